Background: an optimization exercise with open tools, aiming at small area, a short achievable clock period and few clock cycles. Do not read the settings as production practice. RTL that was checked went through simulation tests only; none was proved equivalent to the original. Order is by start time. A run may have started before the one above it ended, and the first run may already hold edits. Some runs may be left out. An edit can pass the tests and still lose a function that they never use. Function not checked in run 1: the RTL went through the layout flow alone. No activity file was given, so power comes from the tool's default toggle rates.

File: flow/config.mk
export PLATFORM = sky130hd
export DESIGN_NAME = automaton_top
export DESIGN_NICKNAME = automaton_top
export VERILOG_FILES = /design/flow/design.v
export SDC_FILE = /design/flow/constraint.sdc
export NUM_CORES = 4
export LEC_CHECK = 0
export CAP_MARGIN = 20
export CORE_MARGIN = 2
export CORE_UTILIZATION = 40
export SETUP_SLACK_MARGIN = 2.3
export SLEW_MARGIN = 20
File: flow/constraint.sdc
create_clock -name core_clock -period 5.0 [get_ports {clk}]
set_input_delay 1.0000 -clock core_clock [delete_from_list [all_inputs] [get_ports {clk}]]
set_output_delay 1.0000 -clock core_clock [all_outputs]
set_load 0.01 [all_outputs]
File: flow/design.v
`default_nettype none
package automaton_pkg;
  typedef logic [8-1:0]        ste_vec_t;        
  typedef logic [8-1:0]     symbol_t;
  typedef logic [10-1:0]     wb_adr_t;
  typedef logic [32-1:0]    wb_data_t;        
  typedef logic [$clog2(8)-1:0] ste_idx_t;
  typedef logic [16-1:0] report_count_t;
  typedef enum logic {
    BUS_IDLE,
    BUS_ACK
  } bus_state_t;
endpackage
`default_nettype wire
`default_nettype none
module wb_config_port (
  input  logic                          cyc,
  input  logic                          stb,
  input  logic                          we,
  input  automaton_pkg::wb_adr_t        adr,
  output automaton_pkg::wb_data_t       dat_r,
  output logic                          ack,
  output logic                          cfg_we,
  output logic                          step,
  output logic                          clear,
  input  automaton_pkg::ste_vec_t       active,
  input  automaton_pkg::report_count_t  report_count
);
  logic req;
  logic wr;
  assign req = cyc && stb;
  assign ack = req;
  assign wr  = req && we;
  assign cfg_we = wr && (adr[10-1:7] == '0);
  assign step   = wr && (adr == 10'h200);
  assign clear  = wr && (adr == 10'h203);
  always_comb begin
    dat_r = '0;
    if (adr == 10'h201) dat_r[8-1:0]        = active;
    if (adr == 10'h202)  dat_r[16-1:0] = report_count;
  end
endmodule
`default_nettype wire
`default_nettype none
module ste_cell #(
  parameter int STE_ID = 0
) (
  input  logic                     clk,
  input  logic                     rst,
  input  logic                     cfg_we,
  input  logic [3:0]               cfg_ofs,
  input  logic [2:0]               cfg_ste,
  input  automaton_pkg::wb_data_t  wdata,      
  input  logic [255:0]             sym_oh,     
  output logic                     class_bit,
  output automaton_pkg::ste_vec_t  succ,
  output logic                     start,
  output logic                     rep
);
  automaton_pkg::wb_data_t class_q [8];   
  logic [255:0]            class_flat;
  logic                    sel;
  assign sel = cfg_we && (cfg_ste == 3'(STE_ID));
  for (genvar k = 0; k < 8; k++) begin : g_word
    always_ff @(posedge clk) begin
      if (rst || (sel && cfg_ofs == 4'(k))) class_q[k] <= wdata;
    end
    assign class_flat[32*k +: 32] = class_q[k];
  end
  always_ff @(posedge clk) begin
    if (rst || (sel && cfg_ofs == 4'd8)) succ <= wdata[8-1:0];
    if (rst || (sel && cfg_ofs == 4'd9)) begin
      start <= wdata[0];
      rep   <= wdata[1];
    end
  end
  assign class_bit = |(class_flat & sym_oh);
endmodule
`default_nettype wire
`default_nettype none
module activation_router (
  input  logic                          clk,
  input  logic                          rst,
  input  logic                          step,
  input  logic                          clear,
  input  automaton_pkg::ste_vec_t       class_bits,   
  input  logic [8*8-1:0]      succ,         
  input  automaton_pkg::ste_vec_t       start,
  input  automaton_pkg::ste_vec_t       rep,
  output automaton_pkg::ste_vec_t       active,
  output automaton_pkg::report_count_t  report_count,
  output logic                          report
);
  automaton_pkg::ste_vec_t match;
  automaton_pkg::ste_vec_t next_active;
  logic                    any_hit;
  assign match = (active | start) & class_bits;
  always_comb begin
    next_active = '0;
    for (int i = 0; i < 8; i++) begin
      if (match[i]) next_active = next_active | succ[i*8 +: 8];
    end
  end
  assign any_hit = |(match & rep);
  always_ff @(posedge clk) begin
    if (rst || clear) begin
      active       <= '0;
      report       <= 1'b0;
      report_count <= '0;
    end else if (step) begin
      active <= next_active;
      report <= any_hit;
      if (any_hit) begin
        report_count <= report_count + 1'b1;   
      end
    end else begin
      report <= 1'b0;   
    end
  end
endmodule
`default_nettype wire
`default_nettype none
module automaton_top (
  input  logic                     clk,
  input  logic                     rst,
  input  logic                     cyc,
  input  logic                     stb,
  input  logic                     we,
  input  automaton_pkg::wb_adr_t   adr,
  input  automaton_pkg::wb_data_t  dat_w,
  output automaton_pkg::wb_data_t  dat_r,
  output logic                     ack,
  output logic                     report
);
  logic                         cfg_we;
  logic                         step;
  logic                         clear;
  automaton_pkg::wb_data_t      wdata;
  logic [255:0]                 sym_oh;
  logic [31:0]                  lo_oh;
  logic [7:0]                   hi_oh;
  automaton_pkg::ste_vec_t      class_bits;
  logic [8*8-1:0]     succ;             
  automaton_pkg::ste_vec_t      start;
  automaton_pkg::ste_vec_t      rep;
  automaton_pkg::ste_vec_t      active;
  automaton_pkg::report_count_t report_count;
  wb_config_port port_i (
    .cyc          (cyc),
    .stb          (stb),
    .we           (we),
    .adr          (adr),
    .dat_r        (dat_r),
    .ack          (ack),
    .cfg_we       (cfg_we),
    .step         (step),
    .clear        (clear),
    .active       (active),
    .report_count (report_count)
  );
  assign wdata = rst ? '0 : dat_w;
  for (genvar b = 0; b < 32; b++) begin : g_lo
    assign lo_oh[b] = (dat_w[4:0] == 5'(b));
  end
  for (genvar k = 0; k < 8; k++) begin : g_hi
    assign hi_oh[k] = (dat_w[7:5] == 3'(k));
  end
  for (genvar s = 0; s < 256; s++) begin : g_sym
    assign sym_oh[s] = hi_oh[s / 32] && lo_oh[s % 32];
  end
  for (genvar g = 0; g < 8; g++) begin : g_ste
    ste_cell #(
      .STE_ID (g)
    ) cell_i (
      .clk       (clk),
      .rst       (rst),
      .cfg_we    (cfg_we),
      .cfg_ofs   (adr[3:0]),
      .cfg_ste   (adr[6:4]),
      .wdata     (wdata),
      .sym_oh    (sym_oh),
      .class_bit (class_bits[g]),
      .succ      (succ[g*8 +: 8]),
      .start     (start[g]),
      .rep       (rep[g])
    );
  end
  activation_router router_i (
    .clk        (clk),
    .rst        (rst),
    .step       (step),
    .clear      (clear),
    .class_bits (class_bits),
    .succ       (succ),
    .start      (start),
    .rep        (rep),
    .active       (active),
    .report_count (report_count),
    .report     (report)
  );
endmodule
`default_nettype wire
File: flow/run.sh
#!/bin/bash
# synth_recipe.tcl (not shown) runs the flow's synth.tcl, then flattens the netlist and writes it again
# the make line also repeats each setting of config.mk as NAME=value (left out here)
make -C /OpenROAD-flow-scripts/flow DESIGN_CONFIG=/design/flow/config.mk WORK_HOME=/design/flow/orfs CLKGATE_MAP_FILE= SYNTH_SCRIPT=/design/flow/synth_recipe.tcl finish
==> qor.txt, run 1 <==
Clock Latency Late Sink: 0.91 ns
Leakage power: 37.1 nW
Initial antenna violation count: 36
Commonest non-fill, non-tap cell in the layout: edfxtp_1
Yosys cell types: 99
M2 GR Usage: 51.8%
CTS clk-pin slew, worst paths: 0.06 ns
Final net count: 6161
Residual DRC count: 0
Slew @ Worst Pin: 1.33 ns
DPL Wire Length: 253000 um
Layout cell share with drive strength beyond 1: 28.1%
Critical-path maximum fanout: 17
Required time worst endpoint: 5.79 ns
Fmax: 245 MHz
Most frequent cells in the layout: edfxtp_1 (2128), buf_4 (668), nand3_1 (464), a22oi_1 (255), clkbuf_16 (222)
Hold-fix buffers at CTS: 0
Power density cells: 389 nW/um2
Port bufs: 64
Cells on worst reg2reg path: 13
Crit path kind: in -> reg
Worst vdd ir: 0.310 mV
Met3 Usage GRT: 10.9%
Slew Limit Fails: 0
Top post-synthesis cells by area: edfxtp_1 (75%), nand3_1 (2.8%), mux2i_1 (2.5%)
Ys Warns: 18
CP endpoint: router_i.report
Ports: 81
Vias per inst: 6.90
Number of synthesized register bits: 2153
Synth Flop Type: edfxtp_1
GR Overflow Total: 0
R2R Path End: router_i.report
Status: finished clean
Setup Total Neg Slack: 0 ns
Via Count: 63000
R2R Setup Slk: 0.95 ns
Wire per inst: 44.1 um
Drt initial violations: 13500
Final hold violation count: 0
Total global-route track usage: 36.3%
Crit. Startpoint: dat_w[2]
Met1 global-route usage: 48.0%
Non-Filler Instances: 9139
WP data arrival: 4.87 ns
Max clock buf depth: 3
Die W: 465 um
Wire length of the first global-routing pass: 527000 um
Area grow syn2layout: 26.5%
RSZ-0062 raised after global routing: yes
Routed Antenna Nets: 0
Pin count of the biggest net entering global routing: 70
Hold Crit Class: reg -> reg
Number of buffers created by CTS: 214
H-tree Lvls: 4
Die H: 465 um
CTS sink cnt: 2153
Full die area: 217000 um2
Final Skew: 0.0383 ns
GP Congestion: 1.05
Post-synthesis sequential area ratio: 75.7%
TritonRoute pass-1 iters: 6
Yosys top cell by area: edfxtp_1
GR peak layer: met2
Crit start category: primary input
Initial core utilization: 40.2%
Final worst setup slack: 0.925 ns
Root Driver: clkbuf_16
Core Region: 212000 um2
Row count: 169
Async S/R FF share, synth: 0%
CP Capture Type: flip-flop
Mapped Avg Cell Area: 16.2 um2
CTS tree: built
Post-synth EDFFs: 2128
Yosys top cell area share: 75.1%
Worst rel slew slack: 10.4%
Total wire length: 403000 um
Synth Cell Area: 85100 um2
Min Tclk post-route: 4.07 ns
Tcrit/Tclk final: 81.5%
Reg2reg start: g_ste[2].cell_i.class_q[6][7]
Number of max-cap violations: 0
Synth Instances: 5239
Endpoints failing setup: 0
Dpl cells: 8559
Vias in the first global route: 56900
Pre-CTS WS: -0.607 ns
-- what timing repair did --
item	4_1_cts	5_1_grt
gates resized for setup	485	141
gates cloned	12	6
setup endpoints to repair	1632	1035
pin swaps	94	50
setup buffers	102	37
-- synthesized netlist by cell type (12+ instances only) --
library cell	n
a2111oi_0	33
a21o_1	43
a21oi_1	114
a221oi_1	39
a222oi_1	30
a22o_1	67
a22oi_1	261
a31oi_1	41
a32o_1	26
a32oi_1	39
a41oi_1	22
and2_1	24
and3_1	122
and3b_1	12
and4_1	17
and4b_1	14
buf_1	28
buf_2	131
buf_4	37
buf_6	29
clkbuf_1	158
dfxtp_1	25
edfxtp_1	2128
mux2_1	19
mux2_2	53
mux2i_1	215
nand2_1	139
nand2b_1	24
nand3_1	471
nand4_1	113
nor2_1	118
nor2b_1	48
nor3_1	47
nor3b_1	30
nor4_1	51
nor4bb_1	21
o2111ai_1	20
o211ai_1	32
o21ai_0	61
o21bai_1	40
o22a_1	12
o22ai_1	60
o31ai_1	15
or3_1	14
or4_1	14
-- kinds of logic after synthesis --
family                   Yosys count  synth area share, %
AO/OA/AOI/OAI                   1055                 9.43
AND/OR/NAND/NOR                 1344                 8.94
other                              1              0.00441
flip-flops                      2153                 75.7
multiplexers                     292                 3.60
adder cells (fa/ha/maj)            1               0.0147
buffers and inverters            393                 2.35
-- worst min-delay path by stage --
| stage | slack, ns | cells after the start | from | to |
|---|---|---|---|---|
| 5_1_grt | 0.52 | 2 | router_i.report_count[4] | router_i.report_count[4] |
| 2_1_floorplan | 0.44 | 2 | router_i.report_count[15] | router_i.report_count[15] |
| 6_report | 0.49 | 2 | router_i.report_count[7] | router_i.report_count[7] |
| 3_3_place_gp | 0.47 | 2 | router_i.report_count[15] | router_i.report_count[15] |
| 4_1_cts | 0.48 | 2 | router_i.report_count[15] | router_i.report_count[15] |
| 3_5_place_dp | 0.47 | 2 | router_i.report_count[15] | router_i.report_count[15] |
-- flip-flops by register name, summed over array words and instances (netlist names) --
register               flops
g_ste.cell_i.succ         64
g_ste.cell_i.rep           8
g_ste.cell_i.start         8
router_i.report            1
router_i.active            8
g_ste.cell_i.class_q    2048
router_i.report_count     16
-- per-layer routing --
layer / vias up / routed length (um)
met4: 10 / 33300
met3: 1401 / 61800
met2: 6354 / 167000
met5: - / 67
li1: 23300 / -
met1: 31900 / 140000
-- layout make-up --
cell class / instances / area [um2]
clock inverters: 132 / 1320
well taps: 2821 / 3530
repair buffers: 1023 / 11000
clock buffers: 265 / 5610
multi-input cells: 2712 / 21700
fillers: 17400 / 104000
diodes: 24 / 60.1
flip-flops and latches: 2153 / 64400
inverters: 9 / 38.8
-- worst max-delay path, cell delays in order --
cell	delay, ns
buf_16	0.14
buf_4	0.20
and2_4	0.27
buf_12	0.22
buf_4	0.20
and3_1	0.18
nor4_2	0.30
o22a_1	0.23
nand4b_1	0.17
nor4_4	0.66
buf_4	0.26
a211oi_2	0.09
a2111oi_4	0.32
buf_6	0.19
buf_12	0.14
a21oi_4	0.07
and2_1	0.14
-- metrics by stage --
step	utilization, %	hold slack [ns]	instance area (um2)	total power, W
2_1_floorplan	-	0.443	86100	0.0234
3_3_place_gp	45.7	0.472	96700	0.0255
3_5_place_dp	45.7	0.468	96800	0.0256
4_1_cts	50.3	0.480	107000	0.0416
5_1_grt	50.8	0.523	108000	0.0426
6_report	50.8	0.488	108000	0.0419
-- report_power, final --
| group | total [W] | leakage, nW | internal [W] | switching [W] |
|---|---|---|---|---|
| clock network | 0.0162 | 3.36 | 0.00905 | 0.00716 |
| registers | 0.0218 | 20.7 | 0.0214 | 0.000374 |
| logic | 0.00393 | 13.0 | 0.00119 | 0.00274 |
| total | 0.0419 | 37.1 | 0.0317 | 0.0103 |
==> run 2: changes to the inputs <==
--- a/flow/design.v
+++ b/flow/design.v
@@ -15,2 +15,18 @@
 `default_nettype none
+module rd_bit (
+  input  logic [10-1:0] adr,
+  input  logic                 act,    
+  input  logic                 cnt,    
+  output logic                 y
+);
+  assign y = (adr[10-1:2] == 10'h201 >> 2) &&
+             ((adr[1:0] == 2'(10'h201) && act) || (adr[1:0] == 2'(10'h202) && cnt));
+endmodule
+module rd_bit_cnt (
+  input  logic [10-1:0] adr,
+  input  logic                 cnt,
+  output logic                 y
+);
+  assign y = (adr == 10'h202) && cnt;
+endmodule
 module wb_config_port (
@@ -36,10 +52,40 @@
   assign clear  = wr && (adr == 10'h203);
-  always_comb begin
-    dat_r = '0;
-    if (adr == 10'h201) dat_r[8-1:0]        = active;
-    if (adr == 10'h202)  dat_r[16-1:0] = report_count;
-  end
-endmodule
-`default_nettype wire
-`default_nettype none
+  for (genvar b = 0; b < 32; b++) begin : g_rd
+    if (b < 8) begin : g_lo
+      rd_bit u (.adr (adr), .act (active[b]), .cnt (report_count[b]), .y (dat_r[b]));
+    end else if (b < 16) begin : g_mid
+      rd_bit_cnt u (.adr (adr), .cnt (report_count[b]), .y (dat_r[b]));
+    end else begin : g_hi
+      assign dat_r[b] = 1'b0;
+    end
+  end
+endmodule
+`default_nettype wire
+`default_nettype none
+module lk_grp8 (
+  input  logic [7:0] c,
+  input  logic [7:0] s,
+  output logic       y
+);
+  assign y = |(c & s);
+endmodule
+module lk_nor2 (
+  input  logic [1:0] a,
+  output logic       y
+);
+  assign y = ~|a;
+endmodule
+module lk_nand2 (
+  input  logic [1:0] a,
+  output logic       y
+);
+  assign y = ~&a;
+endmodule
+module lk_hisel (
+  input  logic [7:0] word,
+  input  logic [7:0] hi,
+  output logic       y
+);
+  assign y = |(word & hi);
+endmodule
 module ste_cell #(
@@ -53,3 +99,4 @@
   input  automaton_pkg::wb_data_t  wdata,      
-  input  logic [255:0]             sym_oh,     
+  input  logic [31:0]              lo_oh,      
+  input  logic [7:0]               hi_oh,      
   output logic                     class_bit,
@@ -76,6 +123,38 @@
   end
-  assign class_bit = |(class_flat & sym_oh);
-endmodule
-`default_nettype wire
-`default_nettype none
+  logic [31:0] grp;
+  logic [15:0] half_n;
+  logic [7:0]  word;
+  for (genvar m = 0; m < 32; m++) begin : g_grp
+    lk_grp8 u (.c (class_flat[8*m +: 8]), .s (lo_oh[8*(m%4) +: 8]), .y (grp[m]));
+  end
+  for (genvar k = 0; k < 8; k++) begin : g_wrd
+    lk_nor2  u_lo (.a (grp[4*k +: 2]),     .y (half_n[2*k]));
+    lk_nor2  u_hi (.a (grp[4*k + 2 +: 2]), .y (half_n[2*k+1]));
+    lk_nand2 u    (.a (half_n[2*k +: 2]),  .y (word[k]));
+  end
+  lk_hisel u_hi (.word (word), .hi (hi_oh), .y (class_bit));
+endmodule
+`default_nettype wire
+`default_nettype none
+module rt_sel8 (
+  input  logic [7:0] cls,
+  input  logic [7:0] g,
+  output logic       y
+);
+  assign y = |(cls & g);
+endmodule
+module rt_mux2 (
+  input  logic s,
+  input  logic a,    
+  input  logic b,    
+  output logic y
+);
+  assign y = s ? b : a;
+endmodule
+module rt_inc16 (
+  input  logic [15:0] a,
+  output logic [15:0] y
+);
+  assign y = a + 16'd1;
+endmodule
 module activation_router (
@@ -85,4 +164,4 @@
   input  logic                          clear,
-  input  automaton_pkg::ste_vec_t       class_bits,   
-  input  logic [8*8-1:0]      succ,         
+  input  automaton_pkg::ste_vec_t       class_bits,     
+  input  logic [8*8-1:0]      succ,           
   input  automaton_pkg::ste_vec_t       start,
@@ -93,27 +172,43 @@
 );
-  automaton_pkg::ste_vec_t match;
-  automaton_pkg::ste_vec_t next_active;
-  logic                    any_hit;
-  assign match = (active | start) & class_bits;
-  always_comb begin
-    next_active = '0;
-    for (int i = 0; i < 8; i++) begin
-      if (match[i]) next_active = next_active | succ[i*8 +: 8];
-    end
-  end
-  assign any_hit = |(match & rep);
+  automaton_pkg::ste_vec_t      en;
+  automaton_pkg::ste_vec_t      hit_g;
+  automaton_pkg::ste_vec_t      next;
+  automaton_pkg::ste_vec_t      active_d;
+  automaton_pkg::report_count_t count_inc;
+  automaton_pkg::report_count_t count_hold;
+  automaton_pkg::report_count_t count_step;
+  automaton_pkg::report_count_t count_d;
+  logic                         kill;
+  logic                         step_ok;
+  logic [3:0]                   hit;    
+  assign en      = active | start;
+  assign hit_g   = en & rep;
+  assign kill    = rst || clear;
+  assign step_ok = step && !kill;
+  for (genvar j = 0; j < 8; j++) begin : g_next
+    automaton_pkg::ste_vec_t g;   
+    for (genvar i = 0; i < 8; i++) begin : g_src
+      assign g[i] = en[i] & succ[i*8 + j];
+    end
+    rt_sel8 u_sel (.cls (class_bits), .g (g), .y (next[j]));
+    rt_mux2 u_mux (
+      .s (step_ok),
+      .a (!kill && active[j]),
+      .b (next[j]),
+      .y (active_d[j])
+    );
+  end
+  for (genvar c = 0; c < 4; c++) begin : g_hit
+    rt_sel8 u_hit (.cls (class_bits), .g (hit_g), .y (hit[c]));
+  end
+  rt_inc16 u_inc (.a (report_count), .y (count_inc));
+  assign count_hold = kill ? '0 : report_count;
+  assign count_step = step_ok ? count_inc : count_hold;
+  for (genvar k = 0; k < 16; k++) begin : g_cnt
+    rt_mux2 u_mux (.s (hit[k/4]), .a (count_hold[k]), .b (count_step[k]), .y (count_d[k]));
+  end
   always_ff @(posedge clk) begin
-    if (rst || clear) begin
-      active       <= '0;
-      report       <= 1'b0;
-      report_count <= '0;
-    end else if (step) begin
-      active <= next_active;
-      report <= any_hit;
-      if (any_hit) begin
-        report_count <= report_count + 1'b1;   
-      end
-    end else begin
-      report <= 1'b0;   
-    end
+    active       <= active_d;
+    report       <= step_ok && hit[0];   
+    report_count <= count_d;            
   end
@@ -138,3 +233,2 @@
   automaton_pkg::wb_data_t      wdata;
-  logic [255:0]                 sym_oh;
   logic [31:0]                  lo_oh;
@@ -167,5 +261,2 @@
   end
-  for (genvar s = 0; s < 256; s++) begin : g_sym
-    assign sym_oh[s] = hi_oh[s / 32] && lo_oh[s % 32];
-  end
   for (genvar g = 0; g < 8; g++) begin : g_ste
@@ -180,3 +271,4 @@
       .wdata     (wdata),
-      .sym_oh    (sym_oh),
+      .lo_oh     (lo_oh),
+      .hi_oh     (hi_oh),
       .class_bit (class_bits[g]),
--- a/flow/config.mk
+++ b/flow/config.mk
@@ -12 +12,2 @@
 export SLEW_MARGIN = 20
+export SYNTH_HIERARCHICAL = 1
==> run 2 against run 1 <==
Effect of this change:
- still clean on timing, DRC and antenna
- register-to-register slack improved by 1.1 ns
- combinational power decreased by 34%
- via count decreased by 24%
- non-clock buffer count decreased by 544
- sequential power about the same
- first-iteration DRC count decreased by 49%
==> qor.txt, run 2 <==
Status: finished clean
Finished Core Util: 48.8% (-2.0 points)
Wire per inst: 32.0 um (-27%)
Min Tclk post-route: 3.72 ns (-0.360 ns)
Commonest non-fill, non-tap cell in the layout: edfxtp_1
Filler cells: 16300 (-6.6%)
CTS tree: built
Clock Latency Late Sink: 0.85 ns (-0.06 ns)
Largest Register: g_ste.cell_i.class_q
DPL Wire Length: 141000 um (-44%)
Crit start category: primary input
Layout cell share with drive strength beyond 1: 21.4% (-6.7 points)
Combinational group share of total power: 6.6% (-2.8 points)
CTS sink cnt: 2153 (unchanged)
Number of max-cap violations: 0 (unchanged)
Yosys top cell by area: edfxtp_1
H-tree Lvls: 4 (unchanged)
Crit path kind: in -> reg
Number of synthesized register bits: 2153 (unchanged)
Total global-route track usage: 23.9% (-12 points)
Top Registers: g_ste.cell_i.class_q: 2048 flops, g_ste.cell_i.succ: 64 flops, router_i.report_count: 16 flops
Post-synth EDFFs: 2128 (unchanged)
Synth Instances: 4265 (-19%)
Commonest cells in the netlist: edfxtp_1 (2128), a22oi_1 (1104), nand4_1 (280)
Mapped Avg Cell Area: 18.6 um2 (+15%)
Fmax: 269 MHz (+9.7%)
CP Capture Type: flip-flop
Row count: 163 (-3.6%)
Full die area: 202000 um2 (-6.7%)
Vias in the first global route: 46000 (-19%)
Final Skew: 0.0463 ns (+0.00792 ns)
Slew @ Worst Pin: 1.28 ns (-0.0544 ns)
WP data arrival: 4.44 ns (-0.43 ns)
Synth Cell Area: 79400 um2 (-6.8%)
Switching share of power: 22.7% (-1.8 points)
Final net count: 4986 (-19%)
Endpoints failing setup: 0 (unchanged)
RSZ-0062 raised after global routing: yes
Max reg flops: 2048 (unchanged)
Synth Flop Type: edfxtp_1
GR Overflow Total: 0 (unchanged)
Pin count of the biggest net entering global routing: 65 (-7.1%)
TritonRoute pass-1 iters: 6 (unchanged)
Area grow syn2layout: 21.2%
Root Driver: clkbuf_16
Worst vdd ir: 0.301 mV (-2.8%)
Max clock buf depth: 3 (unchanged)
Worst rel slew slack: 14.5% (+4.1 points)
Ports: 81 (unchanged)
Total wire length: 248000 um (-38%)
Async S/R FF share, synth: 0% (unchanged)
Via Count: 48000 (-24%)
Tcrit/Tclk final: 74.3% (-7.2 points)
Setup Total Neg Slack: 0 ns (unchanged)
Critical-path maximum fanout: 17 (unchanged)
Hold WS: 0.618 ns (+0.131 ns)
Sequential share of power: 55.3% (+3.3 points)
Power density cells: 409 nW/um2 (+5.1%)
Wire length of the first global-routing pass: 347000 um (-34%)
P_int: 0.0304 W (-3.9%)
Post-synthesis sequential area ratio: 81.1% (+5.5 points)
Most common cell in the synthesized netlist: edfxtp_1
Final Cell Area: 96200 um2 (-11%)
Final hold violation count: 0 (unchanged)
Number of buffers created by CTS: 203 (-5.1%)
Port bufs: 64 (unchanged)
Routed Antenna Nets: 0 (unchanged)
Initial antenna violation count: 15 (-58%)
Area post-placement: 87200 um2 (-9.9%)
Drt initial violations: 6827 (-49%)
Top post-synthesis cells by area: edfxtp_1 (81%), a22oi_1 (10%), nand4_1 (2.2%)
Die H: 449 um (-3.4%)
Die W: 449 um (-3.4%)
Required time worst endpoint: 5.73 ns (-0.06 ns)
Yosys top cell area share: 80.5% (+5.4 points)
Leakage power: 31.4 nW (-15%)
Yosys cell types: 57 (-42%)
CTS clk-pin slew, worst paths: 0.06 ns (about the same)
Initial core utilization: 40.2% (+0.068 points)
Most frequent cells in the layout: edfxtp_1 (2128), a22oi_1 (1016), nand4_1 (280), buf_4 (233), clkbuf_16 (207)
Clk pwr share: 38.1% (-0.6 points)
Slew Limit Fails: 0 (unchanged)
Ys Warns: 23 (+5)
GP Congestion: 0.886 (-15%)
Vias per inst: 6.19 (-10%)
Residual DRC count: 0 (unchanged)
Hold Crit Class: in -> reg
P_sw: 0.00895 W (-13%)
Core Region: 197000 um2 (-6.9%)
## run 2: cell types whose count changed in the layout (fill, tap and decap cells not counted), sizes merged, moves of 118 or more
cell,change
mux2i,-199
nand3,-463
and3,-118
buf,-543
nand4,+167
a22oi,+843
a21oi,-124
## run 2: layout make-up
| type | instances | area [um2] | share of cell area (%) |
|---|---|---|---|
| flip-flops and latches | 2153 | 64400 | 66.9 |
| multi-input cells | 2093 | 16400 | 17.1 |
| repair buffers | 479 | 5600 | 5.82 |
| clock buffers | 241 | 5270 | 5.47 |
| well taps | 2640 | 3300 | 3.43 |
| clock inverters | 133 | 1170 | 1.21 |
| inverters | 8 | 30.0 | 0.0312 |
| diodes | 5 | 12.5 | 0.0130 |
## run 2: modules after synthesis (local to each module, per instance), excerpt
module,cell area (um2),cells inside
rt_inc16,264,38
rt_sel8,36.3,5
wb_config_port,199,26
rd_bit,45.0,5
lk_grp8,36.3,5
automaton_top,492,91
rt_mux2,15.0,1
rd_bit_cnt,33.8,4
lk_hisel,36.3,5
lk_nand2,3.75,1
activation_router,1430,171
lk_nor2,3.75,1
## run 2: repair_timing
| action | 4_1_cts | 5_1_grt |
|---|---|---|
| setup buffers | 68 | 23 |
| pin swaps | 109 | 89 |
| gates cloned | 24 | 6 |
| gates resized for setup | 337 | 99 |
| hold buffers | 0 | 0 |
| endpoints found under the hold margin | 0 | 0 |
| setup endpoints to repair | 2171 | 451 |
## run 2: path summary, 6_finish.rpt
path | startpoint | endpoint | slack [ns] | depth (start not counted)
worst max-delay path | dat_w[1] | router_i.report_count[7] | 1.28 | 17
worst min-delay path | dat_w[2] | g_ste[7].cell_i.class_q[2][2] | 0.62 | 2
worst max register to register | g_ste[2].cell_i.class_q[0][3] | router_i.report_count[7] | 2.00 | 11
worst min register to register | router_i.active[2] | router_i.active[2] | 0.68 | 2
## run 2: critical path, stage by stage
cell      delay (ns)
buf_6           0.09
buf_6           0.12
nand3b_1        0.22
buf_4           0.18
nor2_4          0.68
buf_4           0.32
a22oi_1         0.11
nand4_1         0.22
nor2_2          0.08
nand2_4         0.10
a22oi_1         0.10
nand4_1         0.29
buf_6           0.20
a22oi_2         0.08
nand4_1         0.18
buf_6           0.15
mux2_4          0.29
## run 2: power groups by stage
stage | clock [W] | combinational [W] | sequential [W]
2_1_floorplan | 0 | 0.00103 | 0.0221
3_3_place_gp | 0 | 0.00224 | 0.0221
3_5_place_dp | 0 | 0.00226 | 0.0222
4_1_cts | 0.0151 | 0.00245 | 0.0218
5_1_grt | 0.0158 | 0.00269 | 0.0219
6_report | 0.0150 | 0.00261 | 0.0218
## run 2: kinds of logic after synthesis
logic type | count (synthesis) | share of synthesized area (%)
flip-flops | 2153 | 81.1
AO/OA/AOI/OAI | 1192 | 11.5
AND/OR/NAND/NOR | 819 | 6.17
buffers and inverters | 45 | 0.341
multiplexers | 40 | 0.656
XOR/XNOR | 14 | 0.155
adder cells (fa/ha/maj) | 1 | 0.0158
other | 1 | 0.00473
## run 2: per-layer routing
layer	track usage, %	vias up	share of wire, %
met3	4.61	422	9.8
met4	7.69	0	3.1
met1	33.0	25000	40
met5	0	-	0
li1	-	19800	-
met2	38.2	2810	47
## run 2: per-stage QoR
step | cells | total power [W] | setup WS (ns)
2_1_floorplan | 4280 | 0.0231 | 0.980
3_3_place_gp | 7249 | 0.0243 | -0.347
3_5_place_dp | 7249 | 0.0244 | -0.356
4_1_cts | 7715 | 0.0393 | 1.38
5_1_grt | 7749 | 0.0404 | 1.31
6_report | 7752 | 0.0394 | 1.28
Testbench counts for the RTL of run 2, summed over its fixed seeds: cycles 32,648.
==> run 3: changes to the inputs <==
--- a/flow/design.v
+++ b/flow/design.v
@@ -15,17 +15,35 @@
 `default_nettype none
-module rd_bit (
-  input  logic [10-1:0] adr,
-  input  logic                 act,    
-  input  logic                 cnt,    
-  output logic                 y
-);
-  assign y = (adr[10-1:2] == 10'h201 >> 2) &&
-             ((adr[1:0] == 2'(10'h201) && act) || (adr[1:0] == 2'(10'h202) && cnt));
-endmodule
-module rd_bit_cnt (
-  input  logic [10-1:0] adr,
-  input  logic                 cnt,
-  output logic                 y
+module rd_z1 (
+  input  logic [3:0] a,
+  output logic       y
+);
+  assign y = ~|a;
+endmodule
+module rd_z2 (
+  input  logic       a9,
+  input  logic [2:0] a,
+  output logic       y
+);
+  assign y = a9 && ~|a;
+endmodule
+module rd_sel (
+  input  logic [1:0] a,
+  input  logic       act,
+  input  logic       cnt,
+  output logic       y
 );
-  assign y = (adr == 10'h202) && cnt;
+  assign y = (a == 2'(10'h201) && act) || (a == 2'(10'h202) && cnt);
+endmodule
+module rd_sel_cnt (
+  input  logic [1:0] a,
+  input  logic       cnt,
+  output logic       y
+);
+  assign y = (a == 2'(10'h202)) && cnt;
+endmodule
+module rd_and3 (
+  input  logic [2:0] a,
+  output logic       y
+);
+  assign y = &a;
 endmodule
@@ -53,7 +71,15 @@
   for (genvar b = 0; b < 32; b++) begin : g_rd
-    if (b < 8) begin : g_lo
-      rd_bit u (.adr (adr), .act (active[b]), .cnt (report_count[b]), .y (dat_r[b]));
-    end else if (b < 16) begin : g_mid
-      rd_bit_cnt u (.adr (adr), .cnt (report_count[b]), .y (dat_r[b]));
-    end else begin : g_hi
+    if (b < 16) begin : g_reg
+      logic z1;
+      logic z2;
+      logic t;
+      rd_z1 u_z1 (.a (adr[8:5]), .y (z1));
+      rd_z2 u_z2 (.a9 (adr[9]), .a (adr[4:2]), .y (z2));
+      if (b < 8) begin : g_both
+        rd_sel u_t (.a (adr[1:0]), .act (active[b]), .cnt (report_count[b]), .y (t));
+      end else begin : g_cnt
+        rd_sel_cnt u_t (.a (adr[1:0]), .cnt (report_count[b]), .y (t));
+      end
+      rd_and3 u_y (.a ({z1, z2, t}), .y (dat_r[b]));
+    end else begin : g_zero
       assign dat_r[b] = 1'b0;
@@ -90,2 +116,10 @@
 endmodule
+module lk_lodec (
+  input  logic [4:0]  s,
+  output logic [31:0] lo
+);
+  for (genvar b = 0; b < 32; b++) begin : g_b
+    assign lo[b] = (s == 5'(b));
+  end
+endmodule
 module ste_cell #(
@@ -95,7 +129,6 @@
   input  logic                     rst,
-  input  logic                     cfg_we,
-  input  logic [3:0]               cfg_ofs,
-  input  logic [2:0]               cfg_ste,
+  input  logic                     sel,        
+  input  logic [9:0]               ofs_oh,     
   input  automaton_pkg::wb_data_t  wdata,      
-  input  logic [31:0]              lo_oh,      
+  input  logic [4:0]               sym_lo,     
   input  logic [7:0]               hi_oh,      
@@ -108,7 +141,5 @@
   logic [255:0]            class_flat;
-  logic                    sel;
-  assign sel = cfg_we && (cfg_ste == 3'(STE_ID));
   for (genvar k = 0; k < 8; k++) begin : g_word
     always_ff @(posedge clk) begin
-      if (rst || (sel && cfg_ofs == 4'(k))) class_q[k] <= wdata;
+      if (rst || (sel && ofs_oh[k])) class_q[k] <= wdata;
     end
@@ -117,4 +148,4 @@
   always_ff @(posedge clk) begin
-    if (rst || (sel && cfg_ofs == 4'd8)) succ <= wdata[8-1:0];
-    if (rst || (sel && cfg_ofs == 4'd9)) begin
+    if (rst || (sel && ofs_oh[4'd8])) succ <= wdata[8-1:0];
+    if (rst || (sel && ofs_oh[4'd9])) begin
       start <= wdata[0];
@@ -123,2 +154,3 @@
   end
+  logic [31:0] lo_oh;
   logic [31:0] grp;
@@ -126,2 +158,3 @@
   logic [7:0]  word;
+  lk_lodec u_dec (.s (sym_lo), .lo (lo_oh));
   for (genvar m = 0; m < 32; m++) begin : g_grp
@@ -141,13 +174,13 @@
   input  logic [7:0] g,
+  input  logic       h,
   output logic       y
 );
-  assign y = |(cls & g);
+  assign y = |(cls & g) | h;
 endmodule
-module rt_mux2 (
-  input  logic s,
-  input  logic a,    
-  input  logic b,    
-  output logic y
+module rt_flag (
+  input  logic clk,
+  input  logic d,
+  output logic q
 );
-  assign y = s ? b : a;
+  always_ff @(posedge clk) q <= d;
 endmodule
@@ -164,4 +197,4 @@
   input  logic                          clear,
-  input  automaton_pkg::ste_vec_t       class_bits,     
-  input  logic [8*8-1:0]      succ,           
+  input  automaton_pkg::ste_vec_t       class_bits,   
+  input  logic [8*8-1:0]      succ,         
   input  automaton_pkg::ste_vec_t       start,
@@ -172,17 +205,15 @@
 );
+  automaton_pkg::report_count_t count_q;
+  automaton_pkg::report_count_t inc_q;
+  automaton_pkg::report_count_t inc_next;
   automaton_pkg::ste_vec_t      en;
   automaton_pkg::ste_vec_t      hit_g;
-  automaton_pkg::ste_vec_t      next;
   automaton_pkg::ste_vec_t      active_d;
-  automaton_pkg::report_count_t count_inc;
-  automaton_pkg::report_count_t count_hold;
-  automaton_pkg::report_count_t count_step;
-  automaton_pkg::report_count_t count_d;
+  logic                         report_d;
   logic                         kill;
   logic                         step_ok;
-  logic [3:0]                   hit;    
-  assign en      = active | start;
-  assign hit_g   = en & rep;
   assign kill    = rst || clear;
   assign step_ok = step && !kill;
+  assign en      = (active | start) & {8{step_ok}};
+  assign hit_g   = en & rep;
   for (genvar j = 0; j < 8; j++) begin : g_next
@@ -192,23 +223,28 @@
     end
-    rt_sel8 u_sel (.cls (class_bits), .g (g), .y (next[j]));
-    rt_mux2 u_mux (
-      .s (step_ok),
-      .a (!kill && active[j]),
-      .b (next[j]),
-      .y (active_d[j])
+    rt_sel8 u_sel (
+      .cls (class_bits),
+      .g   (g),
+      .h   (!kill && !step && active[j]),
+      .y   (active_d[j])
     );
   end
-  for (genvar c = 0; c < 4; c++) begin : g_hit
-    rt_sel8 u_hit (.cls (class_bits), .g (hit_g), .y (hit[c]));
+  rt_sel8 u_hit (.cls (class_bits), .g (hit_g), .h (1'b0), .y (report_d));
+  rt_inc16 u_inc (.a (inc_q), .y (inc_next));
+  logic [1:0] report_sel;
+  for (genvar c = 0; c < 2; c++) begin : g_rsel
+    rt_flag u (.clk (clk), .d (report_d), .q (report_sel[c]));
   end
-  rt_inc16 u_inc (.a (report_count), .y (count_inc));
-  assign count_hold = kill ? '0 : report_count;
-  assign count_step = step_ok ? count_inc : count_hold;
-  for (genvar k = 0; k < 16; k++) begin : g_cnt
-    rt_mux2 u_mux (.s (hit[k/4]), .a (count_hold[k]), .b (count_step[k]), .y (count_d[k]));
+  for (genvar k = 0; k < 16; k++) begin : g_rc
+    assign report_count[k] = report_sel[k / 8] ? inc_q[k] : count_q[k];
   end
   always_ff @(posedge clk) begin
-    active       <= active_d;
-    report       <= step_ok && hit[0];   
-    report_count <= count_d;            
+    active <= active_d;
+    report <= report_d;   
+    if (kill) begin
+      count_q <= '0;
+      inc_q   <= 16'd1;
+    end else if (report) begin
+      count_q <= inc_q;   
+      inc_q   <= inc_next;
+    end
   end
@@ -233,3 +269,2 @@
   automaton_pkg::wb_data_t      wdata;
-  logic [31:0]                  lo_oh;
   logic [7:0]                   hi_oh;
@@ -255,4 +290,9 @@
   assign wdata = rst ? '0 : dat_w;
-  for (genvar b = 0; b < 32; b++) begin : g_lo
-    assign lo_oh[b] = (dat_w[4:0] == 5'(b));
+  logic [8-1:0] ste_sel;
+  logic [9:0]        ofs_oh;
+  for (genvar g = 0; g < 8; g++) begin : g_ste_sel
+    assign ste_sel[g] = cfg_we && (adr[6:4] == 3'(g));
+  end
+  for (genvar k = 0; k < 10; k++) begin : g_ofs
+    assign ofs_oh[k] = (adr[3:0] == 4'(k));
   end
@@ -267,7 +307,6 @@
       .rst       (rst),
-      .cfg_we    (cfg_we),
-      .cfg_ofs   (adr[3:0]),
-      .cfg_ste   (adr[6:4]),
+      .sel       (ste_sel[g]),
+      .ofs_oh    (ofs_oh),
       .wdata     (wdata),
-      .lo_oh     (lo_oh),
+      .sym_lo    (dat_w[4:0]),
       .hi_oh     (hi_oh),
==> run 3 against run 2 <==
Effect of this change:
- synthesized cell count is 8.1% higher
- setup slack improved by 0.46 ns
- clock power up 3%
- non-clock buffer count fell by 196
- sequential share of layout area is 0.18 points lower
- first-iteration DRC count is 11% higher
- count of clock-buffer cells in the layout increased by 10
- final area is 0.85% higher
- largest power group unchanged
- highest routed layer is now met5
==> qor.txt, run 3 <==
Filler cells: 16700 (+2.6%)
CTS tree: built
Root Driver: clkbuf_16
Hold Crit Class: reg -> reg
Setup Total Neg Slack: 0 ns (unchanged)
Commonest cells in the netlist: edfxtp_1 (2128), a22oi_1 (1056), nor2_1 (419)
Number of synthesized register bits: 2171 (+0.84%)
Synth Instances: 4609 (+8.1%)
Clock Latency Late Sink: 0.85 ns (about the same)
Worst rel slew slack: 24.1% (+9.6 points)
R2R Setup Slk: 2.33 ns (+0.33 ns)
Power density cells: 410 nW/um2 (+0.13%)
Vias in the first global route: 48100 (+4.6%)
Slew @ Worst Pin: 1.14 ns (-0.141 ns)
Commonest non-fill, non-tap cell in the layout: edfxtp_1
Via Count: 49300 (+2.7%)
Required time worst endpoint: 5.72 ns (about the same)
Number of buffers created by CTS: 204 (+0.49%)
Crit start category: primary input
Fmax: 307 MHz (+14%)
Final hold violation count: 0 (unchanged)
Die H: 455 um (+1.2%)
CP cell instances: buf_16 > buf_6 > buf_12 > buf_12 > or3b_4 > nor2_2 > a22oi_2 > nand4_1 > nor2_1 > nand2_1 > a22oi_2 > nand4_1 > buf_6 > a22o_1 > a221oi_2 > nand3_1
Port bufs: 64 (unchanged)
Wire length of the first global-routing pass: 347000 um (-0.20%)
Worst vdd ir: 0.384 mV (+28%)
Core Region: 202000 um2 (+2.5%)
WP data arrival: 3.97 ns (-0.47 ns)
Top post-synthesis cells by area: edfxtp_1 (79%), a22oi_1 (9.8%), nand4_1 (2.0%)
H-tree Lvls: 4 (unchanged)
Top Registers: g_ste.cell_i.class_q: 2048 flops, g_ste.cell_i.succ: 64 flops
DPL Wire Length: 131000 um (-7.2%)
Critical-path maximum fanout: 8 (-9)
Total global-route track usage: 23.2% (-0.68 points)
Area grow syn2layout: 19.4%
CTS sink cnt: 2171 (+0.84%)
Non-Filler Instances: 7946 (+2.5%)
Pin count of the biggest net entering global routing: 86 (+32%)
Status: finished clean
Post-synth EDFFs: 2128 (unchanged)
Max reg flops: 2048 (unchanged)
Dpl cells: 7376 (+1.8%)
Yosys cell types: 55 (-3.5%)
Layout cell share with drive strength beyond 1: 22.2% (+0.78 points)
Post-synthesis sequential area ratio: 79.7% (-1.5 points)
Yosys top cell area share: 78.6% (-1.9 points)
CP Capture Type: flip-flop
Ys Warns: 24 (+4.3%)
Most common cell in the synthesized netlist: edfxtp_1
Mapped Avg Cell Area: 17.6 um2 (-5.2%)
Wire per inst: 30.8 um (-3.7%)
Total wire length: 245000 um (-1.3%)
RSZ-0062 raised after global routing: yes
Final Skew: 0.0314 ns (-0.0149 ns)
Most frequent cells in the layout: edfxtp_1 (2128), a22oi_1 (1004), nand4_1 (265), nor2_1 (250), clkbuf_16 (213)
Residual DRC count: 0 (unchanged)
Endpoints failing setup: 0 (unchanged)
Min Tclk post-route: 3.25 ns (-0.462 ns)
Crit-path max cell delay: 0.32 ns (-0.36 ns)
Ports: 81 (unchanged)
Max clock buf depth: 3 (unchanged)
Row count: 165 (+1.2%)
Drt initial violations: 7545 (+11%)
GP Congestion: 0.910 (+2.7%)
GR Overflow Total: 0 (unchanged)
Routed Antenna Nets: 0 (unchanged)
Synth Flop Type: edfxtp_1
Slew Limit Fails: 0 (unchanged)
Final net count: 5149 (+3.3%)
Synth Cell Area: 81300 um2 (+2.4%)
Crit path kind: in -> reg
Worst path slowest cell: nand4_1
TritonRoute pass-1 iters: 6 (unchanged)
Leakage power: 31.9 nW (+1.4%)
Number of max-cap violations: 0 (unchanged)
Tcrit/Tclk final: 65.1% (-9.2 points)
Full die area: 207000 um2 (+2.4%)
Async S/R FF share, synth: 0% (unchanged)
Vias per inst: 6.20 (+0.20%)
Yosys top cell by area: edfxtp_1
Initial core utilization: 40.2% (about the same)
CTS clk-pin slew, worst paths: 0.07 ns (about the same)
Initial antenna violation count: 24 (+9)
Hold-fix buffers at CTS: 0 (unchanged)
Die W: 455 um (+1.2%)
Largest Register: g_ste.cell_i.class_q
[run 3: Yosys stat by module (local to each module, per instance), excerpt]
module / cell area, um2 / cells
wb_config_port: 199 / 26
rd_and3: 6.26 / 1
lk_hisel: 36.3 / 5
activation_router: 2210 / 238
rd_z1: 12.5 / 1
rt_sel8: 43.8 / 5
automaton_top: 557 / 65
lk_nand2: 3.75 / 1
rd_z2: 15.0 / 1
lk_grp8: 36.3 / 5
[run 3: final cells by class]
| cell class | instances | area (um2) | share of cell area (%) |
|---|---|---|---|
| antenna | 4 | 10.0 | 0.0103 |
| clock buffer | 251 | 5410 | 5.57 |
| clock inverter | 124 | 1130 | 1.17 |
| inverter | 4 | 15.0 | 0.0155 |
| multi-input combinational | 2437 | 19100 | 19.7 |
| sequential | 2171 | 64800 | 66.7 |
| tap | 2672 | 3340 | 3.45 |
| timing repair buffer | 283 | 3260 | 3.35 |
[run 3: worst paths after layout]
path,to,startpoint,depth (start not counted)
hold reg to reg,router_i.count_q[1],router_i.count_q[1],2
setup / recovery,router_i.active[2],dat_w[1],16
hold / removal,router_i.count_q[1],router_i.count_q[1],2
setup reg to reg,router_i.active[5],g_ste[2].cell_i.class_q[3][5],10
[run 3: stage by stage]
stage	total power (W)	instance area (um2)	hold slack [ns]	setup slack (ns)	util (%)
2_1_floorplan	0.0232	82200	0.456	1.47	-
3_3_place_gp	0.0243	86600	0.469	0.207	42.9
3_5_place_dp	0.0243	86600	0.479	0.140	42.9
4_1_cts	0.0398	96700	0.498	1.81	47.9
5_1_grt	0.0408	97000	0.528	1.72	48.0
6_report	0.0398	97000	0.500	1.75	48.0
[run 3: cell families after synthesis]
logic type / synth area share (%)
other: 0.00924
AOI/OAI and AO/OA: 11.0
and+or+nand+nor: 7.81
muxes: 0.603
adders and majority gates: 0.0154
buffers and inverters: 0.713
DFF: 79.7
xor gates and xnor gates: 0.151
[run 3: where the power goes]
part           internal [W]  total [W]  leakage, nW  switching (W)
clock               0.00869     0.0154         3.21        0.00670
combinational      0.000629    0.00241         7.82        0.00178
sequential           0.0216     0.0220         20.9       0.000400
[run 3: timing repair]
item                       4_1_cts  5_1_grt
cloned                          90        4
setup endpoints to repair     2342     1685
setup buffers                   91        5
gates resized for setup        520       50
pin swaps                       97       17
[run 3: layer usage]
metal	up-vias	global-route usage (%)	part of all wire, %
li1	20500	-	-
met1	25400	31.8	39
met2	2861	36.4	47
met3	526	4.71	10
met4	12	9.37	4.1
met5	-	0	0.033
[run 3: critical path, delay by kind of cell]
family / cells / cell delay (ns)
and+or+nand+nor: 7 / 1.38
AOI/OAI and AO/OA: 4 / 0.82
buffers and inverters: 5 / 0.75
Testbench counts for the RTL of run 3, summed over its fixed seeds: cycles 32,648.
==> run 4: changes to the inputs <==
--- a/flow/config.mk
+++ b/flow/config.mk
@@ -10,2 +10,4 @@
 export CORE_UTILIZATION = 40
+export CTS_CLUSTER_DIAMETER = 60
+export CTS_CLUSTER_SIZE = 30
 export SETUP_SLACK_MARGIN = 2.3
==> run 4 against run 3 <==
Effect of this change:
- still clean on timing, DRC and antenna
- global-route usage is 0.68 points lower
- sequential cell count stayed put
- clock skew is 0.0011 ns higher
- non-clock buffer count is 17 lower
- critical path depth is 8 lower
- via count is 2.4% lower
- critical path type unchanged
- highest routed layer is now met4
==> qor.txt, run 4 <==
M1 wire length: 95500 um (-0.79%)
Met3 wire len: 22000 um (-9.8%)
Yosys top cell area share: 78.6% (unchanged)
Final Skew: 0.0325 ns (+0.00114 ns)
Crit path max-delay family: buffers and inverters
Total wire length: 240000 um (-2.1%)
Row count: 165 (unchanged)
Ys Warns: 24 (unchanged)
Endpoints failing setup: 0 (unchanged)
DPL Wire Length: 131000 um (unchanged)
Area grow syn2layout: 16.7%
Die W: 455 um (unchanged)
Setup Total Neg Slack: 0 ns (unchanged)
Pin count of the biggest net entering global routing: 76 (-12%)
Metal2 WL: 114000 um (-0.15%)
Initial antenna violation count: 15 (-38%)
Yosys cell types: 55 (unchanged)
Layout cell share with drive strength beyond 1: 21.7% (-0.48 points)
Top post-synthesis cells by area: edfxtp_1 (79%), a22oi_1 (9.8%), nand4_1 (2.0%)
Routed Antenna Nets: 0 (unchanged)
Total global-route track usage: 22.5% (-0.68 points)
Number of buffers created by CTS: 133 (-35%)
Initial core utilization: 40.2% (unchanged)
Tcrit/Tclk final: 65.9% (+0.88 points)
Status: finished clean
Slew @ Worst Pin: 1.14 ns (+0.00602 ns)
CTS clk-pin slew, worst paths: 0.08 ns (about the same)
Fmax: 303 MHz (-1.3%)
Sequential share of power: 59.9% (+4.7 points)
P_int: 0.0280 W (-9.3%)
Final hold violation count: 0 (unchanged)
GR Overflow Total: 0 (unchanged)
Filler cells: 16900 (+1.1%)
RSZ-0062 raised after global routing: yes
Min Tclk post-route: 3.30 ns (+0.0440 ns)
Worst vdd ir: 0.351 mV (-8.6%)
CP Capture Type: flip-flop
Synth Flop Type: edfxtp_1
Vias in the first global route: 46700 (-2.8%)
Port bufs: 64 (unchanged)
Wire length of the first global-routing pass: 337000 um (-2.9%)
Worst rel slew slack: 23.7% (-0.40 points)
Total power: 0.0366 W (-8.0%)
Via Count: 48100 (-2.4%)
Commonest cells in the netlist: edfxtp_1 (2128), a22oi_1 (1056), nor2_1 (419)
Required time worst endpoint: 5.66 ns (-0.06 ns)
Clk pwr share: 33.5% (-5.2 points)
Power density cells: 386 nW/um2 (-5.9%)
Top sig layer: met4
Full die area: 207000 um2 (unchanged)
Crit path kind: in -> reg
Combinational group share of total power: 6.6% (+0.5 points)
GP Congestion: 0.910 (unchanged)
Hold-fix buffers at CTS: 0 (unchanged)
CP Buf/Inv Count: 3 (-2)
Slew Limit Fails: 0 (unchanged)
Ports: 81 (unchanged)
Core Region: 202000 um2 (unchanged)
Number of synthesized register bits: 2171 (unchanged)
Number of max-cap violations: 0 (unchanged)
Residual DRC count: 0 (unchanged)
P_sw: 0.00860 W (-3.2%)
Mapped Avg Cell Area: 17.6 um2 (unchanged)
Post-synthesis sequential area ratio: 79.7% (unchanged)
H-tree Lvls: 4 (unchanged)
Commonest non-fill, non-tap cell in the layout: edfxtp_1
Root Driver: clkbuf_16
Drt initial violations: 6711 (-11%)
TritonRoute pass-1 iters: 8 (+2)
Synth Cell Area: 81300 um2 (unchanged)
WP data arrival: 3.96 ns (about the same)
CTS tree: built
Most common cell in the synthesized netlist: edfxtp_1
CTS sink cnt: 2171 (unchanged)
Synth Instances: 4609 (unchanged)
Worst path slowest cell: clkdlybuf4s50_1
CP cell instances: clkdlybuf4s50_1 > nor3b_2 > buf_4 > a22oi_1 > nand4_1 > buf_6 > a222oi_1 > nand3_1
Most frequent cells in the layout: edfxtp_1 (2128), a22oi_1 (989), nand4_1 (265), nor2_1 (228), nor2_2 (153)
Vias per inst: 6.19 (-0.28%)
Clock Latency Late Sink: 0.82 ns (-0.03 ns)
Post-synth EDFFs: 2128 (unchanged)
Top Registers: g_ste.cell_i.class_q: 2048 flops, g_ste.cell_i.succ: 64 flops
Die H: 455 um (unchanged)
Hold Crit Class: reg -> reg
Crit start category: primary input
Switching share of power: 23.5% (+1.1 points)
Max reg flops: 2048 (unchanged)
Max clock buf depth: 3 (unchanged)
Crit-path max cell delay: 0.85 ns (+0.53 ns)
Wire per inst: 30.9 um (about the same)
Yosys top cell by area: edfxtp_1
Critical-path maximum fanout: 10 (+2)
Largest Register: g_ste.cell_i.class_q
Leakage power: 30.7 nW (-3.7%)
Final net count: 5042 (-2.1%)
Async S/R FF share, synth: 0% (unchanged)
-- run 4: layout make-up --
cell class	instances	area (um2)	area share, %
flip-flops and latches	2171	64800	68.3
multi-input cells	2418	19000	20.1
clock buffers	149	3490	3.68
well taps	2672	3340	3.52
repair buffers	266	3090	3.25
clock inverters	94	1100	1.16
inverters	4	15.0	0.0158
diodes	3	7.51	0.00791
-- run 4: kinds of logic after synthesis --
family                     Yosys count  synth area share, %
and+or+nand+nor                   1101                 7.81
other                                2              0.00924
buffers and inverters               92                0.713
DFF                               2171                 79.7
muxes                               47                0.603
adders and majority gates            1               0.0154
AOI/OAI and AO/OA                 1181                 11.0
xor gates and xnor gates            14                0.151
-- run 4: worst paths after layout --
kind                          to                          start  cells past startpoint  slack (ns)
max           router_i.active[7]                       dat_w[7]                      8        1.70
min          router_i.count_q[1]            router_i.count_q[1]                      2        0.50
max reg2reg   router_i.active[7]  g_ste[2].cell_i.class_q[4][3]                      9        2.29
min reg2reg  router_i.count_q[1]            router_i.count_q[1]                      2        0.50
-- run 4: what timing repair did --
item	4_1_cts	5_1_grt
setup endpoints to repair	2360	441
pin swaps	105	45
resized for setup	511	95
gates cloned	64	8
setup buffers	75	8
-- run 4: per-module statistics from Yosys, one instance, submodules excluded, excerpt --
module             times used  cells  area [um2]  flops+latches
activation_router           1    238        2210             41
automaton_top               1     65         557              0
rt_inc16                    1     41         358              0
lk_lodec                    8     47         221              0
wb_config_port              1     26         199              0
rt_sel8                     9      5        43.8              0
lk_grp8                   256      5        36.3              0
lk_hisel                    8      5        36.3              0
rd_sel                      8      3        20.0              0
rt_flag                     2      1        20.0              1
rd_z2                      16      1        15.0              0
rd_z1                      16      1        12.5              0
rd_sel_cnt                  8      1        8.76              0
rd_and3                    16      1        6.26              0
lk_nand2                   64      1        3.75              0
lk_nor2                   128      1        3.75              0
-- run 4: worst min-delay path: cells and delay by family (launching register included) --
family	cells	cell delay (ns)
flip-flops	1	0.34
multiplexers	1	0.06
AND/OR/NAND/NOR	1	0.07
-- run 4: routing by layer --
layer,global-route usage [%],vias up
li1,-,20200
met1,31.0,24800
met2,36.1,2625
met3,4.29,464
met4,7.46,0
met5,0,-
-- run 4: per-stage QoR --
stage / utilization [%] / hold slack (ns) / cell area [um2] / setup slack, ns / cells
6_report: 46.9 / 0.502 / 94900 / 1.70 / 7777
5_1_grt: 46.9 / 0.529 / 94900 / 1.76 / 7774
4_1_cts: 46.7 / 0.504 / 94300 / 1.86 / 7758
3_5_place_dp: 42.9 / 0.479 / 86600 / 0.140 / 7376
3_3_place_gp: 42.9 / 0.469 / 86600 / 0.207 / 7376
2_1_floorplan: - / 0.456 / 82200 / 1.47 / 4624
-- run 4: power by group through the flow --
| stage | Clock [W] | Sequential, W | Combinational (W) |
|---|---|---|---|
| final | 0.0123 | 0.0219 | 0.00240 |
| after global routing | 0.0130 | 0.0221 | 0.00250 |
| after CTS | 0.0124 | 0.0219 | 0.00231 |
| after detailed placement | 0 | 0.0223 | 0.00199 |
| after global placement | 0 | 0.0223 | 0.00196 |
| after floorplan | 0 | 0.0222 | 0.00102 |
==> run 5: changes to the inputs <==
--- a/flow/design.v
+++ b/flow/design.v
@@ -28,22 +28,37 @@
 endmodule
-module rd_sel (
+module rd_sa (
   input  logic [1:0] a,
-  input  logic       act,
-  input  logic       cnt,
   output logic       y
 );
-  assign y = (a == 2'(10'h201) && act) || (a == 2'(10'h202) && cnt);
+  assign y = (a == 2'(10'h201));
 endmodule
-module rd_sel_cnt (
+module rd_sc (
   input  logic [1:0] a,
-  input  logic       cnt,
   output logic       y
 );
-  assign y = (a == 2'(10'h202)) && cnt;
+  assign y = (a == 2'(10'h202));
 endmodule
-module rd_and3 (
-  input  logic [2:0] a,
-  output logic       y
+module rd_t (
+  input  logic sa,
+  input  logic act,
+  input  logic sc,
+  input  logic cnt,
+  output logic y_n
+);
+  assign y_n = ~((sa & act) | (sc & cnt));
+endmodule
+module rd_t_cnt (
+  input  logic sc,
+  input  logic cnt,
+  output logic y_n
+);
+  assign y_n = ~(sc & cnt);
+endmodule
+module rd_and3b (
+  input  logic a_n,
+  input  logic b,
+  input  logic c,
+  output logic y
 );
-  assign y = &a;
+  assign y = ~a_n & b & c;
 endmodule
@@ -70,2 +85,8 @@
   assign clear  = wr && (adr == 10'h203);
+  logic [3:0] sel_act;
+  logic [3:0] sel_cnt;
+  for (genvar c = 0; c < 4; c++) begin : g_sel
+    rd_sa u_sa (.a (adr[1:0]), .y (sel_act[c]));
+    rd_sc u_sc (.a (adr[1:0]), .y (sel_cnt[c]));
+  end
   for (genvar b = 0; b < 32; b++) begin : g_rd
@@ -74,3 +95,3 @@
       logic z2;
-      logic t;
+      logic t_n;
       rd_z1 u_z1 (.a (adr[8:5]), .y (z1));
@@ -78,7 +99,7 @@
       if (b < 8) begin : g_both
-        rd_sel u_t (.a (adr[1:0]), .act (active[b]), .cnt (report_count[b]), .y (t));
+        rd_t u_t (.sa (sel_act[b / 4]), .act (active[b]), .sc (sel_cnt[b / 4]), .cnt (report_count[b]), .y_n (t_n));
       end else begin : g_cnt
-        rd_sel_cnt u_t (.a (adr[1:0]), .cnt (report_count[b]), .y (t));
+        rd_t_cnt u_t (.sc (sel_cnt[b / 4]), .cnt (report_count[b]), .y_n (t_n));
       end
-      rd_and3 u_y (.a ({z1, z2, t}), .y (dat_r[b]));
+      rd_and3b u_y (.a_n (t_n), .b (z1), .c (z2), .y (dat_r[b]));
     end else begin : g_zero
@@ -116,8 +137,41 @@
 endmodule
+module lk_nand2p (
+  input  logic a,
+  input  logic b,
+  output logic y
+);
+  assign y = ~(a & b);
+endmodule
+module lk_nand3p (
+  input  logic a,
+  input  logic b,
+  input  logic c,
+  output logic y
+);
+  assign y = ~(a & b & c);
+endmodule
 module lk_lodec (
   input  logic [4:0]  s,
+  input  logic [4:0]  s_n,
   output logic [31:0] lo
 );
+  logic [3:0] pa_n;   
+  logic [7:0] pb_n;   
+  for (genvar a = 0; a < 4; a++) begin : g_pa
+    lk_nand2p u (
+      .a (a[1] ? s[1] : s_n[1]),
+      .b (a[0] ? s[0] : s_n[0]),
+      .y (pa_n[a])
+    );
+  end
+  for (genvar v = 0; v < 8; v++) begin : g_pb
+    lk_nand3p u (
+      .a (v[2] ? s[4] : s_n[4]),
+      .b (v[1] ? s[3] : s_n[3]),
+      .c (v[0] ? s[2] : s_n[2]),
+      .y (pb_n[v])
+    );
+  end
   for (genvar b = 0; b < 32; b++) begin : g_b
-    assign lo[b] = (s == 5'(b));
+    lk_nor2 u (.a ({pa_n[b % 4], pb_n[b / 4]}), .y (lo[b]));
   end
@@ -133,2 +187,3 @@
   input  logic [4:0]               sym_lo,     
+  input  logic [4:0]               sym_lo_n,   
   input  logic [7:0]               hi_oh,      
@@ -158,3 +213,3 @@
   logic [7:0]  word;
-  lk_lodec u_dec (.s (sym_lo), .lo (lo_oh));
+  lk_lodec u_dec (.s (sym_lo), .s_n (sym_lo_n), .lo (lo_oh));
   for (genvar m = 0; m < 32; m++) begin : g_grp
@@ -311,2 +366,3 @@
       .sym_lo    (dat_w[4:0]),
+      .sym_lo_n  (~dat_w[4:0]),
       .hi_oh     (hi_oh),
==> run 5 against run 4 <==
Effect of this change:
- synthesized cell count is 0.63% lower
- clock power is 8% higher
- count of clock-buffer cells in the layout is 5 lower
- power is 3.7% higher
- first-iteration DRC count is 2.0% higher
- sequential power hardly changed
- synthesized area is 0.45% lower
- still clean on timing, DRC and antenna
- non-clock buffer count is 119 higher
- final cell count is 1.7% higher
- final area is 3.1% higher
- combinational power is 12% higher
- clock skew is 0.016 ns higher
==> qor.txt, run 5 <==
Area grow syn2layout: 20.9%
Total wire length: 253000 um (+5.6%)
Most common cell in the synthesized netlist: edfxtp_1
Via Count: 49400 (+2.6%)
Port bufs: 64 (unchanged)
Core Region: 202000 um2 (-0.20%)
Mapped Avg Cell Area: 17.7 um2 (+0.18%)
P_sw: 0.00946 W (+10%)
CTS sink cnt: 2171 (unchanged)
GR Overflow Total: 0 (unchanged)
Commonest cells in the netlist: edfxtp_1 (2128), a22oi_1 (1056), nor2_1 (420)
Vias in the first global route: 46900 (+0.34%)
WP data arrival: 2.20 ns (-1.76 ns)
Yosys top cell by area: edfxtp_1
Status: finished clean
DPL Wire Length: 138000 um (+5.3%)
Worst hold path depth: 2 (unchanged)
Tcrit/Tclk final: 64.0% (-1.9 points)
Required time worst endpoint: 4.00 ns (-1.66 ns)
Final hold violation count: 0 (unchanged)
Residual DRC count: 0 (unchanged)
Min Tclk post-route: 3.20 ns (-0.0966 ns)
Ports: 81 (unchanged)
Full die area: 206000 um2 (-0.45%)
Power density cells: 388 nW/um2 (+0.53%)
Switching share of power: 24.9% (+1.4 points)
Routed Antenna Nets: 0 (unchanged)
Crit start category: primary input
Clk pwr share: 35.1% (+1.6 points)
H-tree Lvls: 4 (unchanged)
Most frequent cells in the layout: edfxtp_1 (2128), a22oi_1 (937), nand4_1 (264), buf_4 (192), nor2_2 (191)
Max reg flops: 2048 (unchanged)
Root Driver: clkbuf_16
Total global-route track usage: 23.1% (+0.53 points)
Final worst setup slack: 1.80 ns (+0.0966 ns)
Commonest non-fill, non-tap cell in the layout: edfxtp_1
Top post-synthesis cells by area: edfxtp_1 (79%), a22oi_1 (9.8%), nand4_1 (2.0%)
Initial antenna violation count: 11 (-4)
Cells on worst reg2reg path: 11 (+2)
GP Congestion: 0.902 (-0.88%)
Pre-CTS WS: -0.276 ns (-0.417 ns)
Wire per inst: 32.0 um (+3.8%)
Crit path kind: in -> out
Worst vdd ir: 0.302 mV (-14%)
Synth Instances: 4580 (-0.63%)
Async S/R FF share, synth: 0% (unchanged)
Combinational group share of total power: 7.1% (+0.5 points)
CTS clk-pin slew, worst paths: 0.09 ns (about the same)
Layout cell share with drive strength beyond 1: 26.8% (+5.1 points)
RSZ-0062 raised after global routing: yes
Drt initial violations: 6843 (+2.0%)
Row count: 165 (unchanged)
CP Capture Type: output pin
Initial core utilization: 40.1% (-0.10 points)
Endpoints failing setup: 0 (unchanged)
P_int: 0.0285 W (+1.7%)
Post-synthesis sequential area ratio: 80.0% (+0.36 points)
Yosys cell types: 52 (-5.5%)
Yosys top cell area share: 79.0% (+0.36 points)
Number of buffers created by CTS: 140 (+5.3%)
Die W: 454 um (-0.22%)
Pin count of the biggest net entering global routing: 65 (-14%)
Final net count: 5165 (+2.4%)
Vias per inst: 6.24 (+0.89%)
Worst rel slew slack: 22.3% (-1.4 points)
Setup Total Neg Slack: 0 ns (unchanged)
Max clock buf depth: 3 (unchanged)
Slew Limit Fails: 0 (unchanged)
Clock Latency Late Sink: 0.86 ns (+0.04 ns)
TritonRoute pass-1 iters: 8 (unchanged)
Synth Cell Area: 80900 um2 (-0.45%)
Synth Flop Type: edfxtp_1
Hold WS: 0.503 ns (+0.00104 ns)
Post-synth EDFFs: 2128 (unchanged)
Number of synthesized register bits: 2171 (unchanged)
Number of max-cap violations: 0 (unchanged)
Fmax: 312 MHz (+3.0%)
Leakage power: 31.9 nW (+4.0%)
CTS tree: built
Total power: 0.0379 W (+3.7%)
Largest Register: g_ste.cell_i.class_q
Hold Crit Class: reg -> reg
Slew @ Worst Pin: 1.16 ns (+0.0203 ns)
Wire length of the first global-routing pass: 341000 um (+1.4%)
Critical-path maximum fanout: 5 (-5)
Finished Core Util: 48.5% (+1.6 points)
Die H: 454 um (-0.22%)
Final Skew: 0.0487 ns (+0.0162 ns)
Top Registers: g_ste.cell_i.class_q: 2048 flops, g_ste.cell_i.succ: 64 flops
Sequential share of power: 57.8% (-2.1 points)
Ys Warns: 24 (unchanged)
==> run 5: path summary, 6_finish.rpt <==
kind | start | endpoint | slack [ns]
max | adr[4] | dat_r[15] | 1.80
min | router_i.count_q[7] | router_i.count_q[7] | 0.50
max reg2reg | g_ste[3].cell_i.class_q[2][27] | router_i.active[6] | 2.44
min reg2reg | router_i.count_q[7] | router_i.count_q[7] | 0.50
==> run 5: power by group through the flow <==
stage | sequential, W | clock, W | combinational, W
floorplan | 0.0222 | 0 | 0.000986
global placement | 0.0223 | 0 | 0.00202
detailed placement | 0.0223 | 0 | 0.00205
CTS | 0.0219 | 0.0135 | 0.00240
global route | 0.0221 | 0.0141 | 0.00276
finish | 0.0219 | 0.0133 | 0.00268
==> run 5: routing by layer <==
layer,GRT usage [%],share of wire (%),vias to the layer above
met3,3.91,9.3,581
met5,0,0,-
met2,37.6,48,2960
li1,-,-,20500
met1,30.0,37,25400
met4,11.3,5.8,0
==> run 5: cells by family after synthesis <==
| family | after synthesis | share of synthesized area (%) |
|---|---|---|
| fa+ha+maj | 1 | 0.0155 |
| simple gates | 1091 | 7.45 |
| flops | 2171 | 80.0 |
| other cells | 2 | 0.00928 |
| buf+inv | 73 | 0.628 |
| compound gates | 1181 | 11.1 |
| xor+xnor | 14 | 0.152 |
| mux | 47 | 0.606 |
==> run 5: per-stage QoR <==
stage | area, um2 | instances
finish | 97800 | 7912
global route | 97800 | 7907
CTS | 95300 | 7803
detailed placement | 86900 | 7464
global placement | 86800 | 7461
floorplan | 81400 | 4595
==> run 5: area by class of cell <==
type | instances | area [um2]
antenna | 9 | 22.5
clock buffer | 144 | 3520
clock inverter | 112 | 1770
fill | 16400 | 104000
inverter | 9 | 111
multi-input combinational | 2410 | 19900
sequential | 2171 | 64800
tap | 2672 | 3340
timing repair buffer | 385 | 4410
==> run 5: what timing repair did <==
item	4_1_cts	5_1_grt
pin swaps	109	164
setup buffers	48	51
cloned	35	48
endpoints found under the setup margin	2189	1287
resized for setup	721	294
hold buffers	0	0
==> run 5: Yosys stat by module (local to each module, per instance), a selection <==
module | flops+latches | copies in the design
lk_nand2 | 0 | 64
rt_inc16 | 0 | 1
rd_sa | 0 | 2
lk_nand3p | 0 | 64
wb_config_port | 0 | 1
rt_sel8 | 0 | 9
lk_nor2 | 0 | 384
rd_t | 0 | 8
lk_grp8 | 0 | 256
activation_router | 41 | 1
rd_and3b | 0 | 16
rd_sc | 0 | 4
==> run 5: worst max-delay path: stages <==
cell and delay, ns:
buf_6 0.13, buf_12 0.15, nor4b_4 0.35, buf_4 0.19, and3b_2 0.25, buf_6 0.12
Testbench counts for the RTL of run 5, summed over its fixed seeds: cycles 32,648.
==> run 6: changes to the inputs <==
--- a/flow/config.mk
+++ b/flow/config.mk
@@ -12,3 +12,3 @@
 export CTS_CLUSTER_SIZE = 30
-export SETUP_SLACK_MARGIN = 2.3
+export SETUP_SLACK_MARGIN = 2.0
 export SLEW_MARGIN = 20
==> run 6 against run 5 <==
Effect of this change:
- synthesized area unchanged
- sequential power is essentially flat
- non-clock buffer count decreased by 109
- count of clock-buffer cells in the layout is 4 lower
- setup slack improved by 0.014 ns
- combinational power is 11% lower
- largest power group unchanged
- routed wire length fell by 9.4%
- critical path depth fell by 2
- utilization shrank 1.8 points
- maximum frequency is 0.45% higher
- clock power down 9.8%
- global-route usage decreased by 1.8 points
==> qor.txt, run 6 <==
Routed Antenna Nets: 0 (unchanged)
Wire per inst: 29.7 um (-7.2%)
Max reg flops: 2048 (unchanged)
Clk pwr share: 33.0% (-2.1 points)
CP cell instances: mux2_4 > a22oi_2 > and3b_2 > buf_6
RSZ-0062 raised after global routing: yes
Ys Warns: 24 (unchanged)
Area grow syn2layout: 16.4%
Residual DRC count: 0 (unchanged)
HP Start: router_i.count_q[10]
DPL Wire Length: 130000 um (-5.3%)
Drt initial violations: 6227 (-9.0%)
Register area: 64800 um2 (about the same)
Clock Latency Late Sink: 0.80 ns (-0.06 ns)
Worst path slowest cell: dfxtp_4
CP Buf/Inv Count: 1 (-3)
Slew Limit Fails: 0 (unchanged)
Yosys top cell area share: 79.0% (unchanged)
Crit path max-delay family: flip-flops
GR Overflow Total: 0 (unchanged)
Most common cell in the synthesized netlist: edfxtp_1
Yosys top cell by area: edfxtp_1
WP data arrival: 2.19 ns (about the same)
Die W: 454 um (unchanged)
Crit-path max cell delay: 0.46 ns (+0.11 ns)
Synth Cell Area: 80900 um2 (unchanged)
Crit path kind: reg -> out
Post-synthesis sequential area ratio: 80.0% (unchanged)
Slew @ Worst Pin: 1.19 ns (+0.0271 ns)
Total global-route track usage: 21.3% (-1.8 points)
Commonest cells in the netlist: edfxtp_1 (2128), a22oi_1 (1056), nor2_1 (420)
Reg2reg start: g_ste[6].cell_i.class_q[4][10]
Total wire length: 230000 um (-9.4%)
CTS tree: built
Final hold violation count: 0 (unchanged)
Final net count: 4988 (-3.4%)
Dpl cells: 7431 (-0.44%)
Worst rel slew slack: 20.5% (-1.8 points)
Mapped Avg Cell Area: 17.7 um2 (unchanged)
Crit start category: flip-flop
Yosys cell types: 52 (unchanged)
Hold-fix buffers at CTS: 0 (unchanged)
Die H: 454 um (unchanged)
Worst hold path depth: 2 (unchanged)
Filler cells: 16800 (+2.5%)
Multi-input logic area: 18100 um2 (-9.3%)
Async S/R FF share, synth: 0% (unchanged)
Combinational group share of total power: 6.5% (-0.6 points)
Via Count: 47300 (-4.2%)
Min Tclk post-route: 3.19 ns (-0.0144 ns)
Synth Flop Type: edfxtp_1
Switching share of power: 23.8% (-1.2 points)
Leakage power: 30.5 nW (-4.5%)
Number of max-cap violations: 0 (unchanged)
Most frequent cells in the layout: edfxtp_1 (2128), a22oi_1 (981), nand4_1 (264), nor2_1 (229), nor2_2 (168)
Initial core utilization: 40.1% (unchanged)
Vias in the first global route: 45000 (-4.1%)
Max clock buf depth: 3 (unchanged)
GP Congestion: 0.904 (+0.21%)
Final Skew: 0.0337 ns (-0.0150 ns)
Ports: 81 (unchanged)
Full die area: 206000 um2 (unchanged)
Top post-synthesis cells by area: edfxtp_1 (79%), a22oi_1 (9.8%), nand4_1 (2.0%)
Port bufs: 64 (unchanged)
Wire length of the first global-routing pass: 319000 um (-6.7%)
Status: finished clean
P_int: 0.0277 W (-2.8%)
P_sw: 0.00864 W (-8.7%)
Critical-path maximum fanout: 8 (+3)
Pin count of the biggest net entering global routing: 73 (+12%)
Worst vdd ir: 0.374 mV (+24%)
Cells on worst reg2reg path: 11 (unchanged)
H-tree Lvls: 4 (unchanged)
Endpoints failing setup: 0 (unchanged)
Root Driver: clkbuf_16
R2R Path End: router_i.report
Power density cells: 386 nW/um2 (-0.55%)
Synth Instances: 4580 (unchanged)
Fmax: 314 MHz (+0.45%)
Number of synthesized register bits: 2171 (unchanged)
Vias per inst: 6.12 (-2.0%)
Sequential share of power: 60.4% (+2.6 points)
Commonest non-fill, non-tap cell in the layout: edfxtp_1
TritonRoute pass-1 iters: 8 (unchanged)
Hold Crit Class: reg -> reg
Top Registers: g_ste.cell_i.class_q: 2048 flops, g_ste.cell_i.succ: 64 flops
Core Region: 202000 um2 (unchanged)
Initial antenna violation count: 7 (-4)
CTS sink cnt: 2171 (unchanged)
Row count: 165 (unchanged)
CP Capture Type: output pin
Tcrit/Tclk final: 63.7% (-0.29 points)
Non-Filler Instances: 7728 (-2.3%)
Post-synth EDFFs: 2128 (unchanged)
Required time worst endpoint: 4.00 ns (about the same)
Number of buffers created by CTS: 131 (-6.4%)
Largest Register: g_ste.cell_i.class_q
Min-Delay Endpoint: router_i.count_q[10]
Finished Core Util: 46.7% (-1.8 points)
R2R Setup Slk: 2.48 ns (+0.04 ns)
CTS clk-pin slew, worst paths: 0.08 ns (about the same)
Layout cell share with drive strength beyond 1: 21.7% (-5.1 points)
-- run 6: cell counts after synthesis --
No cell type changed its count.
-- run 6: worst max path at each step --
stage / from / endpoint / slack, ns / cells past startpoint
3_3_place_gp: dat_w[0] / router_i.report / -0.06 / 15
4_1_cts: router_i.g_rsel[0].u.q / dat_r[1] / 1.78 / 4
2_1_floorplan: rst / g_ste[0].cell_i.class_q[0][2] / 1.47 / 2
6_report: router_i.g_rsel[0].u.q / dat_r[1] / 1.81 / 4
3_5_place_dp: dat_w[0] / router_i.report / -0.06 / 15
5_1_grt: router_i.g_rsel[0].u.q / dat_r[1] / 1.78 / 4
-- run 6: what timing repair did --
item	CTS	global route
resized for setup	366	361
pin swaps	23	98
endpoints found under the setup margin	1661	545
gates cloned	11	12
setup buffers	8	15
-- run 6: area by class of cell --
| class | count | share of cell area [%] |
|---|---|---|
| diodes | 9 | 0.0239 |
| clock buffers | 140 | 3.63 |
| clock inverters | 100 | 1.21 |
| inverters | 9 | 0.0717 |
| multi-input cells | 2351 | 19.2 |
| flip-flops and latches | 2171 | 68.8 |
| well taps | 2672 | 3.55 |
| repair buffers | 276 | 3.59 |
-- run 6: metal layers --
metal	GRT usage, %	routed length [um]
met1	29.4	92500
met4	6.74	7440
met2	34.1	108000
met3	4.05	21400
met5	0	16
-- run 6: per-stage QoR --
stage	power, W	hold WS, ns	setup WS (ns)	instance area [um2]	setup TNS [ns]
floorplan	0.0232	0.456	1.47	81100	0
global placement	0.0243	0.469	-0.0648	86500	-0.221
detailed placement	0.0244	0.481	-0.0571	86500	-0.183
CTS	0.0362	0.505	1.78	92200	0
global route	0.0373	0.522	1.78	94200	0
finish	0.0363	0.497	1.81	94200	0
-- run 6: per-module statistics from Yosys, one instance, submodules excluded, excerpt --
module / times used / cells / flops+latches / cell area, um2
lk_nand3p: 64 / 1 / 0 / 5.00
rd_sa: 2 / 1 / 0 / 13.8
activation_router: 1 / 238 / 41 / 2210
lk_nand2p: 32 / 1 / 0 / 3.75
wb_config_port: 1 / 26 / 0 / 199
rd_z2: 16 / 1 / 0 / 15.0
lk_nand2: 64 / 1 / 0 / 3.75
rd_t: 8 / 1 / 0 / 12.5
automaton_top: 1 / 70 / 0 / 576
-- run 6: logic make-up (layout without fill, tap and decap cells) --
kind of cell	count (synthesis)	in the layout	synth area share, %
fa+ha+maj	1	1	0.0155
other cells	2	26	0.00928
compound gates	1181	1181	11.1
xor+xnor	14	14	0.152
buf+inv	73	525	0.628
mux	47	47	0.606
flops	2171	2171	80.0
simple gates	1091	1091	7.45
-- run 6: worst register-to-register path, cell delays in order, from the launching register on --
cell      delay [ns]
edfxtp_1        0.39
a22oi_2         0.22
nand4_1         0.29
nor2_1          0.23
nand2_1         0.07
a22oi_1         0.15
nand4_1         0.13
buf_6           0.18
buf_8           0.14
a22o_4          0.22
a221oi_4        0.23
nand3_2         0.12
-- run 6: power by group through the flow --
stage	clock, W	combinational (W)	sequential [W]
floorplan	0	0.000964	0.0222
global placement	0	0.00199	0.0223
detailed placement	0	0.00201	0.0223
CTS	0.0122	0.00213	0.0219
global route	0.0128	0.00248	0.0221
finish	0.0120	0.00238	0.0220
==> run 7: changes to the inputs <==
--- a/flow/design.v
+++ b/flow/design.v
@@ -15,4 +15,4 @@
 `default_nettype none
-module rd_z1 (
-  input  logic [3:0] a,
+module rd_nor2 (
+  input  logic [1:0] a,
   output logic       y
@@ -21,8 +21,21 @@
 endmodule
-module rd_z2 (
-  input  logic       a9,
-  input  logic [2:0] a,
+module rd_nor2b (
+  input  logic a9,
+  input  logic a2,
+  output logic y
+);
+  assign y = a9 & ~a2;
+endmodule
+module rd_nand2 (
+  input  logic [1:0] a,
   output logic       y
 );
-  assign y = a9 && ~|a;
+  assign y = ~&a;
+endmodule
+module rd_nor3 (
+  input  logic [1:0] m_n,
+  input  logic       t_n,
+  output logic       y
+);
+  assign y = ~(|m_n | t_n);
 endmodule
@@ -56,10 +69,2 @@
 endmodule
-module rd_and3b (
-  input  logic a_n,
-  input  logic b,
-  input  logic c,
-  output logic y
-);
-  assign y = ~a_n & b & c;
-endmodule
 module wb_config_port (
@@ -93,7 +98,11 @@
     if (b < 16) begin : g_reg
-      logic z1;
-      logic z2;
-      logic t_n;
-      rd_z1 u_z1 (.a (adr[8:5]), .y (z1));
-      rd_z2 u_z2 (.a9 (adr[9]), .a (adr[4:2]), .y (z2));
+      logic [3:0] n;     
+      logic [1:0] m_n;
+      logic       t_n;
+      rd_nor2  u_n0 (.a (adr[8:7]), .y (n[0]));
+      rd_nor2  u_n1 (.a (adr[6:5]), .y (n[1]));
+      rd_nor2  u_n2 (.a (adr[4:3]), .y (n[2]));
+      rd_nor2b u_n3 (.a9 (adr[9]), .a2 (adr[2]), .y (n[3]));
+      rd_nand2 u_m0 (.a (n[1:0]), .y (m_n[0]));
+      rd_nand2 u_m1 (.a (n[3:2]), .y (m_n[1]));
       if (b < 8) begin : g_both
@@ -103,3 +112,3 @@
       end
-      rd_and3b u_y (.a_n (t_n), .b (z1), .c (z2), .y (dat_r[b]));
+      rd_nor3 u_y (.m_n (m_n), .t_n (t_n), .y (dat_r[b]));
     end else begin : g_zero
==> run 7 against run 6 <==
Effect of this change:
- final cell count up 1.3%
- register-to-register slack worse by 0.41 ns
- clock power rose by 4%
- global-route usage is 0.37 points higher
- critical path depth grew 11
- setup slack lost 0.16 ns
- largest cell class unchanged
- highest routed layer unchanged
==> qor.txt, run 7 <==
DPL Wire Length: 132000 um (+1.4%)
HP Start: router_i.count_q[10]
CTS tree: built
Final Skew: 0.0378 ns (+0.00416 ns)
Fmax: 299 MHz (-4.9%)
Crit. Startpoint: dat_w[2]
R2R Path End: router_i.report
Core Region: 202000 um2 (unchanged)
Root Driver: clkbuf_16
Area grow syn2layout: 17.1%
Yosys top cell area share: 78.9% (-0.098 points)
Setup Total Neg Slack: 0 ns (unchanged)
Residual DRC count: 0 (unchanged)
Mapped Avg Cell Area: 17.4 um2 (-1.3%)
Critical-path maximum fanout: 8 (unchanged)
GP Congestion: 0.861 (-4.7%)
Slew @ Worst Pin: 1.16 ns (-0.0341 ns)
Hold Crit Class: reg -> reg
Hold WS: 0.499 ns (+0.00109 ns)
Synth Flop Type: edfxtp_1
Via Count: 47200 (-0.15%)
Drt initial violations: 6226 (-0.016%)
Most frequent cells in the layout: edfxtp_1 (2128), a22oi_1 (915), nand4_1 (264), nor2_1 (249), nor2_2 (179)
Hold-fix buffers at CTS: 0 (unchanged)
Full die area: 206000 um2 (+0.12%)
Number of synthesized register bits: 2171 (unchanged)
Initial core utilization: 40.2% (+0.050 points)
Post-synthesis sequential area ratio: 79.9% (-0.099 points)
Initial antenna violation count: 19 (+12)
Async S/R FF share, synth: 0% (unchanged)
Worst path slowest cell: nand4_1
GR Overflow Total: 0 (unchanged)
CP cell instances: buf_16 > inv_16 > buf_4 > nand3_4 > nor2_4 > a22oi_2 > nand4_1 > nor2_2 > nand2_1 > a22oi_2 > nand4_1 > buf_6 > a222oi_1 > buf_4 > nand3_2
Required time worst endpoint: 5.66 ns (+1.66 ns)
Port bufs: 64 (unchanged)
Final hold violation count: 0 (unchanged)
Status: finished clean
Post-synth EDFFs: 2128 (unchanged)
Finished Core Util: 47.0% (+0.33 points)
Die W: 454 um (about the same)
Crit start category: primary input
Worst rel slew slack: 22.8% (+2.3 points)
Endpoints failing setup: 0 (unchanged)
Ports: 81 (unchanged)
Final Cell Area: 94900 um2 (+0.70%)
Wire per inst: 28.9 um (-2.8%)
Total global-route track usage: 21.6% (+0.37 points)
Max clock buf depth: 3 (unchanged)
RSZ-0062 raised after global routing: yes
Final net count: 5086 (+2.0%)
Area post-placement: 86700 um2 (+0.15%)
Vias per inst: 6.03 (-1.4%)
Commonest non-fill, non-tap cell in the layout: edfxtp_1
Tcrit/Tclk final: 67.0% (+3.3 points)
Top Registers: g_ste.cell_i.class_q: 2048 flops, g_ste.cell_i.succ: 64 flops
Reg2reg start: g_ste[2].cell_i.class_q[0][21]
CTS clk-pin slew, worst paths: 0.08 ns (about the same)
Top post-synthesis cells by area: edfxtp_1 (79%), a22oi_1 (9.8%), nor2_1 (2.2%)
CTS sink cnt: 2171 (unchanged)
Yosys cell types: 53 (+1.9%)
CP Buf/Inv Count: 5 (+4)
Max reg flops: 2048 (unchanged)
Vias in the first global route: 46000 (+2.2%)
Crit-path max cell delay: 0.42 ns (-0.04 ns)
Most common cell in the synthesized netlist: edfxtp_1
Commonest cells in the netlist: edfxtp_1 (2128), a22oi_1 (1056), nor2_1 (468)
Routed Antenna Nets: 0 (unchanged)
Pin count of the biggest net entering global routing: 73 (unchanged)
Leakage power: 30.7 nW (+0.62%)
Ys Warns: 24 (unchanged)
TritonRoute pass-1 iters: 7 (-1)
Synth Instances: 4644 (+1.4%)
Wire length of the first global-routing pass: 325000 um (+2.2%)
H-tree Lvls: 4 (unchanged)
WP data arrival: 4.01 ns (+1.82 ns)
Min-Delay Endpoint: router_i.count_q[10]
Number of max-cap violations: 0 (unchanged)
Cells on worst reg2reg path: 10 (-1)
Row count: 165 (unchanged)
Largest Register: g_ste.cell_i.class_q
Clock Latency Late Sink: 0.81 ns (about the same)
Crit path kind: in -> reg
Yosys top cell by area: edfxtp_1
Crit path max-delay family: simple AND/OR/NAND/NOR gates
Worst vdd ir: 0.344 mV (-8.0%)
Die H: 454 um (about the same)
Slew Limit Fails: 0 (unchanged)
Layout cell share with drive strength beyond 1: 23.6% (+1.9 points)
Worst hold path depth: 2 (unchanged)
Min Tclk post-route: 3.35 ns (+0.163 ns)
Power density cells: 388 nW/um2 (+0.58%)
R2R Setup Slk: 2.07 ns (-0.41 ns)
Total wire length: 226000 um (-1.6%)
Number of buffers created by CTS: 133 (+1.5%)
CP Capture Type: flip-flop
Synth Cell Area: 81000 um2 (+0.12%)
[run 7: through the flow]
| stage | cells | setup slack [ns] | total power (W) |
|---|---|---|---|
| 6_report | 7825 | 1.65 | 0.0368 |
| 5_1_grt | 7816 | 1.66 | 0.0378 |
| 4_1_cts | 7808 | 1.83 | 0.0369 |
| 3_5_place_dp | 7527 | -0.499 | 0.0243 |
| 3_3_place_gp | 7527 | -0.496 | 0.0243 |
| 2_1_floorplan | 4659 | 1.47 | 0.0232 |
[run 7: area by class of cell]
class / instances / area [um2]
fill: 16700 / 107000
sequential: 2171 / 64800
multi-input combinational: 2415 / 18500
clock buffer: 147 / 3510
timing repair buffer: 308 / 3350
tap: 2672 / 3340
clock inverter: 92 / 1270
inverter: 9 / 72.6
antenna: 11 / 27.5
[run 7: report_power, final]
part	internal, W	total, W	leakage [nW]	switching [W]
combinational	0.000617	0.00236	7.52	0.00174
clock	0.00607	0.0125	2.32	0.00643
sequential	0.0215	0.0219	20.9	0.000410
total	0.0282	0.0368	30.7	0.00858
[run 7: worst max-delay path by stage]
| stage | end | slack (ns) | depth (start not counted) |
|---|---|---|---|
| after global placement | router_i.report | -0.50 | 14 |
| after detailed placement | router_i.report | -0.50 | 14 |
| after CTS | router_i.report | 1.83 | 15 |
| final | router_i.report | 1.65 | 15 |
| after floorplan | g_ste[0].cell_i.class_q[0][2] | 1.47 | 2 |
| after global routing | router_i.report | 1.66 | 15 |
[run 7: cell families after synthesis]
group / after synthesis / share of synthesized area [%]
AO/OA/AOI/OAI: 1181 / 11.1
XOR/XNOR: 14 / 0.151
adder cells (fa/ha/maj): 1 / 0.0154
buffers and inverters: 73 / 0.627
flip-flops: 2171 / 79.9
multiplexers: 47 / 0.605
other: 2 / 0.00927
AND/OR/NAND/NOR: 1155 / 7.56
[run 7: repair_timing]
item / in CTS / in global routing
resized for setup: 669 / 136
endpoints found under the setup margin: 1483 / 265
pin swaps: 109 / 54
setup buffers: 29 / 3
gates cloned: 13 / 1
[run 7: tightest hold or removal path, delay by kind of cell (launching register included)]
kind	cells	cell delay, ns
DFF	1	0.33
and+or+nand+nor	1	0.07
muxes	1	0.06
[run 7: layer usage]
metal  vias up  GRT usage (%)  wire, um
met2      2479           34.2    106000
met4         4           8.08      8470
met1     24100           29.8     90600
met5         -              0        21
met3       427           4.19     21200
li1      20200              -         -
[run 7: Yosys stat by module (local to each module, per instance), excerpt]
module	cells	area (um2)	flip-flops and latches
rt_inc16	41	319	0
rd_nor2b	1	13.8	0
lk_hisel	5	36.3	0
rd_sa	1	13.8	0
activation_router	238	2210	41
rt_sel8	5	43.8	0
lk_nand2p	1	3.75	0
rd_nand2	1	3.75	0
lk_nand2	1	3.75	0
Testbench counts for the RTL of run 7, summed over its fixed seeds: cycles 32,648.
==> run 8: changes to the inputs <==
--- a/flow/design.v
+++ b/flow/design.v
@@ -139,2 +139,17 @@
 endmodule
+module lk_a22oi (
+  input  logic a1,
+  input  logic a2,
+  input  logic b1,
+  input  logic b2,
+  output logic y
+);
+  assign y = ~((a1 & a2) | (b1 & b2));
+endmodule
+module lk_nand4 (
+  input  logic [3:0] a,
+  output logic       y
+);
+  assign y = ~&a;
+endmodule
 module lk_hisel (
@@ -142,5 +157,11 @@
   input  logic [7:0] hi,
-  output logic       y
+  output logic [1:0] y
 );
-  assign y = |(word & hi);
+  logic [3:0] p_n;
+  for (genvar m = 0; m < 4; m++) begin : g_p
+    lk_a22oi u (.a1 (word[2*m]), .a2 (hi[2*m]), .b1 (word[2*m+1]), .b2 (hi[2*m+1]), .y (p_n[m]));
+  end
+  for (genvar c = 0; c < 2; c++) begin : g_y
+    lk_nand4 u (.a (p_n), .y (y[c]));
+  end
 endmodule
@@ -198,3 +219,3 @@
   input  logic [7:0]               hi_oh,      
-  output logic                     class_bit,
+  output logic [1:0]               class_bit,   
   output automaton_pkg::ste_vec_t  succ,
@@ -235,2 +256,27 @@
 `default_nettype none
+module rt_a22oi (
+  input  logic a1,
+  input  logic a2,
+  input  logic b1,
+  input  logic b2,
+  output logic y
+);
+  assign y = ~((a1 & a2) | (b1 & b2));
+endmodule
+module rt_a221oi (
+  input  logic a1,
+  input  logic a2,
+  input  logic b1,
+  input  logic b2,
+  input  logic c1,
+  output logic y
+);
+  assign y = ~((a1 & a2) | (b1 & b2) | c1);
+endmodule
+module rt_nand4 (
+  input  logic [3:0] a,
+  output logic       y
+);
+  assign y = ~&a;
+endmodule
 module rt_sel8 (
@@ -241,3 +287,8 @@
 );
-  assign y = |(cls & g) | h;
+  logic [3:0] p_n;
+  for (genvar m = 0; m < 3; m++) begin : g_p
+    rt_a22oi u (.a1 (cls[2*m]), .a2 (g[2*m]), .b1 (cls[2*m+1]), .b2 (g[2*m+1]), .y (p_n[m]));
+  end
+  rt_a221oi u_p3 (.a1 (cls[6]), .a2 (g[6]), .b1 (cls[7]), .b2 (g[7]), .c1 (h), .y (p_n[3]));
+  rt_nand4 u_y (.a (p_n), .y (y));
 endmodule
@@ -261,3 +312,4 @@
   input  logic                          clear,
-  input  automaton_pkg::ste_vec_t       class_bits,   
+  input  automaton_pkg::ste_vec_t       class_bits_a,   
+  input  automaton_pkg::ste_vec_t       class_bits_b,   
   input  logic [8*8-1:0]      succ,         
@@ -288,3 +340,3 @@
     rt_sel8 u_sel (
-      .cls (class_bits),
+      .cls (j < 8 / 2 ? class_bits_a : class_bits_b),
       .g   (g),
@@ -294,3 +346,3 @@
   end
-  rt_sel8 u_hit (.cls (class_bits), .g (hit_g), .h (1'b0), .y (report_d));
+  rt_sel8 u_hit (.cls (class_bits_b), .g (hit_g), .h (1'b0), .y (report_d));
   rt_inc16 u_inc (.a (inc_q), .y (inc_next));
@@ -334,3 +386,4 @@
   logic [7:0]                   hi_oh;
-  automaton_pkg::ste_vec_t      class_bits;
+    automaton_pkg::ste_vec_t      class_bits_a;
+  automaton_pkg::ste_vec_t      class_bits_b;
   logic [8*8-1:0]     succ;             
@@ -377,3 +430,3 @@
       .hi_oh     (hi_oh),
-      .class_bit (class_bits[g]),
+      .class_bit ({class_bits_b[g], class_bits_a[g]}),
       .succ      (succ[g*8 +: 8]),
@@ -388,3 +441,4 @@
     .clear      (clear),
-    .class_bits (class_bits),
+    .class_bits_a (class_bits_a),
+    .class_bits_b (class_bits_b),
     .succ       (succ),
==> run 8 against run 7 <==
Effect of this change:
- global-route usage barely moved
- via count barely moved
- utilization is 0.19 points lower
- power rose by 0.60%
- clock power about the same
- register-to-register slack gained 0.57 ns
- sequential cell count unchanged
- non-clock buffer count is 4 lower
- sequential share of layout area rose by 0.14 points
- final cell count grew 0.19%
- routed wire length increased by 1.7%
- clock skew down 0.0071 ns
- critical endpoint is now dat_r[0]
- largest power group unchanged
==> qor.txt, run 8 <==
Total wire length: 230000 um (+1.7%)
Top Registers: g_ste.cell_i.class_q: 2048 flops, g_ste.cell_i.succ: 64 flops
Power density cells: 391 nW/um2 (+0.80%)
Clock Latency Late Sink: 0.84 ns (+0.03 ns)
Core Region: 202000 um2 (+0.20%)
Metal2 WL: 112000 um (+5.6%)
CP Buf/Inv Count: 1 (-4)
Largest Register: g_ste.cell_i.class_q
GP Congestion: 0.942 (+9.4%)
Worst vdd ir: 0.300 mV (-13%)
Via Count: 47200 (-0.057%)
Wire per inst: 29.3 um (+1.5%)
DPL Wire Length: 137000 um (+3.4%)
Crit-path max cell delay: 0.45 ns (+0.03 ns)
Switching share of power: 23.9% (+0.60 points)
Ports: 81 (unchanged)
P_sw: 0.00885 W (+3.2%)
Crit path kind: reg -> out
Yosys top cell area share: 78.5% (-0.33 points)
CP cell instances: mux2_4 > a22oi_2 > nor3_2 > buf_2
GR Overflow Total: 0 (unchanged)
Final hold violation count: 0 (unchanged)
Root Driver: clkbuf_16
Pin count of the biggest net entering global routing: 81 (+11%)
Max clock buf depth: 3 (unchanged)
Fmax: 331 MHz (+11%)
Worst path slowest cell: dfxtp_4
Wire length of the first global-routing pass: 326000 um (+0.12%)
Async S/R FF share, synth: 0% (unchanged)
Area grow syn2layout: 16.4%
Drt initial violations: 5786 (-7.1%)
CP Capture Type: output pin
Post-synth EDFFs: 2128 (unchanged)
Most common cell in the synthesized netlist: edfxtp_1
Required time worst endpoint: 4.00 ns (-1.66 ns)
Tcrit/Tclk final: 60.4% (-6.6 points)
Residual DRC count: 0 (unchanged)
Crit start category: flip-flop
Port bufs: 64 (unchanged)
P_int: 0.0282 W (-0.19%)
CTS tree: built
Yosys cell types: 50 (-5.7%)
Vias per inst: 6.02 (-0.25%)
Commonest non-fill, non-tap cell in the layout: edfxtp_1
Max reg flops: 2048 (unchanged)
Synth Instances: 4652 (+0.17%)
Status: finished clean
Slew @ Worst Pin: 1.15 ns (-0.00864 ns)
Met3 wire len: 18400 um (-13%)
Mapped Avg Cell Area: 17.5 um2 (+0.25%)
M1 wire length: 89700 um (-0.98%)
Total global-route track usage: 21.7% (+0.050 points)
Hold Crit Class: reg -> reg
Combinational group share of total power: 6.4% (about the same)
Most frequent cells in the layout: edfxtp_1 (2128), a22oi_1 (976), nand4_1 (281), nor2_1 (249), nor2_2 (176)
Setup Total Neg Slack: 0 ns (unchanged)
Row count: 165 (unchanged)
Number of synthesized register bits: 2171 (unchanged)
Die W: 455 um (+0.21%)
Commonest cells in the netlist: edfxtp_1 (2128), a22oi_1 (1024), nor2_1 (468)
Vias in the first global route: 46500 (+1.1%)
Leakage power: 30.7 nW (about the same)
Top post-synthesis cells by area: edfxtp_1 (79%), a22oi_1 (9.4%), nand4_1 (2.2%)
RSZ-0062 raised after global routing: yes
Initial core utilization: 40.3% (+0.089 points)
Filler cells: 16800 (+0.23%)
Total power: 0.0370 W (+0.60%)
Min Tclk post-route: 3.02 ns (-0.329 ns)
Finished Core Util: 46.8% (-0.19 points)
Routed Antenna Nets: 0 (unchanged)
Final net count: 5096 (+0.20%)
Layout cell share with drive strength beyond 1: 23.2% (-0.46 points)
Non-Filler Instances: 7840 (+0.19%)
Dpl cells: 7550 (+0.31%)
Critical-path maximum fanout: 8 (unchanged)
CTS clk-pin slew, worst paths: 0.08 ns (about the same)
Ys Warns: 24 (unchanged)
Synth Cell Area: 81400 um2 (+0.43%)
Slew Limit Fails: 0 (unchanged)
Initial antenna violation count: 10 (-9)
CTS sink cnt: 2171 (unchanged)
Post-synthesis sequential area ratio: 79.6% (-0.34 points)
Full die area: 207000 um2 (+0.42%)
Yosys top cell by area: edfxtp_1
H-tree Lvls: 4 (unchanged)
Number of buffers created by CTS: 138 (+3.8%)
TritonRoute pass-1 iters: 6 (-1)
Sequential share of power: 59.3% (-0.3 points)
WP data arrival: 2.02 ns (-1.99 ns)
Final Skew: 0.0307 ns (-0.00709 ns)
Number of max-cap violations: 0 (unchanged)
R2R Setup Slk: 2.64 ns (+0.57 ns)
Worst rel slew slack: 23.4% (+0.58 points)
Clk pwr share: 34.3% (+0.3 points)
Top sig layer: met5
Endpoints failing setup: 0 (unchanged)
Crit path max-delay family: flip-flops
Die H: 455 um (+0.21%)
Synth Flop Type: edfxtp_1
run 8: changes by cell type after synthesis, sizes merged:
cell / before / now
a21oi: 9 / 0
a222oi: 9 / 0
a22o: 9 / 0
a22oi: 1064 / 1091
nand3: 78 / 69
nand4: 267 / 284
run 8: worst paths after layout:
path                                  start             endpoint  cells past startpoint
max                  router_i.g_rsel[0].u.q             dat_r[0]                      4
min                     router_i.count_q[8]  router_i.count_q[8]                      2
max reg2reg  g_ste[7].cell_i.class_q[0][27]   router_i.active[5]                      9
min reg2reg             router_i.count_q[8]  router_i.count_q[8]                      2
run 8: routing by layer:
layer / up-vias / global-route usage (%)
met5: - / 0
met1: 24300 / 28.6
met4: 6 / 8.93
met2: 2197 / 35.7
met3: 436 / 3.63
li1: 20200 / -
run 8: layout make-up:
type,count,area [um2],area share (%)
repair buffers,304,3230,3.42
repair inverters,1,8.76,0.00925
diodes,7,17.5,0.0185
inverters,9,62.6,0.0661
flip-flops and latches,2171,64800,68.4
clock buffers,154,3640,3.85
well taps,2672,3340,3.53
clock inverters,99,1310,1.38
multi-input cells,2423,18300,19.3
run 8: modules after synthesis, one instance, submodules excluded, excerpt:
module | flops+latches | cells
rt_inc16 | 0 | 41
rd_nor3 | 0 | 1
rd_nand2 | 0 | 1
automaton_top | 0 | 70
lk_nand3p | 0 | 1
lk_nand2 | 0 | 1
rd_t_cnt | 0 | 1
lk_nand2p | 0 | 1
rt_flag | 1 | 1
lk_grp8 | 0 | 5
lk_nor2 | 0 | 1
rt_a221oi | 0 | 1
run 8: cells by family (layout without fill, tap and decap cells):
kind of cell / count (synthesis) / after routing / share of synthesized area, %
compound gates: 1181 / 1181 / 11.4
xor+xnor: 14 / 14 / 0.151
fa+ha+maj: 1 / 1 / 0.0154
buf+inv: 73 / 567 / 0.624
flops: 2171 / 2171 / 79.6
mux: 47 / 47 / 0.603
other cells: 2 / 24 / 0.00923
simple gates: 1163 / 1163 / 7.60
run 8: what timing repair did:
action                                 in CTS  in global routing
pin swaps                                  29                 71
hold buffers                                0                  0
setup buffers                              10                 12
gates resized for setup                   398                257
setup endpoints to repair                1420                588
endpoints found under the hold margin       0                  0
gates cloned                                4                  2
run 8: power groups by stage:
stage / logic [W] / clock network [W] / registers, W
5_1_grt: 0.00250 / 0.0135 / 0.0221
6_report: 0.00238 / 0.0127 / 0.0219
3_3_place_gp: 0.00213 / 0 / 0.0223
2_1_floorplan: 0.00103 / 0 / 0.0222
3_5_place_dp: 0.00217 / 0 / 0.0223
4_1_cts: 0.00227 / 0.0129 / 0.0219
run 8: stage by stage:
stage	setup WS [ns]	instance area, um2	hold slack (ns)
6_report	1.98	94700	0.497
5_1_grt	1.92	94700	0.529
4_1_cts	1.90	93400	0.504
3_5_place_dp	0.196	87400	0.484
3_3_place_gp	0.225	87400	0.468
2_1_floorplan	1.47	81600	0.456
run 8: worst register-to-register path, cell delays in order (launching register included):
cell and delay, ns:
edfxtp_1 0.38, a22oi_2 0.26, nand4_1 0.19, nor2_2 0.20
nand2_1 0.09, a22oi_2 0.21, nand4_1 0.24, buf_6 0.23
a221oi_4 0.30, nand4_1 0.13
Testbench counts for the RTL of run 8, summed over its fixed seeds: cycles 32,648.
==> run 9: changes to the inputs <==
--- a/flow/config.mk
+++ b/flow/config.mk
@@ -12,2 +12,3 @@
 export CTS_CLUSTER_SIZE = 30
+export PLACE_DENSITY = 0.75
 export SETUP_SLACK_MARGIN = 2.0
==> run 9 against run 8 <==
Effect of this change:
- still clean on timing, DRC and antenna
- count of clock-buffer cells in the layout down 41
- utilization is 0.89 points lower
- hold slack got worse by 0.0014 ns
- clock power down 14%
- non-clock buffer count is 57 lower
- synthesized area unchanged
- clock skew grew 0.066 ns
- sequential share of layout area increased by 1.3 points
- first-iteration DRC count increased by 30%
- final area shrank 1.9%
- critical path depth rose by 9
==> qor.txt, run 9 <==
Fmax: 326 MHz (-1.4%)
TritonRoute pass-1 iters: 6 (unchanged)
Hold-fix buffers at CTS: 0 (unchanged)
Post-synth EDFFs: 2128 (unchanged)
GR Overflow Total: 0 (unchanged)
Top post-synthesis cells by area: edfxtp_1 (79%), a22oi_1 (9.4%), nand4_1 (2.2%)
DPL Wire Length: 126000 um (-7.4%)
Hold Crit Class: reg -> reg
Row count: 165 (unchanged)
Most frequent cells in the layout: edfxtp_1 (2128), a22oi_1 (967), nand4_1 (281), nor2_2 (230), nor2_1 (205)
Yosys top cell area share: 78.5% (unchanged)
Die H: 455 um (unchanged)
Layout cell share with drive strength beyond 1: 22.3% (-0.84 points)
Top Registers: g_ste.cell_i.class_q: 2048 flops, g_ste.cell_i.succ: 64 flops
Worst rel slew slack: 21.5% (-1.9 points)
Slew Limit Fails: 0 (unchanged)
Max reg flops: 2048 (unchanged)
Min Tclk post-route: 3.06 ns (+0.0439 ns)
Total power: 0.0351 W (-5.1%)
Max clock buf depth: 3 (unchanged)
Crit path kind: in -> reg
Core Region: 202000 um2 (unchanged)
Critical-path maximum fanout: 17 (+9)
CTS tree: built
Synth Instances: 4652 (unchanged)
Via Count: 47800 (+1.4%)
GP Congestion: 0.936 (-0.65%)
H-tree Lvls: 3 (-1)
Final hold violation count: 0 (unchanged)
Total wire length: 214000 um (-6.9%)
Slew @ Worst Pin: 1.17 ns (+0.0257 ns)
Power density cells: 378 nW/um2 (-3.3%)
Endpoints failing setup: 0 (unchanged)
Final net count: 5006 (-1.8%)
Residual DRC count: 0 (unchanged)
Tcrit/Tclk final: 61.3% (+0.88 points)
Most common cell in the synthesized netlist: edfxtp_1
Initial core utilization: 40.3% (unchanged)
Vias per inst: 6.20 (+3.0%)
Largest Register: g_ste.cell_i.class_q
Initial antenna violation count: 7 (-3)
Total global-route track usage: 20.0% (-1.7 points)
Die W: 455 um (unchanged)
Crit start category: primary input
Area grow syn2layout: 14.1%
Ys Warns: 24 (unchanged)
Met3 wire len: 23100 um (+26%)
Required time worst endpoint: 5.59 ns (+1.59 ns)
Finished Core Util: 45.9% (-0.89 points)
Port bufs: 64 (unchanged)
RSZ-0062 raised after global routing: yes
Post-synthesis sequential area ratio: 79.6% (unchanged)
CTS sink cnt: 2171 (unchanged)
Number of buffers created by CTS: 106 (-23%)
Root Driver: clkbuf_16
Wire length of the first global-routing pass: 309000 um (-5.3%)
CP Capture Type: flip-flop
Number of max-cap violations: 0 (unchanged)
Final Skew: 0.0967 ns (+0.0660 ns)
Worst vdd ir: 0.307 mV (+2.2%)
Synth Flop Type: edfxtp_1
Mapped Avg Cell Area: 17.5 um2 (unchanged)
WP data arrival: 3.65 ns (+1.63 ns)
Wire per inst: 27.7 um (-5.5%)
Yosys top cell by area: edfxtp_1
Routed Antenna Nets: 0 (unchanged)
Yosys cell types: 50 (unchanged)
Crit path max-delay family: simple AND/OR/NAND/NOR gates
Async S/R FF share, synth: 0% (unchanged)
CP cell instances: buf_6 > buf_6 > nand2_4 > nor2_4 > a22oi_1 > nand4_1 > nor2_4 > nand2_1 > a22oi_2 > nand4_1 > buf_6 > a22oi_2 > nand4_1
Status: finished clean
Metal2 WL: 104000 um (-7.1%)
Crit-path max cell delay: 0.29 ns (-0.16 ns)
Number of synthesized register bits: 2171 (unchanged)
Synth Cell Area: 81400 um2 (unchanged)
Drt initial violations: 7504 (+30%)
CTS clk-pin slew, worst paths: 0.09 ns (about the same)
M1 wire length: 75100 um (-16%)
Setup Total Neg Slack: 0 ns (unchanged)
Vias in the first global route: 46800 (+0.73%)
Top sig layer: met4
Clock Latency Late Sink: 0.82 ns (-0.02 ns)
Commonest non-fill, non-tap cell in the layout: edfxtp_1
Worst path slowest cell: nand2_4
Ports: 81 (unchanged)
Pin count of the biggest net entering global routing: 75 (-7.4%)
Commonest cells in the netlist: edfxtp_1 (2128), a22oi_1 (1024), nor2_1 (468)
CP Buf/Inv Count: 3 (+2)
Full die area: 207000 um2 (unchanged)
Leakage power: 29.7 nW (-3.2%)
[run 9: final timing paths]
| kind | startpoint | end | slack [ns] | depth (start not counted) |
|---|---|---|---|---|
| worst max-delay path | dat_w[1] | router_i.report | 1.94 | 13 |
| worst max register to register | g_ste[0].cell_i.class_q[2][11] | router_i.report | 2.55 | 9 |
| worst min register to register | router_i.count_q[12] | router_i.count_q[12] | 0.50 | 2 |
| worst min-delay path | router_i.count_q[12] | router_i.count_q[12] | 0.50 | 2 |
[run 9: per-layer routing]
| layer | vias up | GRT usage (%) |
|---|---|---|
| met5 | - | 0 |
| met2 | 3211 | 33.6 |
| met3 | 628 | 3.50 |
| met1 | 24000 | 25.1 |
| met4 | 0 | 9.73 |
| li1 | 20000 | - |
[run 9: layout make-up]
class	instances	area [um2]
antenna	2	5.00
clock buffer	113	2720
clock inverter	84	1160
fill	16400	109000
inverter	9	48.8
multi-input combinational	2423	18400
sequential	2171	64800
tap	2672	3340
timing repair buffer	247	2460
[run 9: report_power, final]
| part | internal (W) | switching (W) | total (W) | leakage (nW) |
|---|---|---|---|---|
| Sequential | 0.0215 | 0.000438 | 0.0220 | 20.9 |
| Combinational | 0.000553 | 0.00174 | 0.00229 | 6.99 |
| Clock | 0.00472 | 0.00613 | 0.0109 | 1.86 |
| Total | 0.0268 | 0.00831 | 0.0351 | 29.7 |
[run 9: per-module statistics from Yosys (local to each module, per instance), a selection]
| module | cell area, um2 | flops+latches | copies in the design | cells |
|---|---|---|---|---|
| lk_a22oi | 12.5 | 0 | 32 | 1 |
| wb_config_port | 199 | 0 | 1 | 26 |
| lk_nand3p | 5.00 | 0 | 64 | 1 |
| lk_grp8 | 36.3 | 0 | 256 | 5 |
| automaton_top | 576 | 0 | 1 | 70 |
| rt_a221oi | 15.0 | 0 | 9 | 1 |
| rd_nand2 | 3.75 | 0 | 32 | 1 |
| rd_nor3 | 10.0 | 0 | 16 | 1 |
| lk_nand2p | 3.75 | 0 | 32 | 1 |
| rd_nor2 | 3.75 | 0 | 48 | 1 |
| lk_nand2 | 3.75 | 0 | 64 | 1 |
| activation_router | 2210 | 41 | 1 | 238 |
[run 9: logic make-up after synthesis]
family / Yosys count / synth area share, %
muxes: 47 / 0.603
other: 2 / 0.00923
AOI/OAI and AO/OA: 1181 / 11.4
adders and majority gates: 1 / 0.0154
buffers and inverters: 73 / 0.624
xor gates and xnor gates: 14 / 0.151
and+or+nand+nor: 1163 / 7.60
DFF: 2171 / 79.6
[run 9: per-stage QoR]
step	worst slack [ns]	instances	hold WS, ns	instance area, um2
4_1_cts	1.93	7713	0.500	91800
3_3_place_gp	-0.0107	7497	0.469	86600
6_report	1.94	7721	0.496	92900
2_1_floorplan	1.47	4667	0.456	81600
3_5_place_dp	-0.0960	7498	0.480	86700
5_1_grt	1.80	7721	0.530	92900
[run 9: what timing repair did]
action	in CTS	in global routing
setup buffers	11	4
pin swaps	33	48
gates resized for setup	451	252
setup endpoints to repair	1758	458
gates cloned	7	1
[run 9: worst register-to-register path, delay by kind of cell (launching register included)]
| kind | cells | cell delay [ns] |
|---|---|---|
| simple gates | 5 | 0.96 |
| compound gates | 3 | 0.64 |
| flops | 1 | 0.39 |
| buf+inv | 1 | 0.23 |
==> run 10: changes to the inputs <==
--- a/flow/design.v
+++ b/flow/design.v
@@ -185,3 +185,4 @@
   input  logic [4:0]  s_n,
-  output logic [31:0] lo
+  output logic [31:0] lo_a,   
+  output logic [31:0] lo_b
 );
@@ -205,3 +206,4 @@
   for (genvar b = 0; b < 32; b++) begin : g_b
-    lk_nor2 u (.a ({pa_n[b % 4], pb_n[b / 4]}), .y (lo[b]));
+    lk_nor2 u_a (.a ({pa_n[b % 4], pb_n[b / 4]}), .y (lo_a[b]));
+    lk_nor2 u_b (.a ({pa_n[b % 4], pb_n[b / 4]}), .y (lo_b[b]));
   end
@@ -239,3 +241,4 @@
   end
-  logic [31:0] lo_oh;
+  logic [31:0] lo_oh_a;   
+  logic [31:0] lo_oh_b;   
   logic [31:0] grp;
@@ -243,5 +246,5 @@
   logic [7:0]  word;
-  lk_lodec u_dec (.s (sym_lo), .s_n (sym_lo_n), .lo (lo_oh));
+  lk_lodec u_dec (.s (sym_lo), .s_n (sym_lo_n), .lo_a (lo_oh_a), .lo_b (lo_oh_b));
   for (genvar m = 0; m < 32; m++) begin : g_grp
-    lk_grp8 u (.c (class_flat[8*m +: 8]), .s (lo_oh[8*(m%4) +: 8]), .y (grp[m]));
+    lk_grp8 u (.c (class_flat[8*m +: 8]), .s (m < 16 ? lo_oh_a[8*(m%4) +: 8] : lo_oh_b[8*(m%4) +: 8]), .y (grp[m]));
   end
==> run 10 against run 9 <==
Effect of this change:
- still clean
- final area up 2.4%
- maximum frequency increased by 0.52%
- critical path depth is 2 higher
- highest routed layer is now met5
==> qor.txt, run 10 <==
Initial antenna violation count: 5 (-2)
Number of buffers created by CTS: 118 (+11%)
Vias per inst: 6.19 (about the same)
Min Tclk post-route: 3.05 ns (-0.0159 ns)
Non-Filler Instances: 8085 (+4.7%)
Status: finished clean
Clock Latency Late Sink: 0.83 ns (about the same)
Required time worst endpoint: 5.63 ns (+0.04 ns)
Crit path kind: in -> reg
Total wire length: 225000 um (+5.2%)
Hold-fix buffers at CTS: 0 (unchanged)
Commonest non-fill, non-tap cell in the layout: edfxtp_1
Final Cell Area: 95100 um2 (+2.4%)
Number of max-cap violations: 0 (unchanged)
Final Skew: 0.0437 ns (-0.0530 ns)
Ys Warns: 24 (unchanged)
Routed Antenna Nets: 0 (unchanged)
Power density cells: 379 nW/um2 (+0.24%)
Ports: 81 (unchanged)
Most frequent cells in the layout: edfxtp_1 (2128), a22oi_1 (927), nor2_1 (676), nand4_1 (281), a22oi_2 (164)
TritonRoute pass-1 iters: 9 (+3)
Top Registers: g_ste.cell_i.class_q: 2048 flops, g_ste.cell_i.succ: 64 flops
Wire length of the first global-routing pass: 318000 um (+3.1%)
Vias in the first global route: 48500 (+3.7%)
GP Congestion: 0.907 (-3.1%)
Wire per inst: 27.8 um (+0.49%)
DPL Wire Length: 133000 um (+4.8%)
Mapped Avg Cell Area: 16.8 um2 (-4.1%)
Drt initial violations: 7288 (-2.9%)
CP Capture Type: flip-flop
H-tree Lvls: 3 (unchanged)
Async S/R FF share, synth: 0% (unchanged)
Die H: 458 um (+0.58%)
Critical-path maximum fanout: 8 (-9)
Initial core utilization: 40.2% (about the same)
Yosys top cell by area: edfxtp_1
Slew @ Worst Pin: 1.20 ns (+0.0244 ns)
Fmax: 328 MHz (+0.52%)
Hold Crit Class: reg -> reg
CTS tree: built
Leakage power: 30.9 nW (+3.9%)
Dpl cells: 7802 (+4.1%)
Row count: 166 (+0.61%)
Core Region: 205000 um2 (+1.2%)
RSZ-0062 raised after global routing: yes
WP data arrival: 3.68 ns (+0.03 ns)
Residual DRC count: 0 (unchanged)
Pin count of the biggest net entering global routing: 73 (-2.7%)
Hold WS: 0.504 ns (+0.00787 ns)
Die W: 458 um (+0.58%)
Tcrit/Tclk final: 61.0% (-0.32 points)
Finished Core Util: 46.5% (+0.54 points)
Synth Flop Type: edfxtp_1
Yosys top cell area share: 77.6% (-0.92 points)
Number of synthesized register bits: 2171 (unchanged)
Total global-route track usage: 20.4% (+0.35 points)
Most common cell in the synthesized netlist: edfxtp_1
Top post-synthesis cells by area: edfxtp_1 (78%), a22oi_1 (9.3%), nor2_1 (3.3%)
Root Driver: clkbuf_16
Endpoints failing setup: 0 (unchanged)
Synth Instances: 4908 (+5.5%)
Post-synthesis sequential area ratio: 78.7% (-0.93 points)
Port bufs: 64 (unchanged)
Worst rel slew slack: 20.0% (-1.5 points)
Via Count: 50100 (+4.7%)
Commonest cells in the netlist: edfxtp_1 (2128), a22oi_1 (1024), nor2_1 (724)
Largest Register: g_ste.cell_i.class_q
Filler cells: 16600 (+1.2%)
Crit start category: primary input
CTS sink cnt: 2171 (unchanged)
Slew Limit Fails: 0 (unchanged)
Layout cell share with drive strength beyond 1: 19.5% (-2.8 points)
Final net count: 5338 (+6.6%)
Post-synth EDFFs: 2128 (unchanged)
Synth Cell Area: 82300 um2 (+1.2%)
Yosys cell types: 50 (unchanged)
CTS clk-pin slew, worst paths: 0.10 ns (about the same)
Final hold violation count: 0 (unchanged)
Setup Total Neg Slack: 0 ns (unchanged)
Worst vdd ir: 0.341 mV (+11%)
Area grow syn2layout: 15.5%
Max reg flops: 2048 (unchanged)
Full die area: 209000 um2 (+1.2%)
GR Overflow Total: 0 (unchanged)
Area post-placement: 88200 um2 (+1.7%)
Max clock buf depth: 3 (unchanged)
## run 10: cell count changes after synthesis, sizes merged
| cell | previous run | this run |
|---|---|---|
| nor2 | 468 | 724 |
## run 10: final timing paths
path | start | endpoint | slack (ns) | cells after the start
max | dat_w[4] | router_i.report | 1.95 | 15
min | router_i.count_q[12] | router_i.count_q[12] | 0.50 | 2
max reg2reg | g_ste[0].cell_i.class_q[0][21] | router_i.report | 2.62 | 9
min reg2reg | router_i.count_q[12] | router_i.count_q[12] | 0.50 | 2
## run 10: kinds of logic (layout without fill, tap and decap cells)
group	after synthesis	count (layout)	synth area share [%]
adders and majority gates	1	1	0.0152
buffers and inverters	73	542	0.617
DFF	2171	2171	78.7
other	2	21	0.00912
xor gates and xnor gates	14	14	0.149
and+or+nand+nor	1419	1420	8.68
muxes	47	47	0.596
AOI/OAI and AO/OA	1181	1181	11.3
## run 10: final cells by class
type,instances,area (um2),area share [%]
Antenna cell,4,10.0,0.0105
Clock buffer,124,3000,3.15
Sequential cell,2171,64800,68.1
Inverter,9,53.8,0.0566
Tap cell,2688,3360,3.54
Clock inverter,99,1390,1.46
Timing Repair Buffer,310,3470,3.65
Multi-Input combinational cell,2680,19000,20.0
## run 10: what timing repair did
action / 4_1_cts / 5_1_grt
setup buffers: 17 / 16
gates resized for setup: 307 / 233
gates cloned: 12 / 11
pin swaps: 49 / 106
endpoints found under the setup margin: 2105 / 124
## run 10: layer usage
metal	GRT usage [%]	vias up	routed length (um)	share of wire (%)
met5	0	-	10	0.0044
met4	9.78	2	12500	5.6
met3	3.76	623	25400	11
met2	33.6	3305	107000	48
met1	26.0	25200	80100	36
li1	-	21000	-	-
## run 10: critical path: stages
cell and delay (ns):
buf_8 0.11, clkinvlp_4 0.10, buf_12 0.15, clkbuf_16 0.21, nand3_4 0.26, nor2_4 0.08, a22oi_1 0.20, nand4_1 0.17
nor2_1 0.14, nand2_1 0.07, a22oi_2 0.25, nand4_1 0.29, buf_6 0.24, a22oi_2 0.20, nand4_1 0.19
## run 10: power breakdown
group / switching (W) / leakage, nW / total [W] / internal, W
combinational: 0.00183 / 7.91 / 0.00246 / 0.000635
sequential: 0.000434 / 20.9 / 0.0220 / 0.0215
clock: 0.00651 / 2.11 / 0.0116 / 0.00512
## run 10: through the flow
step / power (W) / setup slack, ns
2_1_floorplan: 0.0233 / 1.47
3_3_place_gp: 0.0244 / 0.128
3_5_place_dp: 0.0245 / 0.105
4_1_cts: 0.0359 / 1.93
5_1_grt: 0.0369 / 1.93
6_report: 0.0361 / 1.95
## run 10: Yosys stat by module (local to each module, per instance), a selection
| module | cells inside | copies in the design | flip-flops and latches |
|---|---|---|---|
| lk_nand2p | 1 | 32 | 0 |
| rd_nand2 | 1 | 32 | 0 |
| rd_t | 1 | 8 | 0 |
| rd_nor2 | 1 | 48 | 0 |
| lk_nand3p | 1 | 64 | 0 |
| rt_nand4 | 1 | 9 | 0 |
| rd_sc | 1 | 4 | 0 |
| lk_nand4 | 1 | 16 | 0 |
| lk_nor2 | 1 | 640 | 0 |
Testbench counts for the RTL of run 10, summed over its fixed seeds: cycles 32,648.
==> run 11: changes to the inputs <==
--- a/flow/design.v
+++ b/flow/design.v
@@ -185,4 +185,3 @@
   input  logic [4:0]  s_n,
-  output logic [31:0] lo_a,   
-  output logic [31:0] lo_b
+  output logic [31:0] lo
 );
@@ -206,4 +205,3 @@
   for (genvar b = 0; b < 32; b++) begin : g_b
-    lk_nor2 u_a (.a ({pa_n[b % 4], pb_n[b / 4]}), .y (lo_a[b]));
-    lk_nor2 u_b (.a ({pa_n[b % 4], pb_n[b / 4]}), .y (lo_b[b]));
+    lk_nor2 u (.a ({pa_n[b % 4], pb_n[b / 4]}), .y (lo[b]));
   end
@@ -241,4 +239,3 @@
   end
-  logic [31:0] lo_oh_a;   
-  logic [31:0] lo_oh_b;   
+  logic [31:0] lo_oh;
   logic [31:0] grp;
@@ -246,5 +243,5 @@
   logic [7:0]  word;
-  lk_lodec u_dec (.s (sym_lo), .s_n (sym_lo_n), .lo_a (lo_oh_a), .lo_b (lo_oh_b));
+  lk_lodec u_dec (.s (sym_lo), .s_n (sym_lo_n), .lo (lo_oh));
   for (genvar m = 0; m < 32; m++) begin : g_grp
-    lk_grp8 u (.c (class_flat[8*m +: 8]), .s (m < 16 ? lo_oh_a[8*(m%4) +: 8] : lo_oh_b[8*(m%4) +: 8]), .y (grp[m]));
+    lk_grp8 u (.c (class_flat[8*m +: 8]), .s (lo_oh[8*(m%4) +: 8]), .y (grp[m]));
   end
--- a/flow/config.mk
+++ b/flow/config.mk
@@ -12,3 +12,3 @@
 export CTS_CLUSTER_SIZE = 30
-export PLACE_DENSITY = 0.75
+export PLACE_DENSITY = 0.85
 export SETUP_SLACK_MARGIN = 2.0
==> run 11 against run 10 <==
Effect of this change:
- count of clock-buffer cells in the layout fell by 7
- synthesized area fell by 1.2%
- still clean
- largest power group unchanged
- hold slack got worse by 0.0079 ns
- sequential power barely moved
- sequential cell count did not move
==> qor.txt, run 11 <==
Residual DRC count: 0 (unchanged)
Status: finished clean
Worst rel slew slack: 20.4% (+0.39 points)
Hold Crit Class: reg -> reg
Worst vdd ir: 0.301 mV (-12%)
Hold-fix buffers at CTS: 0 (unchanged)
Power density cells: 378 nW/um2 (-0.20%)
Most frequent cells in the layout: edfxtp_1 (2128), a22oi_1 (888), nand4_1 (281), nor2_2 (217), a22oi_2 (203)
Tcrit/Tclk final: 66.4% (+5.4 points)
Row count: 165 (-0.60%)
Area post-placement: 86500 um2 (-1.9%)
Die W: 455 um (-0.58%)
Root Driver: clkbuf_16
Yosys top cell area share: 78.5% (+0.92 points)
Finished Core Util: 46.5% (about the same)
Drt initial violations: 8514 (+17%)
Sequential share of power: 62.1% (+1.2 points)
Met3 wire len: 32600 um (+28%)
Synth Instances: 4652 (-5.2%)
Full die area: 207000 um2 (-1.2%)
Mapped Avg Cell Area: 17.5 um2 (+4.3%)
Routed Antenna Nets: 0 (unchanged)
Number of max-cap violations: 0 (unchanged)
Metal2 WL: 111000 um (+3.4%)
Endpoints failing setup: 0 (unchanged)
Min Tclk post-route: 3.32 ns (+0.270 ns)
Wire per inst: 30.2 um (+8.4%)
Die H: 455 um (-0.58%)
Ys Warns: 24 (unchanged)
Final Skew: 0.0953 ns (+0.0516 ns)
Most frequent CP cell: nand4_1
H-tree Lvls: 3 (unchanged)
Yosys cell types: 50 (unchanged)
CP cell instances: buf_12 > clkinvlp_4 > buf_12 > buf_8 > nand3_1 > nor2_1 > a22oi_1 > nand4_1 > nor2_1 > nand2_1 > a22oi_2 > nand4_1 > buf_6 > a22oi_2 > nand4_1
P_sw: 0.00854 W (-2.6%)
Ports: 81 (unchanged)
Setup Total Neg Slack: 0 ns (unchanged)
TritonRoute pass-1 iters: 12 (+3)
Required time worst endpoint: 5.59 ns (-0.04 ns)
Top sig layer: met5
RSZ-0062 raised after global routing: yes
Vias in the first global route: 48400 (-0.22%)
Total global-route track usage: 20.6% (+0.22 points)
Critical-path maximum fanout: 14 (+6)
Commonest non-fill, non-tap cell in the layout: edfxtp_1
Via Count: 50900 (+1.6%)
Crit start category: primary input
Switching share of power: 24.0% (-0.29 points)
Final hold violation count: 0 (unchanged)
CTS sink cnt: 2171 (unchanged)
Final net count: 5017 (-6.0%)
Crit path kind: in -> reg
Synth Flop Type: edfxtp_1
DPL Wire Length: 127000 um (-4.5%)
Combinational group share of total power: 6.9% (about the same)
Final Cell Area: 93900 um2 (-1.2%)
CP Capture Type: flip-flop
Post-synth EDFFs: 2128 (unchanged)
Worst path slowest cell: a22oi_1
Crit-path max cell delay: 0.28 ns (about the same)
Initial antenna violation count: 8 (+3)
Top Registers: g_ste.cell_i.class_q: 2048 flops, g_ste.cell_i.succ: 64 flops
Layout cell share with drive strength beyond 1: 24.3% (+4.7 points)
Synth Cell Area: 81400 um2 (-1.2%)
Commonest cells in the netlist: edfxtp_1 (2128), a22oi_1 (1024), nor2_1 (468)
Largest Register: g_ste.cell_i.class_q
WP data arrival: 3.91 ns (+0.23 ns)
Async S/R FF share, synth: 0% (unchanged)
Number of buffers created by CTS: 107 (-9.3%)
GP Congestion: 0.927 (+2.2%)
GR Overflow Total: 0 (unchanged)
CTS tree: built
Leakage power: 29.9 nW (-3.2%)
Clock Latency Late Sink: 0.83 ns (about the same)
Area grow syn2layout: 15.5% (about the same)
Top post-synthesis cells by area: edfxtp_1 (79%), a22oi_1 (9.4%), nand4_1 (2.2%)
Vias per inst: 6.58 (+6.3%)
Total wire length: 233000 um (+3.7%)
Fmax: 301 MHz (-8.1%)
Max reg flops: 2048 (unchanged)
Most common cell in the synthesized netlist: edfxtp_1
CTS clk-pin slew, worst paths: 0.08 ns (-0.02 ns)
Core Region: 202000 um2 (-1.2%)
Initial core utilization: 40.3% (about the same)
Clk pwr share: 31.0% (-1.2 points)
Post-synthesis sequential area ratio: 79.6% (+0.93 points)
Wire length of the first global-routing pass: 318000 um (about the same)
Max clock buf depth: 3 (unchanged)
Number of synthesized register bits: 2171 (unchanged)
Yosys top cell by area: edfxtp_1
P_int: 0.0270 W (-1.0%)
M1 wire length: 70400 um (-12%)
Slew @ Worst Pin: 1.19 ns (-0.00588 ns)
Slew Limit Fails: 0 (unchanged)
Pin count of the biggest net entering global routing: 73 (unchanged)
Port bufs: 64 (unchanged)
==> run 11: per-module statistics from Yosys (local to each module, per instance), excerpt <==
module    times used  cells inside  cell area [um2]
rd_t_cnt           8             1             3.75
lk_a22oi          32             1             12.5
rd_nor2           48             1             3.75
rd_sa              2             1             13.8
lk_nand4          16             1             6.26
lk_nand2          64             1             3.75
==> run 11: final timing paths <==
kind,slack [ns],start,cells after the start,to
max,1.68,dat_w[2],15,router_i.report
min,0.50,router_i.count_q[12],2,router_i.count_q[12]
max reg2reg,2.42,g_ste[4].cell_i.class_q[6][2],9,router_i.report
min reg2reg,0.50,router_i.count_q[12],2,router_i.count_q[12]
==> run 11: through the flow <==
stage                     worst slack, ns  hold slack [ns]  instances  power, W
after CTS                            1.97            0.500       7704    0.0350
after global placement             0.0496            0.468       7475    0.0242
final                                1.68            0.496       7733    0.0355
after detailed placement          -0.0109            0.482       7476    0.0244
after floorplan                      1.47            0.456       4667    0.0232
after global routing                 1.69            0.523       7731    0.0362
==> run 11: power by group through the flow <==
stage	sequential, W	clock, W	combinational [W]
after global placement	0.0223	0	0.00191
after detailed placement	0.0224	0	0.00199
after CTS	0.0220	0.0109	0.00217
after global routing	0.0222	0.0115	0.00249
after floorplan	0.0222	0	0.00103
final	0.0221	0.0110	0.00245
==> run 11: layer usage <==
metal | vias to the layer above | global-route usage (%)
li1 | 20000 | -
met1 | 24900 | 24.2
met2 | 4842 | 34.1
met3 | 1184 | 4.55
met4 | 2 | 13.4
met5 | - | 0
==> run 11: worst max-delay path, delay by kind of cell <==
family | cells | cell delay, ns
simple gates | 7 | 1.38
buf+inv | 5 | 0.75
compound gates | 3 | 0.72
==> run 11: cells by family (layout without fill, tap and decap cells) <==
family,after synthesis,in the layout,share of synthesized area [%]
AOI/OAI and AO/OA,1181,1181,11.4
xor gates and xnor gates,14,14,0.151
adders and majority gates,1,1,0.0154
buffers and inverters,73,463,0.624
DFF,2171,2171,79.6
muxes,47,47,0.603
other,2,21,0.00923
and+or+nand+nor,1163,1163,7.60
==> run 11: cell type report <==
type,instances,area [um2]
Clock buffer,117,2800
Inverter,9,52.6
Fill cell,15500,108000
Tap cell,2672,3340
Timing Repair Buffer,257,2710
Clock inverter,80,1090
Sequential cell,2171,64800
Multi-Input combinational cell,2423,19200
Antenna cell,4,10.0
==> run 11: timing repair <==
item / 4_1_cts / 5_1_grt
setup endpoints to repair: 2123 / 585
gates resized for setup: 492 / 370
pin swaps: 39 / 107
setup buffers: 23 / 18
cloned: 8 / 5
Testbench counts for the RTL of run 11, summed over its fixed seeds: cycles 32,648.

port drivers added, routing unchanged:
Ports are ideal in the flow. The routed layouts listed here were re-timed in OpenROAD.
Step 1, drivers: a clkbuf_16 drives clk and a buf_2 each remaining input, both assumed.
Step 2 moves the port delays by t, midway between the first and last clock arrival at a register: inputs arrive t later, outputs are due t later. That takes back most of the time a late clock gives input paths.
Slacks: ideal / step 1 / step 2; pairs: ideal / step 1.
run	t (ns)	setup WS [ns]	worst register clock-pin slew, ns
run 1	0.992	0.925 / 0.880 / -0.113	0.07 / 0.07
run 2	0.927	1.285 / 1.345 / 0.418	0.07 / 0.07
run 3	0.921	1.747 / 1.628 / 0.707	0.07 / 0.07
run 4	0.886	1.703 / 1.670 / 0.784	0.10 / 0.10
run 5	0.919	1.800 / 1.734 / 1.060	0.11 / 0.11
run 6	0.881	1.814 / 1.730 / 1.066	0.10 / 0.10
run 7	0.885	1.651 / 1.648 / 0.764	0.11 / 0.11
run 8	0.893	1.980 / 1.898 / 1.177	0.11 / 0.11
run 9	0.848	1.936 / 1.961 / 1.121	0.11 / 0.11
run 10	0.885	1.952 / 1.900 / 1.054	0.11 / 0.11
run 11	0.861	1.682 / 1.627 / 0.766	0.11 / 0.11
Met with ideal ports but missed after step 2: setup timing in run 1. For run 3, which loses most, drivers alone change the setup slack by -0.119 ns; drivers and shift together by -1.040 ns.
